This is an optimization exercise on Yosys and OpenROAD, whose aim is small area, not a production implementation.
Function was checked by simulation only, so behaviour that the tests miss may differ from the original.
Order is by start time. A run may have started before the one above it ended, and the first run may already hold edits.
The series may have gaps, and a smaller design here may also do less where the tests do not look.

==> flow/design.v <==
`timescale 1ns/1ns
`default_nettype none
module reg_status (
    input  wire                     clk,
    input  wire                     rst,
    input  wire [5-1:0] rs1,
    input  wire [5-1:0] rs2,
    output wire [4-1:0]     src1_tag,
    output wire [32-1:0]    src1_value,
    output wire [4-1:0]     src2_tag,
    output wire [32-1:0]    src2_value,
    input  wire                     alloc_valid,
    input  wire [5-1:0] alloc_rd,
    input  wire                     alloc_has_rd,
    input  wire [4-1:0]     alloc_tag,
    input  wire                     commit_valid,
    input  wire [5-1:0] commit_rd,
    input  wire                     commit_has_rd,
    input  wire [4-1:0]     commit_tag,
    input  wire [32-1:0]    commit_value,
    input  wire                     commit_flush
);
    logic [32-1:0] val_q  [32];
    logic [4-1:0]  tag_q  [32];
    logic [32-1:0] val_rd [32];
    logic [4-1:0]  tag_rd [32];
    logic [4-1:0]  tag_d  [32];
    logic flush;
    logic commit_wr;
    logic rename_wr;
    assign flush     = commit_valid && commit_flush;
    assign commit_wr = commit_valid && commit_has_rd && (commit_rd != '0);
    assign rename_wr = alloc_valid && alloc_has_rd && (alloc_rd != '0);
    always_comb begin
        for (int i = 0; i < 32; i++) begin
            tag_rd[i] = flush ? '0 : tag_q[i];
            val_rd[i] = val_q[i];
        end
        if (commit_wr) begin
            val_rd[commit_rd] = commit_value;
            if (tag_rd[commit_rd] == commit_tag) begin
                tag_rd[commit_rd] = '0;
            end
        end
    end
    always_comb begin
        for (int i = 0; i < 32; i++) begin
            tag_d[i] = tag_rd[i];
        end
        if (rename_wr) begin
            tag_d[alloc_rd] = alloc_tag;
        end
    end
    assign src1_tag   = tag_rd[rs1];
    assign src1_value = val_rd[rs1];
    assign src2_tag   = tag_rd[rs2];
    assign src2_value = val_rd[rs2];
    always_ff @(posedge clk) begin
        for (int i = 0; i < 32; i++) begin
            if (rst) begin
                tag_q[i] <= '0;
                val_q[i] <= '0;
            end else begin
                tag_q[i] <= tag_d[i];
                val_q[i] <= val_rd[i];
            end
        end
    end
endmodule
`default_nettype wire
`timescale 1ns/1ns
`default_nettype none
module reorder_buffer (
    input  wire                     clk,
    input  wire                     rst,
    input  wire                     alloc_valid,
    input  wire [5-1:0] alloc_rd,
    input  wire                     alloc_has_rd,
    output wire                     alloc_ready,
    output wire [4-1:0]     next_tag,
    input  wire                     wb_valid,
    input  wire [4-1:0]     wb_tag,
    input  wire [32-1:0]    wb_value,
    input  wire                     wb_mispredict,
    output logic                    commit_valid,
    output logic [5-1:0] commit_rd,
    output logic                    commit_has_rd,
    output logic [4-1:0]    commit_tag,
    output logic [32-1:0]   commit_value,
    output logic                    commit_flush
);
    localparam int DEPTH = 8;
    localparam int PTR_W = $clog2(DEPTH);
    localparam int CNT_W = $clog2(DEPTH + 1);
    logic [5-1:0] ent_rd         [DEPTH];
    logic                     ent_has_rd     [DEPTH];
    logic [32-1:0]    ent_value      [DEPTH];
    logic                     ent_mispredict [DEPTH];
    logic [DEPTH-1:0]   busy;
    logic [DEPTH-1:0]   done;
    logic [PTR_W-1:0]   head;
    logic [PTR_W-1:0]   tail;
    logic [CNT_W-1:0]   count;
    logic flush;
    logic alloc_fire;
    logic commit_fire;
    logic [PTR_W-1:0] wb_idx;
    logic [PTR_W-1:0] head_inc;
    logic [PTR_W-1:0] tail_inc;
    logic [4-1:0] wb_tag_m1;
    assign head_inc = (head == PTR_W'(DEPTH - 1)) ? '0 : head + 1'b1;
    assign tail_inc = (tail == PTR_W'(DEPTH - 1)) ? '0 : tail + 1'b1;
    assign flush = commit_valid && commit_flush;
    assign alloc_ready = (count != CNT_W'(DEPTH)) && !flush;
    assign next_tag    = 4'(tail) + 1'b1;
    assign alloc_fire  = alloc_valid && alloc_ready;
    assign commit_fire = busy[head] && done[head] && !flush;
    assign wb_tag_m1   = wb_tag - 1'b1;
    assign wb_idx      = wb_tag_m1[PTR_W-1:0];
    always_ff @(posedge clk) begin
        if (rst || flush) begin
            head         <= '0;
            tail         <= '0;
            count        <= '0;
            busy         <= '0;
            done         <= '0;
            commit_valid <= 1'b0;
        end else begin
            if (alloc_fire) begin
                busy[tail] <= 1'b1;
                done[tail] <= 1'b0;
                tail       <= tail_inc;
            end
            if (wb_valid) begin
                done[wb_idx] <= 1'b1;
            end
            if (commit_fire) begin
                busy[head] <= 1'b0;
                done[head] <= 1'b0;
                head       <= head_inc;
            end
            count        <= count + CNT_W'(alloc_fire) - CNT_W'(commit_fire);
            commit_valid <= commit_fire;
        end
    end
    always_ff @(posedge clk) begin
        if (alloc_fire) begin
            ent_rd[tail]     <= alloc_rd;
            ent_has_rd[tail] <= alloc_has_rd;
        end
        if (wb_valid) begin
            ent_value[wb_idx]      <= wb_value;
            ent_mispredict[wb_idx] <= wb_mispredict;
        end
    end
    always_ff @(posedge clk) begin
        if (commit_fire) begin
            commit_rd     <= ent_rd[head];
            commit_has_rd <= ent_has_rd[head];
            commit_tag    <= 4'(head) + 1'b1;
            commit_value  <= ent_value[head];
            commit_flush  <= ent_mispredict[head];
        end
    end
endmodule
`default_nettype wire
`timescale 1ns/1ns
`default_nettype none
module dispatch_ctrl (
    input  wire                     clk,
    input  wire                     rst,
    input  wire                     dispatch_req,
    input  wire [5-1:0] issue_rs1,
    input  wire [5-1:0] issue_rs2,
    input  wire [5-1:0] issue_rd,
    input  wire                     issue_has_rd,
    output wire                     dispatch_ack,
    output logic [4-1:0]    disp_src1_tag,
    output logic [32-1:0]   disp_src1_value,
    output logic [4-1:0]    disp_src2_tag,
    output logic [32-1:0]   disp_src2_value,
    output logic [4-1:0]    disp_dest_tag,
    output wire [5-1:0] rs1,
    output wire [5-1:0] rs2,
    input  wire [4-1:0]     src1_tag,
    input  wire [32-1:0]    src1_value,
    input  wire [4-1:0]     src2_tag,
    input  wire [32-1:0]    src2_value,
    input  wire                     alloc_ready,
    input  wire [4-1:0]     next_tag,
    output wire                     alloc_valid,
    output wire [5-1:0] alloc_rd,
    output wire                     alloc_has_rd,
    output wire [4-1:0]     alloc_tag
);
    localparam logic [1:0] ST_IDLE       = 2'd0;
    localparam logic [1:0] ST_WAIT_READY = 2'd1;
    localparam logic [1:0] ST_ACK_HIGH   = 2'd2;
    logic [1:0] state;
    logic [1:0] state_d;
    logic       grant;
    assign grant = dispatch_req && alloc_ready && (state != ST_ACK_HIGH);
    always_comb begin
        state_d = state;
        case (state)
            ST_IDLE: begin
                if (dispatch_req) begin
                    state_d = alloc_ready ? ST_ACK_HIGH : ST_WAIT_READY;
                end
            end
            ST_WAIT_READY: begin
                if (!dispatch_req) begin
                    state_d = ST_IDLE;
                end else if (alloc_ready) begin
                    state_d = ST_ACK_HIGH;
                end
            end
            ST_ACK_HIGH: begin
                if (!dispatch_req) begin
                    state_d = ST_IDLE;
                end
            end
            default: state_d = ST_IDLE;
        endcase
    end
    always_ff @(posedge clk) begin
        if (rst) begin
            state <= ST_IDLE;
        end else begin
            state <= state_d;
        end
    end
    assign dispatch_ack = (state == ST_ACK_HIGH);
    always_ff @(posedge clk) begin
        if (grant) begin
            disp_src1_tag   <= src1_tag;
            disp_src1_value <= src1_value;
            disp_src2_tag   <= src2_tag;
            disp_src2_value <= src2_value;
            disp_dest_tag   <= next_tag;
        end
    end
    assign rs1 = issue_rs1;
    assign rs2 = issue_rs2;
    assign alloc_valid  = grant;
    assign alloc_rd     = issue_rd;
    assign alloc_has_rd = issue_has_rd && (issue_rd != '0);
    assign alloc_tag    = next_tag;
endmodule
`default_nettype wire
`timescale 1ns/1ns
`default_nettype none
module rename_core (
    input  wire                      clk,
    input  wire                      rst,
    input  wire                      dispatch_req,
    input  wire [5-1:0]  issue_rs1,
    input  wire [5-1:0]  issue_rs2,
    input  wire [5-1:0]  issue_rd,
    input  wire                      issue_has_rd,
    output wire                      dispatch_ack,
    output wire [4-1:0]      disp_src1_tag,
    output wire [32-1:0]     disp_src1_value,
    output wire [4-1:0]      disp_src2_tag,
    output wire [32-1:0]     disp_src2_value,
    output wire [4-1:0]      disp_dest_tag,
    input  wire                      wb_valid,
    input  wire [4-1:0]      wb_tag,
    input  wire [32-1:0]     wb_value,
    input  wire                      wb_mispredict,
    output wire                      commit_valid,
    output wire [5-1:0]  commit_rd,
    output wire                      commit_has_rd,
    output wire [4-1:0]      commit_tag,
    output wire [32-1:0]     commit_value,
    output wire                      commit_flush
);
    wire [5-1:0] rs1;
    wire [5-1:0] rs2;
    wire [4-1:0]     src1_tag;
    wire [32-1:0]    src1_value;
    wire [4-1:0]     src2_tag;
    wire [32-1:0]    src2_value;
    wire                     alloc_valid;
    wire [5-1:0] alloc_rd;
    wire                     alloc_has_rd;
    wire [4-1:0]     alloc_tag;
    wire                     alloc_ready;
    wire [4-1:0]     next_tag;
    reg_status i_reg_status (
        .clk           (clk),
        .rst           (rst),
        .rs1           (rs1),
        .rs2           (rs2),
        .src1_tag      (src1_tag),
        .src1_value    (src1_value),
        .src2_tag      (src2_tag),
        .src2_value    (src2_value),
        .alloc_valid   (alloc_valid),
        .alloc_rd      (alloc_rd),
        .alloc_has_rd  (alloc_has_rd),
        .alloc_tag     (alloc_tag),
        .commit_valid  (commit_valid),
        .commit_rd     (commit_rd),
        .commit_has_rd (commit_has_rd),
        .commit_tag    (commit_tag),
        .commit_value  (commit_value),
        .commit_flush  (commit_flush)
    );
    reorder_buffer i_rob (
        .clk           (clk),
        .rst           (rst),
        .alloc_valid   (alloc_valid),
        .alloc_rd      (alloc_rd),
        .alloc_has_rd  (alloc_has_rd),
        .alloc_ready   (alloc_ready),
        .next_tag      (next_tag),
        .wb_valid      (wb_valid),
        .wb_tag        (wb_tag),
        .wb_value      (wb_value),
        .wb_mispredict (wb_mispredict),
        .commit_valid  (commit_valid),
        .commit_rd     (commit_rd),
        .commit_has_rd (commit_has_rd),
        .commit_tag    (commit_tag),
        .commit_value  (commit_value),
        .commit_flush  (commit_flush)
    );
    dispatch_ctrl i_dispatch (
        .clk             (clk),
        .rst             (rst),
        .dispatch_req    (dispatch_req),
        .issue_rs1       (issue_rs1),
        .issue_rs2       (issue_rs2),
        .issue_rd        (issue_rd),
        .issue_has_rd    (issue_has_rd),
        .dispatch_ack    (dispatch_ack),
        .disp_src1_tag   (disp_src1_tag),
        .disp_src1_value (disp_src1_value),
        .disp_src2_tag   (disp_src2_tag),
        .disp_src2_value (disp_src2_value),
        .disp_dest_tag   (disp_dest_tag),
        .rs1             (rs1),
        .rs2             (rs2),
        .src1_tag        (src1_tag),
        .src1_value      (src1_value),
        .src2_tag        (src2_tag),
        .src2_value      (src2_value),
        .alloc_ready     (alloc_ready),
        .next_tag        (next_tag),
        .alloc_valid     (alloc_valid),
        .alloc_rd        (alloc_rd),
        .alloc_has_rd    (alloc_has_rd),
        .alloc_tag       (alloc_tag)
    );
endmodule
`default_nettype wire
==> flow/run.sh <==
#!/bin/bash
# synth_recipe.tcl (not shown) runs the flow's synth.tcl, then flattens the netlist and writes it again
# the make line also repeats each setting of config.mk as NAME=value (left out here)
make -C /OpenROAD-flow-scripts/flow DESIGN_CONFIG=/design/flow/config.mk WORK_HOME=/design/flow/orfs CLKGATE_MAP_FILE= SYNTH_SCRIPT=/design/flow/synth_recipe.tcl finish
==> flow/config.mk <==
export PLATFORM = sky130hd
export DESIGN_NAME = rename_core
export DESIGN_NICKNAME = rename_core
export VERILOG_FILES = /design/flow/design.v
export SDC_FILE = /design/flow/constraint.sdc
export NUM_CORES = 4
export LEC_CHECK = 0
export CAP_MARGIN = 20
export CORE_MARGIN = 2
export CORE_UTILIZATION = 25
export SLEW_MARGIN = 20
==> flow/constraint.sdc <==
create_clock -name core_clock -period 6.0 [get_ports {clk}]
set_input_delay 1.2000 -clock core_clock [delete_from_list [all_inputs] [get_ports {clk}]]
set_output_delay 1.2000 -clock core_clock [all_outputs]
set_load 0.01 [all_outputs]
==> results.json, run 1 <==
{
  "status": "finished clean",
  "hold_path.class": "reg2reg",
  "syn_area_um2": 71700,
  "die_w_um": 540,
  "crit_family": "compound AO/OA/AOI/OAI gates",
  "yosysTopAreaCell": "dfxtp_1",
  "place_inst": 10900,
  "io_buffers": 176,
  "grt_pass1_vias": 62000,
  "yosys-top-cells-area": "dfxtp_1 33%, edfxtp_1 18%, mux2i_1 14%",
  "tightest_slew_ns": 1.20,
  "synth_ff_type": "dfxtp_1",
  "final_cell_mix": "1,480 x nor2_1, 1,178 x dfxtp_1, 995 x mux2i_1",
  "dieArea_um2": 291000,
  "rsz0062_at_grt": "false",
  "critical_path.startpoint": "i_rob.commit_rd[2]",
  "io_pins": 178,
  "fin_hold_ws_ns": 0.440,
  "required_ns": 6.53,
  "post_cts_buffers": 0,
  "post-route-min-period_ns": 5.39,
  "root_buffer": "clkbuf_16",
  "rows": 196,
  "nNetsFinal": 7389,
  "syn-num-nets": 7326,
  "fin_ws_ns": 0.614,
  "cp_slowest_cell": "edfxtp_1",
  "seq_area_frac_synth_pct": 51.0,
  "synth-seq-cells": 1612,
  "syn2layout_area_growth_pct": 18.7,
  "place_congestion": 0.983,
  "first_pass_iters": 10,
  "vias": 66600,
  "cts_buffers": 173,
  "cpPeakStageDelay_ns": 0.74,
  "dp_hpwl_mm": 221,
  "drc_errors": 0,
  "synthCells": 7247,
  "r2r_setup_slack_ns": 0.61,
  "drive_gt1_share_pct": 11.6,
  "grt_max_degree": 191,
  "ys_types": 75,
  "clock_latency_ns": 0.88,
  "nFillCells": 29300,
  "drtAntennaViolNets": 0,
  "slew_viol_final": 0,
  "yosysWarnings": 8,
  "syn_avg_cell_area_um2": 9.90,
  "grt_pass1_wl_mm": 477,
  "clk_pin_slew_ns": 0.06,
  "cts_tree": "built",
  "finalSetupViolations": 0,
  "seqCellArea_um2": 36600,
  "wl_per_cell_um": 31.1,
  "cts_max_path_buffers": 4,
  "grt_use_total_pct": 22.7,
  "drv_cap": 0,
  "synth_top_area_share_pct": 33.0,
  "crit_top_cell": "buf_12",
  "fin_skew_ns": 0.131,
  "place_ws_ns": 0.641,
  "maxSlewHeadroom_pct": 19.9,
  "synth_edf_count": 431,
  "crit_path_max_fanout": 38,
  "drtIter0Drc": 12300,
  "final_common_cell": "nor2_1",
  "drt-total-wl_mm": 348,
  "finalCritPeriodShare_pct": 89.8,
  "fin_cells": 11200,
  "routed_via_density": 5.93,
  "timing.rr.end": "i_dispatch.disp_src1_tag[1]",
  "hold_viol": 0,
  "cts-hold-fix-buffers": 0,
  "worstReg2RegStart": "i_rob.commit_rd[2]",
  "dieHeight_um": 540,
  "async_flop_share_pct": 0,
  "coreArea_um2": 285000,
  "cp.arrival_ns": 5.92,
  "cts_sinks": 1612,
  "crit_end": "i_dispatch.disp_src1_tag[1]",
  "tns_ns": 0,
  "cts_max_level": 4,
  "multi_input_area_um2": 33100,
  "r2r_cells": 15,
  "cts.repair.resized": 0,
  "crit_buf_inv": 3,
  "cp.depth": 15,
  "start_util_pct": 25.2,
  "cp-start-kind": "flop",
  "max_freq_ghz": 0.186,
  "gr-total-overflow": 0,
  "path_cells": "buf_4, nand2b_1, a32o_1, a2111o_1, o32a_1, o41ai_2, xnor2_1, nor4_4, buf_12, buf_12, a21oi_1, a22oi_1, a41oi_1, nor4_1, a31oi_1",
  "crit_type": "reg2reg",
  "antenna_found_initial": 36,
  "critPathCaptureType": "flop"
}
-- cell families after synthesis --
logic type | share of synthesized area, %
compound gates | 13.5
simple gates | 14.4
xor+xnor | 0.134
buf+inv | 3.54
fa+ha+maj | 0.394
mux | 17.1
flops | 51.0
-- metrics by stage --
stage,util [%],instance area [um^2]
2_1_floorplan,-,71700
3_3_place_gp,27.9,79500
3_5_place_dp,27.9,79500
4_1_cts,29.8,85100
5_1_grt,29.8,85100
6_report,29.9,85100
-- state kept, by name, summed over array words and instances, names as in the netlist, 2 cells and up --
name,count
i_rob.commit_value,32
i_dispatch.disp_src1_value,32
i_rob.ent_has_rd,8
i_rob.commit_rd,5
i_rob.busy,8
i_reg_status.tag_q,128
i_dispatch.state,2
i_rob.count,4
i_rob.ent_mispredict,8
i_rob.tail,3
i_dispatch.disp_src1_tag,4
i_reg_status.val_q,1024
i_dispatch.disp_src2_tag,4
i_rob.done,8
i_rob.ent_value,256
i_dispatch.disp_dest_tag,4
i_rob.head,3
i_rob.commit_tag,4
i_dispatch.disp_src2_value,32
i_rob.ent_rd,40
-- worst min path at each step --
stage	start	slack, ns	to	depth (start not counted)
floorplan	i_dispatch.state[1]	0.41	i_dispatch.state[0]	1
global placement	i_dispatch.state[1]	0.43	i_dispatch.state[0]	1
detailed placement	i_dispatch.state[1]	0.43	i_dispatch.state[0]	1
CTS	i_dispatch.state[1]	0.44	i_dispatch.state[0]	1
global route	i_dispatch.state[1]	0.47	i_dispatch.state[0]	1
finish	i_dispatch.state[1]	0.44	i_dispatch.state[0]	1
-- worst register-to-register path: stages (launching register included) --
cell	delay [ns]
edfxtp_1	0.74
buf_4	0.36
nand2b_1	0.10
a32o_1	0.24
a2111o_1	0.40
o32a_1	0.31
o41ai_2	0.44
xnor2_1	0.18
nor4_4	0.36
buf_12	0.23
buf_12	0.28
a21oi_1	0.22
a22oi_1	0.28
a41oi_1	0.45
nor4_1	0.40
a31oi_1	0.12
-- layer usage --
layer,vias to the layer above,global-route usage (%),share of wire [%]
met3,1525,8.46,15
met4,26,12.0,6.8
met2,5719,31.7,39
met1,32300,30.0,39
met5,-,0,0.058
li1,27000,-,-
-- area by class of cell --
cell class              instances  area share, %
flip-flops and latches       1612           43.0
multi-input cells            4974           38.8
repair buffers                526           6.00
clock buffers                 245           5.94
well taps                    3762           5.53
clock inverters                57          0.582
inverters                      23          0.104
diodes                         17         0.0500
-- cells in the mapped netlist, drive strengths merged, types with 8 or more instances --
cell	n
nand2b	13
mux2	48
a31oi	62
a21oi	119
nand3	170
and2	24
a311oi	8
nor3	70
a32oi	41
nor4	146
clkbuf	476
nor2	1505
mux4	79
nor3b	16
inv	21
a22oi	126
or4	32
nand2	248
nor2b	56
a32o	10
edfxtp	431
o22a	25
dfxtp	1181
and3	28
o221ai	82
o22ai	866
nand3b	11
a211oi	28
ha	21
nand4	22
o21ai	19
and3b	10
mux2i	995
a41oi	9
buf	162
Power of run 1 is not shown: the default activity estimate is doubtful for this run.
==> inputs of run 2 (changes only) <==
==> flow/design.v (replaced) <==
`timescale 1ns/1ns
`default_nettype none
module rename_core (
    input  wire                      clk,
    input  wire                      rst,
    input  wire                      dispatch_req,
    input  wire [5-1:0]  issue_rs1,
    input  wire [5-1:0]  issue_rs2,
    input  wire [5-1:0]  issue_rd,
    input  wire                      issue_has_rd,
    output wire                      dispatch_ack,
    output wire [4-1:0]      disp_src1_tag,
    output wire [32-1:0]     disp_src1_value,
    output wire [4-1:0]      disp_src2_tag,
    output wire [32-1:0]     disp_src2_value,
    output wire [4-1:0]      disp_dest_tag,
    input  wire                      wb_valid,
    input  wire [4-1:0]      wb_tag,
    input  wire [32-1:0]     wb_value,
    input  wire                      wb_mispredict,
    output wire                      commit_valid,
    output wire [5-1:0]  commit_rd,
    output wire                      commit_has_rd,
    output wire [4-1:0]      commit_tag,
    output wire [32-1:0]     commit_value,
    output wire                      commit_flush
);
    localparam int NR = 32;
    localparam int DW = 32;
    localparam int RW = 5;
    localparam int D  = 8;
    logic [DW-1:0] rf [1:NR-1];
    logic [RW-1:0] ent_rd  [D];
    logic [DW-1:0] ent_val [D];
    logic [D-1:0]  ent_mis;
    logic [D-1:0]  done;
    logic [D-1:0]  pend;
    logic [3:0]    head;         
    logic [3:0]    tail;
    logic          ack_q;
    logic          cv_q;         
    logic [DW-1:0] hold_val;     
    logic [RW-1:0] live_idx;     
    logic          live1;        
    logic          live2;        
    logic [3:0]    s1tag_q;
    logic [3:0]    s2tag_q;
    logic [2:0]    dslot_q;      
    logic [2:0]    cslot;
    logic [DW-1:0] cval;
    logic [RW-1:0] crd;
    logic          chas;
    logic          flush;
    logic          cwr;
    assign cslot = head[2:0] - 3'd1;
    assign cval  = ent_val[cslot];
    assign crd   = ent_rd[cslot];
    assign chas  = pend[cslot];
    assign flush = cv_q && ent_mis[cslot];
    assign cwr   = cv_q && chas;
    assign commit_valid  = cv_q;
    assign commit_rd     = crd;
    assign commit_has_rd = chas;
    assign commit_tag    = {head[2:0] == 3'd0, head[2:0]};
    assign commit_value  = cval;
    assign commit_flush  = ent_mis[cslot];
    logic full;
    logic empty;
    logic grant;
    logic cfire;
    logic alloc_has;
    logic [2:0] wb_idx;
    assign empty     = (head == tail);
    assign full      = (head[2:0] == tail[2:0]) && (head[3] != tail[3]);
    assign grant     = dispatch_req && !ack_q && !full && !flush;
    assign cfire     = !empty && done[head[2:0]] && !flush;
    assign alloc_has = issue_has_rd && (issue_rd != '0);
    assign wb_idx    = wb_tag[2:0] - 3'd1;
    always_ff @(posedge clk) begin
        if (rst || flush) begin
            head <= '0;
            tail <= '0;
            cv_q <= 1'b0;
        end else begin
            if (grant) tail <= tail + 4'd1;
            if (cfire) head <= head + 4'd1;
            cv_q <= cfire;
        end
    end
    always_ff @(posedge clk) begin
        ack_q <= !rst && (grant || (ack_q && dispatch_req));
    end
    always_ff @(posedge clk) begin
        for (int i = 0; i < D; i++) begin
            if (grant && tail[2:0] == 3'(i)) begin
                done[i]   <= 1'b0;
                ent_rd[i] <= issue_rd;
            end else if (wb_valid && wb_idx == 3'(i)) begin
                done[i]   <= 1'b1;
            end
            if (wb_valid && wb_idx == 3'(i)) begin
                ent_val[i] <= wb_value;
                ent_mis[i] <= wb_mispredict;
            end
        end
    end
    always_ff @(posedge clk) begin
        for (int i = 0; i < D; i++) begin
            if (rst || flush) begin
                pend[i] <= 1'b0;
            end else if (grant && tail[2:0] == 3'(i)) begin
                pend[i] <= alloc_has;
            end else if (cv_q && cslot == 3'(i)) begin
                pend[i] <= 1'b0;
            end
        end
    end
    logic [D-1:0] live_pend;
    logic [D-1:0] below_tail;
    always_comb begin
        live_pend = pend;
        if (cv_q) live_pend[cslot] = 1'b0;
        for (int i = 0; i < D; i++) begin
            below_tail[i] = (3'(i) < tail[2:0]);
        end
    end
    function automatic logic [3:0] find_tag(input logic [D-1:0] m,
                                            input logic [D-1:0] bt);
        logic [D-1:0] ml;
        logic [3:0]   t;
        ml = m & bt;
        t = 4'd0;
        if (ml != '0) begin
            for (int i = 0; i < D; i++) if (ml[i]) t = 4'(i + 1);
        end else begin
            for (int i = 0; i < D; i++) if (m[i]) t = 4'(i + 1);
        end
        find_tag = t;
    endfunction
    logic [D-1:0] m1;
    logic [D-1:0] m2;
    logic [3:0]   s1tag;
    logic [3:0]   s2tag;
    always_comb begin
        for (int i = 0; i < D; i++) begin
            m1[i] = live_pend[i] && (ent_rd[i] == issue_rs1);
            m2[i] = live_pend[i] && (ent_rd[i] == issue_rs2);
        end
    end
    assign s1tag = find_tag(m1, below_tail);
    assign s2tag = find_tag(m2, below_tail);
    logic          swap;
    logic [RW-1:0] held_idx;
    logic [RW-1:0] rd_idx;
    logic [DW-1:0] rf_out;
    logic [DW-1:0] view_out;
    assign swap     = (issue_rd == issue_rs2);
    assign held_idx = swap ? issue_rs2 : issue_rs1;
    assign rd_idx   = ack_q ? live_idx : held_idx;
    always_comb begin
        rf_out = '0;
        for (int r = 1; r < NR; r++) begin
            rf_out = rf_out | (rf[r] & {DW{rd_idx == RW'(r)}});
        end
    end
    assign view_out = (cwr && crd == rd_idx) ? cval : rf_out;
    always_ff @(posedge clk) begin
        for (int r = 1; r < NR; r++) begin
            if (rst) begin
                rf[r] <= '0;
            end else if (cwr && crd == RW'(r)) begin
                rf[r] <= cval;
            end
        end
    end
    always_ff @(posedge clk) begin
        if (!ack_q) begin
            hold_val <= view_out;
            live_idx <= swap ? issue_rs1 : issue_rs2;
            live1    <= swap && (issue_rs1 != issue_rs2);
            live2    <= !swap && (issue_rs1 != issue_rs2);
            s1tag_q  <= s1tag;
            s2tag_q  <= s2tag;
            dslot_q  <= tail[2:0] + 3'd1;
        end
    end
    assign dispatch_ack    = ack_q;
    assign disp_src1_tag   = s1tag_q;
    assign disp_src2_tag   = s2tag_q;
    assign disp_src1_value = live1 ? view_out : hold_val;
    assign disp_src2_value = live2 ? view_out : hold_val;
    assign disp_dest_tag   = {dslot_q == 3'd0, dslot_q};
endmodule
`default_nettype wire
==> results.json, run 2 <==
{
  "antenna_found_initial": 26,
  "seqCellArea_um2": 31000,
  "finalCritPeriodShare_pct": 108,
  "synth-seq-cells": 1372,
  "hold_viol": 0,
  "io_buffers": 176,
  "cp-start-kind": "input pin",
  "yosysMostFrequentCell": "nand2_1",
  "drive_gt1_share_pct": 20.9,
  "final_cell_mix": "2,223 x nand2_1, 1,074 x a21oi_1, 1,016 x dfxtp_1",
  "rsz0062_at_grt": "true",
  "status": "failed layout checks",
  "synth_ff_type": "dfxtp_1",
  "reg_top3": "rf (992), ent_val (256), ent_rd (40)",
  "drtAntennaViolNets": 0,
  "grt_pass1_vias": 56900,
  "fin_area_um2": 78400,
  "yosysWarnings": 4,
  "hold_path.class": "reg2reg",
  "first_pass_iters": 9,
  "synth_top_area_share_pct": 33.9,
  "drtIter0Drc": 10200,
  "ys_types": 108,
  "fin_skew_ns": 0.0481,
  "tightest_slew_ns": 1.41,
  "dpl_cell_area_um2": 71200,
  "routed_via_density": 5.65,
  "finalSetupViolations": 64,
  "required_ns": 4.80,
  "cts_tree": "built",
  "async_flop_share_pct": 0,
  "grt_use_total_pct": 25.7,
  "drc_errors": 0,
  "syn_avg_cell_area_um2": 8.54,
  "io_pins": 178,
  "synth_edf_count": 354,
  "nNetsFinal": 7696,
  "slew_viol_final": 0,
  "crit_type": "in2out",
  "max_freq_ghz": 0.154,
  "wl_per_cell_um": 30.0,
  "clock_latency_ns": 0.86,
  "regMostFlops": "rf",
  "final_common_cell": "nand2_1",
  "syn-num-nets": 7118,
  "grt_max_degree": 222,
  "cts_max_path_buffers": 3,
  "cts_buffers": 154,
  "place_congestion": 0.986,
  "vias": 61800,
  "multi_input_area_um2": 28500,
  "coreArea_um2": 240000,
  "tns_ns": -21.81,
  "grt_pass1_wl_mm": 447,
  "dp_hpwl_mm": 208,
  "dieArea_um2": 245000,
  "critPathCaptureType": "output pin",
  "yosys-top-cells-area": "dfxtp_1 34%, edfxtp_1 18%, nand2_1 14%",
  "clk_pin_slew_ns": 0.06,
  "drv_cap": 0,
  "gr-total-overflow": 0,
  "violatedChecks": "setup timing",
  "die_w_um": 495,
  "post-route-min-period_ns": 6.50,
  "syn2layout_area_growth_pct": 30.3,
  "cp.arrival_ns": 5.30,
  "root_buffer": "clkbuf_16",
  "drt-total-wl_mm": 328,
  "crit_path_max_fanout": 25,
  "fin_ws_ns": -0.495,
  "synthCells": 7047,
  "cts_sinks": 1372,
  "largest_register_ffs": 992,
  "dieHeight_um": 495,
  "yosys-top-cells-count": "2,252 x nand2_1, 1,077 x a21oi_1, 1,018 x dfxtp_1",
  "cts_max_level": 4,
  "start_util_pct": 25.1,
  "fin_util_pct": 32.7,
  "rows": 180,
  "seq_area_frac_synth_pct": 51.5,
  "maxSlewHeadroom_pct": 6.26,
  "yosysTopAreaCell": "dfxtp_1",
  "nFillCells": 24700,
  "syn_area_um2": 60200
}
## run 2: cell types whose count changed in the layout (fill, tap and decap cells not counted), moves of 77 or more
cell             delta
dfxtp_1           -162
edfxtp_1           -77
clkdlybuf4s50_1    -83
buf_4             +474
nor4_1            -123
nand2_1          +2046
mux2i_1           -912
o221ai_1           -77
o22ai_1           -820
a21oi_1           +955
nor2_1           -1338
## run 2: routing by layer
layer  vias up  GRT usage [%]  wire [um]
met4        22           18.1      27700
li1      25700              -          -
met2      4987           35.9     131000
met5         -              0        158
met3      1340           8.78      46400
met1     29800           32.8     123000
## run 2: critical path, cell delays in order
cell and delay, ns:
dlygate4sd2_1 0.30, xor2_2 0.24, or3_4 0.45, o211ai_4 0.24
buf_4 0.16, nand2_4 0.05, buf_12 0.17, buf_4 0.21
nand4_1 0.23, buf_6 0.15, buf_4 0.09, o22ai_1 0.06
a2111o_1 0.44, a2111oi_4 0.37, a21oi_2 0.16, buf_12 0.18
buf_4 0.14, mux2_2 0.27, buf_6 0.12
## run 2: worst paths after layout
path / from / endpoint / slack [ns] / cells past startpoint
hold / removal: rf[10][15] / rf[10][15] / 0.45 / 2
setup reg to reg: head[1] / rf[22][19] / 0.83 / 16
hold reg to reg: rf[10][15] / rf[10][15] / 0.45 / 2
setup / recovery: issue_rd[1] / disp_src1_value[14] / -0.50 / 19
## run 2: what timing repair did
action,CTS,global route
resized for setup,487,80
gates cloned,6,1
pin swaps,73,39
hold buffers,0,0
setup endpoints to repair,64,65
setup buffers,60,26
## run 2: layout make-up
class	instances	share of cell area (%)
clock buffer	219	5.62
tap	3185	5.08
inverter	41	0.207
clock inverter	61	1.05
timing repair buffer	1060	12.2
multi-input combinational	4996	36.3
sequential	1372	39.5
antenna	14	0.0447
## run 2: cell families (layout without fill, tap and decap cells)
| logic type | Yosys count | after routing | share of synthesized area [%] |
|---|---|---|---|
| AO/OA/AOI/OAI | 1782 | 1782 | 18.5 |
| XOR/XNOR | 104 | 104 | 1.57 |
| adder cells (fa/ha/maj) | 14 | 14 | 0.291 |
| buffers and inverters | 681 | 1381 | 4.71 |
| flip-flops | 1372 | 1372 | 51.5 |
| multiplexers | 186 | 186 | 3.43 |
| other | 0 | 14 | 0 |
| AND/OR/NAND/NOR | 2908 | 2910 | 20.0 |
## run 2: through the flow
| step | setup slack (ns) | hold slack [ns] | cells |
|---|---|---|---|
| floorplan | 0.0519 | 0.431 | 7047 |
| global placement | -1.51 | 0.437 | 10600 |
| detailed placement | -1.49 | 0.442 | 10600 |
| CTS | -0.445 | 0.450 | 10900 |
| global route | -0.571 | 0.466 | 10900 |
| finish | -0.495 | 0.452 | 10900 |
Power of run 2 is not shown: the default activity estimate is doubtful for this run.
==> inputs of run 3 (changes only) <==
--- a/flow/design.v
+++ b/flow/design.v
@@ -166,8 +166,8 @@
     assign view_out = (cwr && crd == rd_idx) ? cval : rf_out;
+    logic [DW-1:0] rf_wdata;
+    assign rf_wdata = cval & {DW{!rst}};
     always_ff @(posedge clk) begin
         for (int r = 1; r < NR; r++) begin
-            if (rst) begin
-                rf[r] <= '0;
-            end else if (cwr && crd == RW'(r)) begin
-                rf[r] <= cval;
+            if (rst || (cwr && crd == RW'(r))) begin
+                rf[r] <= rf_wdata;
             end
@@ -189,4 +189,4 @@
     assign disp_src2_tag   = s2tag_q;
-    assign disp_src1_value = live1 ? view_out : hold_val;
-    assign disp_src2_value = live2 ? view_out : hold_val;
+    assign disp_src1_value = live1 ? rf_out : hold_val;
+    assign disp_src2_value = live2 ? rf_out : hold_val;
     assign disp_dest_tag   = {dslot_q == 3'd0, dslot_q};
--- a/flow/config.mk
+++ b/flow/config.mk
@@ -9,3 +9,5 @@
 export CORE_MARGIN = 2
-export CORE_UTILIZATION = 25
+export CORE_UTILIZATION = 55
+export CTS_BUF_LIST = sky130_fd_sc_hd__clkbuf_8
+export PLACE_DENSITY = 0.65
 export SLEW_MARGIN = 20
==> results.json, run 3 <==
{
  "status": "failed layout checks",
  "violatedChecks": "setup timing",
  "fin_skew_ns": 0.0453,
  "finalSetupViolations": 2,
  "cts_max_path_buffers": 3,
  "dp_hpwl_mm": 112,
  "io_buffers": 176,
  "synthCells": 3562,
  "tns_ns": -0.0683,
  "yosysTopAreaCell": "edfxtp_1",
  "wl_per_cell_um": 30.8,
  "yosys-top-cells-area": "edfxtp_1 74%, a22o_1 2.2%, a22oi_1 2.1%",
  "crit_path_max_fanout": 6,
  "finalCritPeriodShare_pct": 101,
  "crit_type": "in2out",
  "max_freq_ghz": 0.165,
  "synth_edf_count": 1346,
  "cp.arrival_ns": 4.86,
  "yosysMostFrequentCell": "edfxtp_1",
  "drv_cap": 0,
  "tightest_slew_ns": 1.17,
  "grt_pass1_wl_mm": 248,
  "drc_errors": 0,
  "clk_pin_slew_ns": 0.06,
  "reg_top3": "rf (992), ent_val (256), ent_rd (40)",
  "crit_family": "buffers and inverters",
  "yosysWarnings": 4,
  "required_ns": 4.80,
  "post-route-min-period_ns": 6.06,
  "syn_avg_cell_area_um2": 15.4,
  "antenna_found_initial": 9,
  "routed_via_density": 6.48,
  "rsz0062_at_grt": "true",
  "place_ws_ns": -1.24,
  "final_cell_mix": "1,346 x edfxtp_1, 434 x buf_4, 281 x nand2_1",
  "yosys-top-cells-count": "1,346 x edfxtp_1, 286 x nand2_1, 231 x nor2_1",
  "syn_area_um2": 54700,
  "syn2layout_area_growth_pct": 22.6,
  "cpPeakStageDelay_ns": 0.57,
  "io_pins": 178,
  "fin_ws_ns": -0.0588,
  "root_buffer": "clkbuf_8",
  "rows": 115,
  "drt-total-wl_mm": 176,
  "synth_ff_type": "edfxtp_1",
  "cts_max_level": 4,
  "cp_slowest_cell": "a2111oi_4",
  "final_common_cell": "edfxtp_1",
  "synth-seq-cells": 1372,
  "regMostFlops": "rf",
  "ys_types": 88,
  "grt_pass1_vias": 36500,
  "start_util_pct": 55.6,
  "slew_viol_final": 0,
  "die_w_um": 319,
  "drtIter0Drc": 5218,
  "hold_path.class": "reg2reg",
  "clock_latency_ns": 0.91,
  "cts-hold-fix-buffers": 0,
  "crit_top_cell": "buf_6",
  "grt_use_total_pct": 34.1,
  "dieArea_um2": 102000,
  "drive_gt1_share_pct": 24.6,
  "coreArea_um2": 98400,
  "critPathCaptureType": "output pin",
  "syn-num-nets": 3633,
  "cp-start-kind": "input pin",
  "cts_sinks": 1372,
  "seq_area_frac_synth_pct": 74.9,
  "crit_buf_inv": 11,
  "hold_viol": 0,
  "async_flop_share_pct": 0,
  "nNetsFinal": 4332,
  "dieHeight_um": 319,
  "fin_hold_ws_ns": 0.484,
  "largest_register_ffs": 992,
  "place_congestion": 0.894,
  "synth_top_area_share_pct": 73.9,
  "vias": 37000,
  "drtAntennaViolNets": 0,
  "path_cells": "buf_8, xor2_2, buf_4, nor4_4, buf_4, a21boi_4, buf_6, o211ai_1, clkbuf_16, buf_6, nor2_4, buf_12, buf_6, a22o_1, a221oi_2, o21ai_2, a2111oi_4, buf_4, buf_6, a21oi_2, buf_2",
  "maxSlewHeadroom_pct": 21.1,
  "gr-total-overflow": 0,
  "cts_tree": "built",
  "grt_max_degree": 65,
  "cts_buffers": 211,
  "first_pass_iters": 6
}
[run 3: cell types whose count changed in the layout (fill, tap and decap cells not counted), sizes merged, moves of 29 or more]
cell,change
nand2,-1969
dfxtp,-992
edfxtp,+992
a21oi,-875
buf,-394
nand3,-105
a22o,+74
inv,+70
mux2,-68
a22oi,+40
nor2,+39
nand4,-32
mux2i,-31
and3,-29
[run 3: worst paths after layout]
kind / slack [ns] / cells after the start / startpoint / to
setup / recovery: -0.06 / 21 / issue_rs2[4] / disp_src1_value[16]
hold / removal: 0.48 / 2 / done[2] / done[2]
setup reg to reg: 0.59 / 12 / head[0] / rf[15][9]
hold reg to reg: 0.48 / 2 / done[2] / done[2]
[run 3: layer usage]
metal	wire length (um)	vias to the layer above	part of all wire [%]	global-route usage (%)
met5	77	-	0.044	0
met3	23200	404	13	11.2
met1	64500	18400	37	45.0
li1	-	15700	-	-
met2	81000	2481	46	52.7
met4	6890	12	3.9	13.6
[run 3: cells by family (layout without fill, tap and decap cells)]
kind of cell	count (synthesis)	count (layout)	synth area share (%)
adders and majority gates	14	14	0.320
muxes	87	87	1.79
DFF	1372	1372	74.9
AOI/OAI and AO/OA	941	941	12.6
other	0	4	0
xor gates and xnor gates	105	105	1.70
buffers and inverters	252	1110	1.93
and+or+nand+nor	791	791	6.86
[run 3: tightest hold or removal path, delay by kind of cell (launching register included)]
| family | cells | cell delay, ns |
|---|---|---|
| simple gates | 2 | 0.12 |
| flops | 1 | 0.33 |
[run 3: area by class of cell]
class | count | area (um^2)
Sequential cell | 1372 | 40900
Timing Repair Buffer | 712 | 6630
Tap cell | 1287 | 1610
Antenna cell | 4 | 10.0
Clock inverter | 161 | 754
Multi-Input combinational cell | 1938 | 14100
Fill cell | 6771 | 31400
Clock buffer | 211 | 2900
Inverter | 26 | 97.6
[run 3: timing repair]
| action | in CTS | in global routing |
|---|---|---|
| setup buffers | 63 | 22 |
| setup endpoints to repair | 64 | 70 |
| hold endpoints to repair | 0 | 0 |
| resized for setup | 251 | 135 |
| pin swaps | 60 | 45 |
| gates cloned | 1 | 1 |
[run 3: stage by stage]
step / cell area [um^2] / utilization (%) / std cells
after detailed placement: 61700 / 62.7 / 5249
after floorplan: 54700 / - / 3562
after global placement: 61700 / 62.7 / 5247
after CTS: 66400 / 67.5 / 5685
after global routing: 67000 / 68.1 / 5709
final: 67000 / 68.1 / 5711
Power of run 3 is not shown: the default activity estimate is doubtful for this run.
==> inputs of run 4 (changes only) <==
--- a/flow/design.v
+++ b/flow/design.v
@@ -42,5 +42,8 @@
     logic [DW-1:0] hold_val;     
-    logic [RW-1:0] live_idx;     
-    logic          live1;        
-    logic          live2;        
+    logic [RW-1:0] rs1_q;
+    logic [RW-1:0] rs2_q;
+    logic          same_q;       
+    logic          haz_q;        
+    logic          flip_q;       
+    logic          hold2_q;      
     logic [3:0]    s1tag_q;
@@ -151,10 +154,17 @@
     assign s2tag = find_tag(m2, below_tail);
-    logic          swap;
-    logic [RW-1:0] held_idx;
-    logic [RW-1:0] rd_idx;
+    logic [NR-1:1] sel1;
+    logic [NR-1:1] sell;
+    logic [NR-1:1] sel;
+    logic [RW-1:0] live_idx;
     logic [DW-1:0] rf_out;
-    logic [DW-1:0] view_out;
-    assign swap     = (issue_rd == issue_rs2);
-    assign held_idx = swap ? issue_rs2 : issue_rs1;
-    assign rd_idx   = ack_q ? live_idx : held_idx;
+    logic [DW-1:0] hold_d;
+    logic          flip;
+    assign live_idx = flip_q ? rs1_q : rs2_q;
+    always_comb begin
+        for (int r = 1; r < NR; r++) begin
+            sel1[r] = (issue_rs1 == RW'(r));
+            sell[r] = (live_idx == RW'(r));
+            sel[r]  = ack_q ? sell[r] : sel1[r];
+        end
+    end
     always_comb begin
@@ -162,6 +172,7 @@
         for (int r = 1; r < NR; r++) begin
-            rf_out = rf_out | (rf[r] & {DW{rd_idx == RW'(r)}});
-        end
-    end
-    assign view_out = (cwr && crd == rd_idx) ? cval : rf_out;
+            rf_out = rf_out | (rf[r] & {DW{sel[r]}});
+        end
+    end
+    assign hold_d = (!ack_q && cwr && crd == issue_rs1) ? cval : rf_out;
+    assign flip = ack_q && haz_q && !flip_q && cv_q && (head[2:0] == dslot_q);
     logic [DW-1:0] rf_wdata;
@@ -176,7 +187,10 @@
     always_ff @(posedge clk) begin
+        if (!ack_q || flip) begin
+            hold_val <= hold_d;
+        end
         if (!ack_q) begin
-            hold_val <= view_out;
-            live_idx <= swap ? issue_rs1 : issue_rs2;
-            live1    <= swap && (issue_rs1 != issue_rs2);
-            live2    <= !swap && (issue_rs1 != issue_rs2);
+            rs1_q    <= issue_rs1;
+            rs2_q    <= issue_rs2;
+            same_q   <= (issue_rs1 == issue_rs2);
+            haz_q    <= (issue_rd == issue_rs2) && (issue_rs1 != issue_rs2);
             s1tag_q  <= s1tag;
@@ -186,2 +200,11 @@
     end
+    always_ff @(posedge clk) begin
+        if (!ack_q) begin
+            flip_q  <= 1'b0;
+            hold2_q <= (issue_rs1 == issue_rs2);
+        end else if (flip) begin
+            flip_q  <= 1'b1;
+            hold2_q <= 1'b1;
+        end
+    end
     assign dispatch_ack    = ack_q;
@@ -189,4 +212,4 @@
     assign disp_src2_tag   = s2tag_q;
-    assign disp_src1_value = live1 ? rf_out : hold_val;
-    assign disp_src2_value = live2 ? rf_out : hold_val;
+    assign disp_src1_value = flip_q  ? rf_out : hold_val;
+    assign disp_src2_value = hold2_q ? hold_val : rf_out;
     assign disp_dest_tag   = {dslot_q == 3'd0, dslot_q};
==> flow/flow/run.sh (new file) <==
#!/bin/bash
# Layout flow: the standard layout (standard.sh, unchanged synthesis and
# steps), except that the port buffers use the plain buf_1 cell instead of the
# delay buffer the resizer picks by default. Each tool's output is kept in
# its own log file in this folder.
set -euo pipefail
export BUFFER_PORTS_ARGS="-buffer_cell sky130_fd_sc_hd__buf_1"
bash standard.sh synth > log_synth.txt 2>&1
bash standard.sh floorplan > log_floorplan.txt 2>&1
bash standard.sh place > log_place.txt 2>&1
bash standard.sh cts > log_cts.txt 2>&1
bash standard.sh route > log_route.txt 2>&1
bash standard.sh finish > log_finish.txt 2>&1
==> flow/standard.sh (new file) <==
#!/bin/bash
# synth_recipe.tcl (not shown) runs the flow's synth.tcl, then flattens the netlist and writes it again
# the make line also repeats each setting of config.mk as NAME=value (left out here)
make -C /OpenROAD-flow-scripts/flow DESIGN_CONFIG=/design/flow/config.mk WORK_HOME=/design/flow/orfs CLKGATE_MAP_FILE= SYNTH_SCRIPT=/design/flow/synth_recipe.tcl "${@:-finish}"
--- a/flow/config.mk
+++ b/flow/config.mk
@@ -7,7 +7,8 @@
 export LEC_CHECK = 0
-export CAP_MARGIN = 20
+export CAP_MARGIN = 5
 export CORE_MARGIN = 2
 export CORE_UTILIZATION = 55
-export CTS_BUF_LIST = sky130_fd_sc_hd__clkbuf_8
+export CTS_CLUSTER_DIAMETER = 80
+export CTS_CLUSTER_SIZE = 25
 export PLACE_DENSITY = 0.65
-export SLEW_MARGIN = 20
+export SLEW_MARGIN = 5
removed: flow/run.sh
==> results.json, run 4 <==
{
  "clk_pin_slew_ns": 0.10,
  "wl_per_cell_um": 30.8,
  "crit_path_max_fanout": 15,
  "drc_errors": 0,
  "worstHoldPathCells": 2,
  "synth_edf_count": 1351,
  "yosysWarnings": 4,
  "nNetsFinal": 3661,
  "cts_sinks": 1378,
  "cts_buffers": 66,
  "worstReg2RegStart": "head[2]",
  "clock_latency_ns": 0.67,
  "first_pass_iters": 8,
  "antenna_found_initial": 6,
  "finalSetupViolations": 0,
  "syn-num-nets": 3432,
  "post-route-min-period_ns": 5.86,
  "ys_types": 80,
  "hold_path.class": "reg2reg",
  "syn2layout_area_growth_pct": 9.59,
  "syn_area_um2": 54500,
  "rows": 115,
  "drt-total-wl_mm": 151,
  "io_pins": 178,
  "drtIter0Drc": 4430,
  "synth_top_area_share_pct": 74.5,
  "path_cells": "nor2_1, a21oi_4, nor2_1, and3_1, a2111oi_0, buf_4, nand3_1, nor4_2, buf_4, a21oi_1, buf_1",
  "grt_pass1_vias": 31300,
  "dieArea_um2": 102000,
  "cp_slowest_cell": "dfxtp_1",
  "die_w_um": 319,
  "io_buffers": 176,
  "routed_via_density": 6.64,
  "grtUsageMet1_pct": 42.8,
  "drtAntennaViolNets": 0,
  "cts_tree": "built",
  "cp-start-kind": "flop",
  "hold_path_end": "done[5]",
  "gr-usage-met2_pct": 46.1,
  "finalCritPeriodShare_pct": 97.6,
  "tns_ns": 0,
  "start_util_pct": 55.4,
  "synth_ff_type": "edfxtp_1",
  "cts_max_level": 3,
  "max_freq_ghz": 0.171,
  "root_buffer": "clkbuf_16",
  "cpPeakStageDelay_ns": 0.76,
  "nFillCells": 7149,
  "drv_cap": 0,
  "final_cell_mix": "1,351 x edfxtp_1, 376 x a22oi_1, 175 x buf_1",
  "drive_gt1_share_pct": 12.5,
  "regMostFlops": "rf",
  "crit_type": "reg2out",
  "gr-total-overflow": 0,
  "grt_use_total_pct": 29.3,
  "r2r_setup_slack_ns": 0.81,
  "largest_register_ffs": 992,
  "coreArea_um2": 98300,
  "vias": 32500,
  "tightest_slew_ns": 1.30,
  "synth-seq-cells": 1378,
  "grt_pass1_wl_mm": 217,
  "cts_max_path_buffers": 3,
  "reg_top3": "rf (992), ent_val (256), ent_rd (40)",
  "dieHeight_um": 319,
  "seqCellArea_um2": 41100,
  "syn_avg_cell_area_um2": 16.2,
  "cts-hold-fix-buffers": 0,
  "final_common_cell": "edfxtp_1",
  "cp.arrival_ns": 4.66,
  "critPathCaptureType": "output pin",
  "seq_area_frac_synth_pct": 75.5,
  "fin_skew_ns": 0.0331,
  "slew_viol_final": 0,
  "multi_input_area_um2": 12500,
  "met3_usage_pct": 4.83,
  "maxSlewHeadroom_pct": 12.3,
  "synthCells": 3361,
  "timing.rr.end": "rf[26][19]",
  "required_ns": 4.80,
  "place_congestion": 0.917,
  "yosys-top-cells-count": "1,351 x edfxtp_1, 376 x a22oi_1, 161 x nor2_1",
  "hold_viol": 0,
  "hp-start": "done[5]",
  "rsz0062_at_grt": "false",
  "grt_max_degree": 51,
  "async_flop_share_pct": 0,
  "status": "finished clean",
  "r2r_cells": 11,
  "yosys-top-cells-area": "edfxtp_1 74%, a22oi_1 5.2%, mux2i_1 2.3%",
  "grt.busiest_layer": "met2",
  "yosysMostFrequentCell": "edfxtp_1",
  "dp_hpwl_mm": 94.0,
  "yosysTopAreaCell": "edfxtp_1"
}
run 4: cell count changes after synthesis, sizes merged, moves of 43 or more:
cell    delta
a31oi     -69
a21oi    -120
inv       +62
nand4     +70
nor2      -71
and3      +83
a22o     -133
nand2    -173
mux2i     +75
a22oi    +224
a221oi    -43
run 4: layer usage:
layer  up-vias  part of all wire, %
li1      13800                    -
met1     16500                   40
met2      1961                   47
met3       213                   11
met4        10                  2.5
met5         -                0.040
run 4: through the flow:
| step | util (%) | setup WS, ns | instances | hold slack, ns | area (um^2) |
|---|---|---|---|---|---|
| 6_report | 60.7 | 0.143 | 4894 | 0.486 | 59700 |
| 5_1_grt | 60.7 | 0.00172 | 4893 | 0.503 | 59700 |
| 4_1_cts | 60.7 | 0.187 | 4892 | 0.486 | 59700 |
| 3_5_place_dp | 58.8 | 0.404 | 4808 | 0.463 | 57800 |
| 3_3_place_gp | 58.8 | 0.401 | 4808 | 0.452 | 57800 |
| 2_1_floorplan | - | 0.978 | 3361 | 0.435 | 54500 |
run 4: timing repair:
item,4_1_cts,5_1_grt
endpoints found under the setup margin,0,3
setup buffers,0,0
resized for setup,0,2
run 4: area by class of cell:
cell class / count / share of cell area [%]
sequential: 1378 / 68.9
timing repair buffer: 360 / 3.84
tap: 1287 / 2.70
clock inverter: 11 / 0.201
clock buffer: 73 / 2.93
inverter: 88 / 0.553
antenna: 1 / 0.00419
multi-input combinational: 1696 / 20.9
run 4: critical path, delay by kind of cell, from the launching register on:
kind	cells	cell delay [ns]
simple gates	5	1.41
compound gates	3	1.19
buf+inv	3	0.61
flops	1	0.76
run 4: how the worst max path moves through the flow:
| stage | slack, ns | end | depth (start not counted) | from |
|---|---|---|---|---|
| after floorplan | 0.98 | rf[20][0] | 14 | head[0] |
| after global placement | 0.40 | disp_src1_value[23] | 13 | issue_rs1[2] |
| after detailed placement | 0.40 | disp_src1_value[26] | 13 | issue_rs1[2] |
| after CTS | 0.19 | disp_src2_value[7] | 11 | flip_q |
| after global routing | 0.002 | disp_src2_value[7] | 11 | ack_q |
| final | 0.14 | disp_src1_value[7] | 11 | ack_q |
run 4: cells by family after synthesis:
group | synth area share, %
multiplexers | 3.02
flip-flops | 75.5
buffers and inverters | 2.32
AO/OA/AOI/OAI | 10.3
AND/OR/NAND/NOR | 6.85
adder cells (fa/ha/maj) | 0.322
XOR/XNOR | 1.72
Power of run 4 is not shown: the default activity estimate is doubtful for this run.
==> inputs of run 5 (changes only) <==
--- a/flow/design.v
+++ b/flow/design.v
@@ -57,7 +57,36 @@
     logic          cwr;
+    logic [D-1:0]  csel;         
+    logic          cmis;
     assign cslot = head[2:0] - 3'd1;
-    assign cval  = ent_val[cslot];
-    assign crd   = ent_rd[cslot];
-    assign chas  = pend[cslot];
-    assign flush = cv_q && ent_mis[cslot];
+    always_comb begin
+        for (int i = 0; i < D; i++) csel[i] = (cslot == 3'(i));
+    end
+    localparam int CW = DW + RW + 2;     
+    logic [CW-1:0] ent_w [D];
+    logic [CW-1:0] cword;
+    always_comb begin
+        for (int i = 0; i < D; i++) ent_w[i] = {ent_mis[i], pend[i], ent_rd[i], ent_val[i]};
+    end
+    genvar cb;
+    generate
+        for (cb = 0; cb < CW; cb++) begin : g_c_bit
+            logic t0, t1, t2;
+            rf_aoi3 u_c0 (
+                .a0 (ent_w[0][cb]), .s0 (csel[0]),
+                .a1 (ent_w[1][cb]), .s1 (csel[1]),
+                .a2 (ent_w[2][cb]), .s2 (csel[2]),
+                .y  (t0)
+            );
+            rf_aoi3 u_c1 (
+                .a0 (ent_w[3][cb]), .s0 (csel[3]),
+                .a1 (ent_w[4][cb]), .s1 (csel[4]),
+                .a2 (ent_w[5][cb]), .s2 (csel[5]),
+                .y  (t1)
+            );
+            assign t2 = !((ent_w[6][cb] && csel[6]) || (ent_w[7][cb] && csel[7]));
+            assign cword[cb] = !(t0 && t1 && t2);
+        end
+    endgenerate
+    assign {cmis, chas, crd, cval} = cword;
+    assign flush = cv_q && cmis;
     assign cwr   = cv_q && chas;
@@ -68,3 +97,3 @@
     assign commit_value  = cval;
-    assign commit_flush  = ent_mis[cslot];
+    assign commit_flush  = cmis;
     logic full;
@@ -169,8 +198,19 @@
     end
-    always_comb begin
-        rf_out = '0;
-        for (int r = 1; r < NR; r++) begin
-            rf_out = rf_out | (rf[r] & {DW{sel[r]}});
-        end
-    end
+    localparam int NG = (NR - 1) / 3;    
+    logic [NG:0] rf_t [DW];
+    genvar gb, gg;
+    generate
+        for (gb = 0; gb < DW; gb++) begin : g_rd_bit
+            for (gg = 0; gg < NG; gg++) begin : g_rd_grp
+                rf_aoi3 u_aoi (
+                    .a0 (rf[3*gg+1][gb]), .s0 (sel[3*gg+1]),
+                    .a1 (rf[3*gg+2][gb]), .s1 (sel[3*gg+2]),
+                    .a2 (rf[3*gg+3][gb]), .s2 (sel[3*gg+3]),
+                    .y  (rf_t[gb][gg])
+                );
+            end
+            assign rf_t[gb][NG] = !(rf[NR-1][gb] && sel[NR-1]);
+            assign rf_out[gb]   = !(&rf_t[gb]);
+        end
+    endgenerate
     assign hold_d = (!ack_q && cwr && crd == issue_rs1) ? cval : rf_out;
@@ -216,2 +256,13 @@
 endmodule
+module rf_aoi3 (
+    input  wire a0,
+    input  wire s0,
+    input  wire a1,
+    input  wire s1,
+    input  wire a2,
+    input  wire s2,
+    output wire y
+);
+    assign y = !((a0 && s0) || (a1 && s1) || (a2 && s2));
+endmodule
 `default_nettype wire
--- a/flow/config.mk
+++ b/flow/config.mk
@@ -14 +14,3 @@
 export SLEW_MARGIN = 5
+export SYNTH_HIERARCHICAL = 1
+export SYNTH_MINIMUM_KEEP_SIZE = 0
==> results.json, run 5 <==
{
  "root_buffer": "clkbuf_16",
  "cp.arrival_ns": 4.52,
  "synthCells": 2668,
  "cts_max_level": 3,
  "gr-total-overflow": 0,
  "multi_input_area_um2": 10400,
  "cts_max_path_buffers": 3,
  "cts_tree": "built",
  "async_flop_share_pct": 0,
  "yosys-top-cells-count": "1,351 x edfxtp_1, 398 x a222oi_1, 89 x nor2_1",
  "die_w_um": 309,
  "rows": 111,
  "post-route-min-period_ns": 5.72,
  "fin_hold_ws_ns": 0.479,
  "synth-seq-cells": 1378,
  "hold_viol": 0,
  "drtIter0Drc": 4703,
  "yosysWarnings": 17,
  "status": "finished clean",
  "slew_viol_final": 0,
  "grt_pass1_wl_mm": 191,
  "max_freq_ghz": 0.175,
  "seq_area_frac_synth_pct": 80.2,
  "yosysTopAreaCell": "edfxtp_1",
  "dieArea_um2": 95700,
  "cp_slowest_cell": "a21oi_1",
  "drt-total-wl_mm": 133,
  "routed_via_density": 6.85,
  "grt_use_total_pct": 27.6,
  "drive_gt1_share_pct": 12.9,
  "synthAdderAreaFrac_pct": 0.293,
  "critPathCaptureType": "output pin",
  "cpPeakStageDelay_ns": 0.54,
  "largest_register_ffs": 992,
  "io_pins": 178,
  "synth_comb_area_leader": "compound AO/OA/AOI/OAI gates",
  "start_util_pct": 55.7,
  "dp_hpwl_mm": 80.7,
  "final_common_cell": "edfxtp_1",
  "final_cell_mix": "1,351 x edfxtp_1, 398 x a222oi_1, 175 x buf_1",
  "reg_top3": "rf (992), ent_val (256), ent_rd (40)",
  "drv_cap": 0,
  "seqCellArea_um2": 41100,
  "wl_per_cell_um": 31.3,
  "coreArea_um2": 92100,
  "synth_top_area_share_pct": 79.1,
  "nFillCells": 6426,
  "cp-start-kind": "input pin",
  "clk_pin_slew_ns": 0.09,
  "antenna_found_initial": 3,
  "dieHeight_um": 309,
  "vias": 29100,
  "finalCritPeriodShare_pct": 95.3,
  "r2r_cells": 14,
  "path_cells": "buf_1, nor2_1, a21oi_1, or3_1, nor2_2, buf_4, a222oi_1, nand4_1, a2111o_1, mux2_2, buf_1",
  "yosysMostFrequentCell": "edfxtp_1",
  "tightest_slew_ns": 1.13,
  "fin_skew_ns": 0.0241,
  "diodes": 0,
  "yosys-top-cells-area": "edfxtp_1 79%, a222oi_1 7.8%, mux2_2 1.4%",
  "first_pass_iters": 13,
  "io_buffers": 176,
  "synthMuxAreaShare_pct": 2.37,
  "maxSlewHeadroom_pct": 24.4,
  "drc_errors": 0,
  "synth_ff_type": "edfxtp_1",
  "crit_type": "in2out",
  "syn_avg_cell_area_um2": 19.2,
  "synth_simple_gate_area_share_pct": 3.84,
  "hold_path.class": "reg2reg",
  "syn2layout_area_growth_pct": 10.6,
  "cts_buffers": 68,
  "regMostFlops": "rf",
  "grt_pass1_vias": 28600,
  "required_ns": 4.80,
  "grt_max_degree": 40,
  "drtAntennaViolNets": 0,
  "ys_types": 65,
  "synth_compound_area_share_pct": 10.8,
  "rsz0062_at_grt": "false",
  "nNetsFinal": 3050,
  "worstHoldPathCells": 2,
  "cts_sinks": 1378,
  "synth_edf_count": 1351,
  "crit_top_cell": "buf_1",
  "clock_latency_ns": 0.66,
  "crit_path_max_fanout": 18,
  "syn_area_um2": 51300,
  "syn-num-nets": 2737,
  "finalSetupViolations": 0,
  "place_congestion": 0.934,
  "synth_xor_area_share_pct": 1.88
}
## run 5: cell types whose count changed in the layout (fill, tap and decap cells not counted), sizes merged, moves of 35 or more
cell,previous run,this run
o21ai,47,8
mux2,16,96
nor2,163,89
nand3,98,59
mux2i,130,9
and3,98,3
inv,91,27
buf,359,301
a22oi,376,35
a222oi,37,398
nand2,115,79
a2111oi,35,0
a21oi,88,23
## run 5: path summary, 6_finish.rpt
path | start | to | slack (ns)
worst max-delay path | issue_rs1[4] | disp_src2_value[5] | 0.28
worst min-delay path | done[6] | done[6] | 0.48
worst max register to register | head[0] | hold_val[6] | 0.96
worst min register to register | done[6] | done[6] | 0.48
## run 5: cell families (layout without fill, tap and decap cells)
| group | count (synthesis) | in the layout |
|---|---|---|
| compound gates | 595 | 595 |
| xor+xnor | 108 | 108 |
| buf+inv | 78 | 406 |
| mux | 107 | 107 |
| fa+ha+maj | 12 | 12 |
| flops | 1378 | 1378 |
| simple gates | 390 | 390 |
## run 5: critical path: cells and delay by family
kind            cells  cell delay, ns
compound gates      3            1.42
simple gates        4            1.04
buf+inv             3            0.53
mux                 1            0.30
## run 5: layer usage
metal	global-route usage, %	part of all wire (%)	vias to the layer above
met5	0	0.0098	-
met4	6.04	1.7	2
met3	5.38	11	158
met1	39.7	40	14900
met2	44.4	48	1654
li1	-	-	12400
## run 5: layout make-up
class	count	area share (%)
Clock buffer	72	3.14
Timing Repair Buffer	301	2.84
Sequential cell	1378	72.5
Clock inverter	13	0.300
Inverter	20	0.132
Multi-Input combinational cell	1212	18.4
Tap cell	1243	2.74
## run 5: per-module statistics from Yosys (local to each module, per instance)
module       cell area (um^2)  cells inside  flip-flops and latches  copies in the design
rename_core             47300          2270                    1378                     1
rf_aoi3                  10.0             1                       0                   398
## run 5: metrics by stage
step | TNS (ns) | area, um^2 | instances | util, % | setup WS, ns
after floorplan | -40.11 | 51300 | 2668 | - | -0.418
after global placement | 0 | 54700 | 4154 | 59.4 | 0.442
after detailed placement | 0 | 54700 | 4154 | 59.4 | 0.265
after CTS | 0 | 56700 | 4239 | 61.5 | 0.0762
after global routing | 0 | 56700 | 4239 | 61.6 | 0.160
final | 0 | 56700 | 4239 | 61.6 | 0.283
## run 5: repair_timing
| item | CTS | global route |
|---|---|---|
| endpoints found under the setup margin | 0 | 39 |
| setup buffers | 0 | 0 |
| gates resized for setup | 0 | 4 |
| hold buffers | 0 | 0 |
Power of run 5 is not shown: the default activity estimate is doubtful for this run.
==> inputs of run 6 (changes only) <==
--- a/flow/design.v
+++ b/flow/design.v
@@ -41,3 +41,3 @@
     logic          cv_q;         
-    logic [DW-1:0] hold_val;     
+    logic [DW-1:0] hold_n;       
     logic [RW-1:0] rs1_q;
@@ -151,5 +151,8 @@
     logic [D-1:0] below_tail;
+    logic [2:0]   own_slot;
+    assign own_slot = dslot_q - 3'd1;
     always_comb begin
         live_pend = pend;
-        if (cv_q) live_pend[cslot] = 1'b0;
+        if (ack_q) live_pend[own_slot] = 1'b0;
+        else if (cv_q) live_pend[cslot] = 1'b0;
         for (int i = 0; i < D; i++) begin
@@ -171,16 +174,13 @@
     endfunction
-    logic [D-1:0] m1;
-    logic [D-1:0] m2;
-    logic [3:0]   s1tag;
-    logic [3:0]   s2tag;
-    always_comb begin
-        for (int i = 0; i < D; i++) begin
-            m1[i] = live_pend[i] && (ent_rd[i] == issue_rs1);
-            m2[i] = live_pend[i] && (ent_rd[i] == issue_rs2);
-        end
-    end
-    assign s1tag = find_tag(m1, below_tail);
-    assign s2tag = find_tag(m2, below_tail);
-    logic [NR-1:1] sel1;
-    logic [NR-1:1] sell;
+    logic [D-1:0]  m;
+    logic [RW-1:0] cam_idx;
+    logic [3:0]    cam_tag;
+    logic          first_q;      
+    assign cam_idx = ack_q ? rs2_q : issue_rs1;
+    always_comb begin
+        for (int i = 0; i < D; i++) begin
+            m[i] = live_pend[i] && (ent_rd[i] == cam_idx);
+        end
+    end
+    assign cam_tag = find_tag(m, below_tail);
     logic [NR-1:1] sel;
@@ -188,2 +188,3 @@
     logic [DW-1:0] rf_out;
+    logic [DW-1:0] rf_all;       
     logic [DW-1:0] hold_d;
@@ -191,7 +192,7 @@
     assign live_idx = flip_q ? rs1_q : rs2_q;
+    logic [RW-1:0] rd_idx;
+    assign rd_idx = ack_q ? live_idx : issue_rs1;
     always_comb begin
         for (int r = 1; r < NR; r++) begin
-            sel1[r] = (issue_rs1 == RW'(r));
-            sell[r] = (live_idx == RW'(r));
-            sel[r]  = ack_q ? sell[r] : sel1[r];
+            sel[r] = (rd_idx == RW'(r));
         end
@@ -212,3 +213,4 @@
             assign rf_t[gb][NG] = !(rf[NR-1][gb] && sel[NR-1]);
-            assign rf_out[gb]   = !(&rf_t[gb]);
+            assign rf_all[gb]   = &rf_t[gb];
+            assign rf_out[gb]   = !rf_all[gb];
         end
@@ -228,3 +230,3 @@
         if (!ack_q || flip) begin
-            hold_val <= hold_d;
+            hold_n   <= ~hold_d;
         end
@@ -235,5 +237,10 @@
             haz_q    <= (issue_rd == issue_rs2) && (issue_rs1 != issue_rs2);
-            s1tag_q  <= s1tag;
-            s2tag_q  <= s2tag;
+            s1tag_q  <= cam_tag;
             dslot_q  <= tail[2:0] + 3'd1;
+        end
+    end
+    always_ff @(posedge clk) begin
+        first_q <= !ack_q;
+        if (ack_q && first_q) begin
+            s2tag_q <= cam_tag;
         end
@@ -251,6 +258,28 @@
     assign disp_src1_tag   = s1tag_q;
-    assign disp_src2_tag   = s2tag_q;
-    assign disp_src1_value = flip_q  ? rf_out : hold_val;
-    assign disp_src2_value = hold2_q ? hold_val : rf_out;
+    assign disp_src2_tag   = first_q ? cam_tag : s2tag_q;
+    genvar ob;
+    generate
+        for (ob = 0; ob < DW; ob++) begin : g_out_bit
+            out_oai22 u_o1 (
+                .a1 (rf_all[ob]), .a2 (!flip_q),
+                .b1 (hold_n[ob]), .b2 (flip_q),
+                .y  (disp_src1_value[ob])
+            );
+            out_oai22 u_o2 (
+                .a1 (hold_n[ob]), .a2 (!hold2_q),
+                .b1 (rf_all[ob]), .b2 (hold2_q),
+                .y  (disp_src2_value[ob])
+            );
+        end
+    endgenerate
     assign disp_dest_tag   = {dslot_q == 3'd0, dslot_q};
+endmodule
+module out_oai22 (
+    input  wire a1,
+    input  wire a2,
+    input  wire b1,
+    input  wire b2,
+    output wire y
+);
+    assign y = !((a1 || a2) && (b1 || b2));
 endmodule
==> results.json, run 6 <==
{
  "syn_avg_cell_area_um2": 19.2,
  "synth_simple_gate_area_share_pct": 3.56,
  "worstReg2RegStart": "head[0]",
  "nNetsFinal": 3065,
  "hold_viol": 0,
  "cts_max_path_buffers": 3,
  "drive_gt1_share_pct": 11.7,
  "drc_errors": 0,
  "syn-num-nets": 2713,
  "syn_area_um2": 50700,
  "grt_use_total_pct": 27.8,
  "coreArea_um2": 91500,
  "critical_path.startpoint": "issue_rs1[2]",
  "drtIter0Drc": 5048,
  "cp.arrival_ns": 4.46,
  "tns_ns": 0,
  "synthMuxAreaShare_pct": 1.11,
  "grt_pass1_vias": 28500,
  "gr-total-overflow": 0,
  "path_cells": "buf_1, nor2_1, a21oi_1, buf_4, nand3_1, nor2_2, buf_4, a222oi_1, nand4_1, a2111o_1, inv_1, o22ai_1, buf_1",
  "synth-seq-cells": 1379,
  "clk_pin_slew_ns": 0.08,
  "io_buffers": 176,
  "grt_max_degree": 40,
  "syn2layout_area_growth_pct": 11.0,
  "final_cell_mix": "1,351 x edfxtp_1, 398 x a222oi_1, 175 x buf_1",
  "root_buffer": "clkbuf_16",
  "reg_top3": "rf (992), ent_val (256), ent_rd (40)",
  "hp-start": "done[4]",
  "max_freq_ghz": 0.177,
  "crit_type": "in2out",
  "seq_area_frac_synth_pct": 81.1,
  "grt_pass1_wl_mm": 191,
  "cts_max_level": 3,
  "cts-hold-fix-buffers": 0,
  "yosysMostFrequentCell": "edfxtp_1",
  "io_pins": 178,
  "critPathCaptureType": "output pin",
  "tightest_slew_ns": 1.24,
  "fin_skew_ns": 0.0378,
  "yosysWarnings": 17,
  "synth_comb_area_leader": "compound AO/OA/AOI/OAI gates",
  "place_congestion": 0.952,
  "dp_hpwl_mm": 82.4,
  "maxSlewHeadroom_pct": 17.1,
  "rsz0062_at_grt": "false",
  "synth_ff_type": "edfxtp_1",
  "yosysTopAreaCell": "edfxtp_1",
  "drt-total-wl_mm": 133,
  "drtAntennaViolNets": 0,
  "dieArea_um2": 94600,
  "cts_tree": "built",
  "yosys-top-cells-area": "edfxtp_1 80%, a222oi_1 7.9%, dfxtp_1 1.1%",
  "fin_area_um2": 56300,
  "synthCells": 2638,
  "yosys-top-cells-count": "1,351 x edfxtp_1, 398 x a222oi_1, 94 x nor2_1",
  "cts_buffers": 66,
  "synth_edf_count": 1351,
  "synth_compound_area_share_pct": 11.6,
  "cp_slowest_cell": "nor2_2",
  "finalCritPeriodShare_pct": 94.3,
  "crit_path_max_fanout": 17,
  "hold_path.class": "reg2reg",
  "clock_latency_ns": 0.66,
  "required_ns": 4.80,
  "finalSetupViolations": 0,
  "regMostFlops": "rf",
  "routed_via_density": 6.92,
  "r2r_setup_slack_ns": 1.45,
  "r2r_cells": 11,
  "synth_xor_area_share_pct": 1.21,
  "antenna_found_initial": 2,
  "largest_register_ffs": 992,
  "synth_top_area_share_pct": 80.0,
  "slew_viol_final": 0,
  "final_common_cell": "edfxtp_1",
  "async_flop_share_pct": 0,
  "first_pass_iters": 14,
  "wl_per_cell_um": 31.8,
  "cts_sinks": 1379,
  "timing.rr.end": "ent_rd[3][4]",
  "start_util_pct": 55.4,
  "rows": 111,
  "post-route-min-period_ns": 5.66,
  "cp-start-kind": "input pin",
  "vias": 29000,
  "dieHeight_um": 308,
  "synthAdderAreaFrac_pct": 0.466,
  "dpl_cell_area_um2": 54400,
  "die_w_um": 308,
  "ys_types": 70,
  "crit_end": "disp_src1_value[25]",
  "status": "finished clean",
  "cpPeakStageDelay_ns": 0.91,
  "drv_cap": 0
}
## run 6: cells by family (layout without fill, tap and decap cells)
kind of cell / Yosys count / in the layout
flip-flops: 1379 / 1379
AO/OA/AOI/OAI: 657 / 657
AND/OR/NAND/NOR: 362 / 362
buffers and inverters: 106 / 474
XOR/XNOR: 68 / 68
multiplexers: 47 / 47
adder cells (fa/ha/maj): 19 / 19
other: 0 / 1
## run 6: layer usage
layer  up-vias  global-route usage, %  wire (um)
met5         -                      0          0
met4         0                   6.43       2830
met3       174                   6.81      14700
met2      1610                   44.9      63700
met1     14900                   38.6      51900
li1      12400                      -          -
## run 6: final cells by class
type                            count  area [um^2]
Antenna cell                        1         2.50
Multi-Input combinational cell   1153         9700
Fill cell                        6430        35200
Clock inverter                     12          135
Timing Repair Buffer              325         1900
Inverter                           65          244
Clock buffer                       72         1700
Sequential cell                  1379        41100
Tap cell                         1186         1480
## run 6: how the worst min path moves through the flow
| stage | end | depth (start not counted) |
|---|---|---|
| 2_1_floorplan | done[2] | 2 |
| 3_3_place_gp | done[1] | 2 |
| 3_5_place_dp | done[5] | 2 |
| 4_1_cts | done[6] | 2 |
| 5_1_grt | done[7] | 2 |
| 6_report | done[4] | 2 |
## run 6: modules after synthesis, one instance, submodules excluded
| module | times used | cells | flops+latches | area (um^2) |
|---|---|---|---|---|
| rename_core | 1 | 2176 | 1379 | 46300 |
| rf_aoi3 | 398 | 1 | 0 | 10.0 |
| out_oai22 | 64 | 1 | 0 | 6.26 |
## run 6: metrics by stage
step,setup slack (ns),hold WS (ns),std cells,utilization [%]
2_1_floorplan,0.561,0.435,2638,-
3_3_place_gp,0.240,0.450,4108,59.5
3_5_place_dp,0.215,0.462,4108,59.5
4_1_cts,0.0865,0.488,4192,61.5
5_1_grt,0.0824,0.515,4192,61.5
6_report,0.341,0.483,4193,61.5
## run 6: timing repair
item                       CTS  global route
setup endpoints to repair    0            35
setup buffers                0             0
gates resized for setup      0             5
## run 6: critical path, delay by kind of cell
family	cells	cell delay (ns)
buffers and inverters	5	1.13
AOI/OAI and AO/OA	4	0.71
and+or+nand+nor	4	1.40
Power of run 6 is not shown: the default activity estimate is doubtful for this run.
==> inputs of run 7 (changes only) <==
--- a/flow/config.mk
+++ b/flow/config.mk
@@ -9,6 +9,6 @@
 export CORE_MARGIN = 2
-export CORE_UTILIZATION = 55
+export CORE_UTILIZATION = 70
 export CTS_CLUSTER_DIAMETER = 80
 export CTS_CLUSTER_SIZE = 25
-export PLACE_DENSITY = 0.65
+export PLACE_DENSITY = 0.8
 export SLEW_MARGIN = 5
==> results.json, run 7 <==
{
  "start_util_pct": 70.8,
  "crit_type": "in2out",
  "syn_avg_cell_area_um2": 19.2,
  "syn-num-nets": 2713,
  "drtIter0Drc": 6389,
  "grt_use_total_pct": 35.8,
  "cts_tree": "built",
  "root_buffer": "clkbuf_16",
  "gr-usage-met2_pct": 58.2,
  "grt_pass1_vias": 30000,
  "async_flop_share_pct": 0,
  "synth_ff_type": "edfxtp_1",
  "post_cts_buffers": 0,
  "maxSlewHeadroom_pct": 13.1,
  "yosysWarnings": 17,
  "status": "finished clean",
  "required_ns": 4.80,
  "routed_via_density": 7.72,
  "antenna_found_initial": 4,
  "fin_skew_ns": 0.0384,
  "clock_latency_ns": 0.66,
  "dieArea_um2": 74600,
  "io_pins": 178,
  "wl_per_cell_um": 33.9,
  "crit_buf_inv": 4,
  "nFillCells": 3742,
  "syn2layout_area_growth_pct": 10.0,
  "synth_xor_area_share_pct": 1.21,
  "clk_pin_slew_ns": 0.09,
  "finalCritPeriodShare_pct": 95.9,
  "synth_compound_area_share_pct": 11.6,
  "rsz0062_at_grt": "false",
  "hold_path.class": "reg2reg",
  "cp.arrival_ns": 4.55,
  "grt_pass1_wl_mm": 193,
  "synthMuxAreaShare_pct": 1.11,
  "crit_top_cell": "buf_1",
  "yosys-top-cells-count": "1,351 x edfxtp_1, 398 x a222oi_1, 94 x nor2_1",
  "drt-total-wl_mm": 134,
  "cts-hold-fix-buffers": 0,
  "grt.busiest_layer": "met2",
  "rows": 98,
  "cts_max_level": 3,
  "cts_buffers": 66,
  "drc_errors": 0,
  "max_freq_ghz": 0.174,
  "met3_usage_pct": 7.23,
  "drv_cap": 0,
  "grtUsageMet1_pct": 49.5,
  "dp_hpwl_mm": 80.2,
  "cp_slowest_cell": "nor2_2",
  "cts_max_path_buffers": 3,
  "tightest_slew_ns": 1.30,
  "syn_area_um2": 50700,
  "largest_register_ffs": 992,
  "place_congestion": 0.959,
  "reg_top3": "rf (992), ent_val (256), ent_rd (40)",
  "regMostFlops": "rf",
  "path_cells": "buf_1, nor2_1, a21oi_1, nand2_1, nor2_2, buf_4, a222oi_1, nand4_1, a2111o_1, inv_1, o22ai_1, buf_1",
  "post-route-min-period_ns": 5.75,
  "hold_viol": 0,
  "crit_family": "simple AND/OR/NAND/NOR gates",
  "synth-seq-cells": 1379,
  "dieHeight_um": 273,
  "grt_max_degree": 40,
  "drtAntennaViolNets": 0,
  "yosysTopAreaCell": "edfxtp_1",
  "gr-total-overflow": 0,
  "synth_edf_count": 1351,
  "yosys-top-cells-area": "edfxtp_1 80%, a222oi_1 7.9%, dfxtp_1 1.1%",
  "finalSetupViolations": 0,
  "first_pass_iters": 10,
  "final_common_cell": "edfxtp_1",
  "synthCells": 2638,
  "vias": 30400,
  "ys_types": 70,
  "cts.repair.resized": 0,
  "coreArea_um2": 71600,
  "synth_comb_area_leader": "compound AO/OA/AOI/OAI gates",
  "synth_top_area_share_pct": 80.0,
  "cpPeakStageDelay_ns": 0.87,
  "final_cell_mix": "1,351 x edfxtp_1, 398 x a222oi_1, 175 x buf_1",
  "synth_simple_gate_area_share_pct": 3.56,
  "crit_path_max_fanout": 17,
  "nNetsFinal": 3052,
  "critPathCaptureType": "output pin",
  "seq_area_frac_synth_pct": 81.1,
  "slew_viol_final": 0,
  "synthAdderAreaFrac_pct": 0.466,
  "die_w_um": 273,
  "cp-start-kind": "input pin",
  "drive_gt1_share_pct": 11.3,
  "tns_ns": 0,
  "io_buffers": 176,
  "yosysMostFrequentCell": "edfxtp_1",
  "cts_sinks": 1379
}
==> run 7: cell counts after synthesis <==
Identical to the previous run, type by type.
==> run 7: worst paths after layout <==
| kind | startpoint | cells past startpoint | slack [ns] | end |
|---|---|---|---|---|
| setup / recovery | issue_rs1[3] | 12 | 0.25 | disp_src1_value[30] |
| hold / removal | done[2] | 2 | 0.50 | done[2] |
| setup reg to reg | head[0] | 11 | 1.46 | ent_rd[3][0] |
| hold reg to reg | done[2] | 2 | 0.50 | done[2] |
==> run 7: cells by family after synthesis <==
logic type                 Yosys count
buffers and inverters              106
and+or+nand+nor                    362
adders and majority gates           19
AOI/OAI and AO/OA                  657
xor gates and xnor gates            68
muxes                               47
DFF                               1379
==> run 7: metrics by stage <==
step	cells	area [um^2]	hold slack, ns	setup slack, ns	util (%)
global placement	3859	53900	0.447	0.434	75.3
floorplan	2638	50700	0.435	0.561	-
global route	3940	55800	0.512	0.0238	77.9
detailed placement	3859	53900	0.469	0.323	75.3
finish	3942	55800	0.496	0.245	77.9
CTS	3940	55800	0.490	0.311	77.9
==> run 7: layout make-up <==
class | count | area [um^2] | share of cell area [%]
diodes | 2 | 5.00 | 0.00897
repair buffers | 312 | 1730 | 3.11
clock inverters | 8 | 103 | 0.184
flip-flops and latches | 1379 | 41100 | 73.7
inverters | 65 | 244 | 0.437
well taps | 950 | 1190 | 2.13
multi-input cells | 1153 | 9650 | 17.3
clock buffers | 73 | 1740 | 3.12
==> run 7: worst reg2reg max path, stage by stage, from the launching register on <==
cell	delay (ns)
dfxtp_1	0.34
inv_1	0.08
ha_1	0.28
xnor2_4	0.33
inv_2	0.17
ha_1	0.36
buf_4	0.34
a222oi_1	0.41
a41oi_1	0.31
nor2b_1	0.30
and2_0	0.37
nor2b_1	0.86
==> run 7: Yosys stat by module, one instance, submodules excluded <==
module / cells inside / flops+latches / copies in the design / cell area [um^2]
out_oai22: 1 / 0 / 64 / 6.26
rf_aoi3: 1 / 0 / 398 / 10.0
rename_core: 2176 / 1379 / 1 / 46300
==> run 7: metal layers <==
| metal | vias up | wire, um | share of wire [%] |
|---|---|---|---|
| li1 | 12300 | - | - |
| met1 | 15000 | 45500 | 34 |
| met2 | 2737 | 65200 | 49 |
| met3 | 338 | 18600 | 14 |
| met4 | 4 | 4300 | 3.2 |
| met5 | - | 22 | 0.016 |
Power of run 7 is not shown: the default activity estimate is doubtful for this run.
==> inputs of run 8 (changes only) <==
--- a/flow/config.mk
+++ b/flow/config.mk
@@ -9,6 +9,7 @@
 export CORE_MARGIN = 2
-export CORE_UTILIZATION = 70
-export CTS_CLUSTER_DIAMETER = 80
-export CTS_CLUSTER_SIZE = 25
-export PLACE_DENSITY = 0.8
+export CORE_UTILIZATION = 55
+export CTS_BUF_LIST = sky130_fd_sc_hd__clkbuf_8 sky130_fd_sc_hd__clkbuf_16
+export CTS_CLUSTER_DIAMETER = 60
+export CTS_CLUSTER_SIZE = 20
+export PLACE_DENSITY = 0.65
 export SLEW_MARGIN = 5
==> results.json, run 8 <==
{
  "finalSetupViolations": 0,
  "syn_avg_cell_area_um2": 19.2,
  "drt-total-wl_mm": 134,
  "seqCellArea_um2": 41100,
  "cts_sinks": 1379,
  "hold_path.class": "reg2reg",
  "multi_input_area_um2": 9700,
  "antenna_found_initial": 3,
  "dieArea_um2": 94600,
  "crit_buf_inv": 5,
  "largest_register_ffs": 992,
  "synth_top_area_share_pct": 80.0,
  "regMostFlops": "rf",
  "io_buffers": 176,
  "ys_types": 70,
  "drc_errors": 0,
  "final_common_cell": "edfxtp_1",
  "yosysWarnings": 17,
  "syn2layout_area_growth_pct": 13.1,
  "die_w_um": 308,
  "io_pins": 178,
  "critPathCaptureType": "output pin",
  "first_pass_iters": 10,
  "crit_family": "compound AO/OA/AOI/OAI gates",
  "reg_top3": "rf (992), ent_val (256), ent_rd (40)",
  "required_ns": 4.80,
  "drtAntennaViolNets": 0,
  "synth-seq-cells": 1379,
  "r2r_cells": 13,
  "clock_latency_ns": 0.69,
  "grt_max_degree": 40,
  "finalCritPeriodShare_pct": 93.7,
  "rows": 111,
  "cpPeakStageDelay_ns": 0.59,
  "drtIter0Drc": 4891,
  "yosys-top-cells-area": "edfxtp_1 80%, a222oi_1 7.9%, dfxtp_1 1.1%",
  "drive_gt1_share_pct": 13.3,
  "post_cts_buffers": 0,
  "rsz0062_at_grt": "false",
  "async_flop_share_pct": 0,
  "r2r_setup_slack_ns": 1.50,
  "coreArea_um2": 91500,
  "yosys-top-cells-count": "1,351 x edfxtp_1, 398 x a222oi_1, 94 x nor2_1",
  "synthCells": 2638,
  "gr-total-overflow": 0,
  "nNetsFinal": 3091,
  "worstReg2RegStart": "head[0]",
  "crit_type": "in2out",
  "tightest_slew_ns": 1.26,
  "cp-start-kind": "input pin",
  "worstHoldPathCells": 2,
  "cts_max_path_buffers": 3,
  "dp_hpwl_mm": 82.4,
  "syn_area_um2": 50700,
  "cts_tree": "built",
  "grt_pass1_wl_mm": 192,
  "drv_cap": 0,
  "cp_slowest_cell": "a2111o_1",
  "syn-num-nets": 2713,
  "final_cell_mix": "1,351 x edfxtp_1, 398 x a222oi_1, 175 x buf_1",
  "cts_buffers": 92,
  "grt_pass1_vias": 29000,
  "slew_viol_final": 0,
  "place_congestion": 0.952,
  "nFillCells": 6343,
  "post-route-min-period_ns": 5.62,
  "fin_util_pct": 62.6,
  "synth_ff_type": "edfxtp_1",
  "fin_skew_ns": 0.0271,
  "hold_viol": 0,
  "cts_max_level": 3,
  "cp.arrival_ns": 4.42,
  "yosysMostFrequentCell": "edfxtp_1",
  "seq_area_frac_synth_pct": 81.1,
  "max_freq_ghz": 0.178,
  "grt_use_total_pct": 28.1,
  "path_cells": "buf_1, a21oi_1, buf_4, nor2_1, nand2_1, nor2_4, buf_4, a222oi_1, nand4_1, a2111o_1, inv_1, o22ai_1, buf_1",
  "vias": 29300,
  "crit_path_max_fanout": 17,
  "timing.rr.end": "pend[3]",
  "start_util_pct": 55.4,
  "yosysTopAreaCell": "edfxtp_1",
  "synth_edf_count": 1351,
  "routed_via_density": 6.89,
  "dieHeight_um": 308,
  "wl_per_cell_um": 31.6,
  "hp-start": "done[6]",
  "maxSlewHeadroom_pct": 16.0,
  "clk_pin_slew_ns": 0.07,
  "tns_ns": 0,
  "status": "finished clean",
  "root_buffer": "clkbuf_16",
  "hold_path_end": "done[6]"
}
## run 8: per-module statistics from Yosys, one instance, submodules excluded
module / flops+latches / times used
out_oai22: 0 / 64
rename_core: 1379 / 1
rf_aoi3: 0 / 398
## run 8: kinds of logic (layout without fill, tap and decap cells)
kind of cell,after synthesis,after routing,synth area share [%]
adders and majority gates,19,19,0.466
xor gates and xnor gates,68,68,1.21
DFF,1379,1379,81.1
muxes,47,47,1.11
AOI/OAI and AO/OA,657,657,11.6
buffers and inverters,106,533,0.906
and+or+nand+nor,362,362,3.56
other,0,1,0
## run 8: how the worst max path moves through the flow
stage | depth (start not counted) | to | start
2_1_floorplan | 11 | rf[12][0] | head[1]
3_3_place_gp | 13 | disp_src1_value[4] | issue_rs1[4]
3_5_place_dp | 13 | disp_src1_value[11] | issue_rs1[4]
4_1_cts | 14 | disp_src1_value[11] | ack_q
5_1_grt | 14 | disp_src1_value[4] | flip_q
6_report | 13 | disp_src1_value[11] | issue_rs1[4]
## run 8: per-stage QoR
stage	instance area [um^2]	instances	setup slack, ns	hold WS [ns]
floorplan	50700	2638	0.561	0.435
global placement	54400	4108	0.240	0.450
detailed placement	54400	4108	0.215	0.462
CTS	57300	4251	0.0650	0.483
global route	57300	4251	0.115	0.513
finish	57300	4252	0.378	0.478
## run 8: tightest hold or removal path, cell delays in order, from the launching register on
cell and delay, ns:
dfxtp_1 0.33, nor2_1 0.04, nor2_1 0.07
## run 8: cell type report
cell class              instances  area share, %
multi-input cells            1153           16.9
diodes                          1        0.00436
inverters                      65          0.426
flip-flops and latches       1379           71.7
clock buffers                  94           4.10
repair buffers                325           3.31
clock inverters                49          0.916
well taps                    1186           2.59
## run 8: timing repair
item,4_1_cts,5_1_grt
hold buffers,0,0
gates resized for setup,0,5
setup endpoints to repair,0,39
## run 8: metal layers
| layer | wire (um) | track usage (%) |
|---|---|---|
| met4 | 2680 | 7.26 |
| met5 | 12 | 0 |
| met3 | 15500 | 7.26 |
| met2 | 64500 | 45.2 |
| met1 | 51700 | 38.4 |
Power of run 8 is not shown: the default activity estimate is doubtful for this run.
==> inputs of run 9 (changes only) <==
==> flow/config.mk (replaced) <==
export PLATFORM = sky130hd
export DESIGN_NAME = rename_core
export DESIGN_NICKNAME = rename_core
export VERILOG_FILES = /design/flow/design.v
export SDC_FILE = /design/flow/constraint.sdc
export NUM_CORES = 4
export LEC_CHECK = 0
export CAP_MARGIN = 0
export CORE_MARGIN = 2
export CORE_UTILIZATION = 70
export CTS_CLUSTER_DIAMETER = 80
export CTS_CLUSTER_SIZE = 25
export PLACE_DENSITY = 0.8
export SLEW_MARGIN = 0
export SYNTH_HIERARCHICAL = 1
export SYNTH_MINIMUM_KEEP_SIZE = 0
==> results.json, run 9 <==
{
  "status": "finished clean",
  "finalCritPeriodShare_pct": 95.9,
  "grt_pass1_wl_mm": 193,
  "coreArea_um2": 71600,
  "drt-total-wl_mm": 134,
  "drtAntennaViolNets": 0,
  "first_pass_iters": 10,
  "place_congestion": 0.959,
  "synthAdderAreaFrac_pct": 0.466,
  "cts-hold-fix-buffers": 0,
  "synth_edf_count": 1351,
  "dp_hpwl_mm": 80.2,
  "drtIter0Drc": 6389,
  "synth_xor_area_share_pct": 1.21,
  "tns_ns": 0,
  "syn2layout_area_growth_pct": 10.0,
  "crit_path_max_fanout": 17,
  "post-route-min-period_ns": 5.75,
  "regMostFlops": "rf",
  "wl_per_cell_um": 33.9,
  "synth_top_area_share_pct": 80.0,
  "io_pins": 178,
  "yosysWarnings": 17,
  "slew_viol_final": 0,
  "required_ns": 4.80,
  "grt_max_degree": 40,
  "grt_use_total_pct": 35.8,
  "yosys-top-cells-count": "1,351 x edfxtp_1, 398 x a222oi_1, 94 x nor2_1",
  "cp-start-kind": "input pin",
  "hold_path.class": "reg2reg",
  "finalSetupViolations": 0,
  "critPathCaptureType": "output pin",
  "cts_sinks": 1379,
  "synth_ff_type": "edfxtp_1",
  "root_buffer": "clkbuf_16",
  "fin_skew_ns": 0.0384,
  "cts_buffers": 66,
  "crit_top_cell": "buf_1",
  "gr-total-overflow": 0,
  "seq_area_frac_synth_pct": 81.1,
  "syn_area_um2": 50700,
  "die_w_um": 273,
  "synth_simple_gate_area_share_pct": 3.56,
  "yosysTopAreaCell": "edfxtp_1",
  "drive_gt1_share_pct": 11.3,
  "drc_errors": 0,
  "grt_pass1_vias": 30000,
  "start_util_pct": 70.8,
  "dieHeight_um": 273,
  "crit_type": "in2out",
  "maxSlewHeadroom_pct": 13.1,
  "cts_tree": "built",
  "hold_viol": 0,
  "path_cells": "buf_1, nor2_1, a21oi_1, nand2_1, nor2_2, buf_4, a222oi_1, nand4_1, a2111o_1, inv_1, o22ai_1, buf_1",
  "rsz0062_at_grt": "false",
  "yosys-top-cells-area": "edfxtp_1 80%, a222oi_1 7.9%, dfxtp_1 1.1%",
  "synth-seq-cells": 1379,
  "dieArea_um2": 74600,
  "synth_comb_area_leader": "compound AO/OA/AOI/OAI gates",
  "cts_max_path_buffers": 3,
  "clock_latency_ns": 0.66,
  "cpPeakStageDelay_ns": 0.87,
  "ys_types": 70,
  "cp_slowest_cell": "nor2_2",
  "async_flop_share_pct": 0,
  "dpl_cell_area_um2": 53900,
  "fin_area_um2": 55800,
  "final_common_cell": "edfxtp_1",
  "cp.arrival_ns": 4.55,
  "drv_cap": 0,
  "max_freq_ghz": 0.174,
  "io_buffers": 176,
  "largest_register_ffs": 992,
  "rows": 98,
  "vias": 30400,
  "yosysMostFrequentCell": "edfxtp_1",
  "syn-num-nets": 2713,
  "nNetsFinal": 3052,
  "cts_max_level": 3,
  "place_ws_ns": 0.323,
  "antenna_found_initial": 4,
  "reg_top3": "rf (992), ent_val (256), ent_rd (40)",
  "cts.repair.resized": 0,
  "clk_pin_slew_ns": 0.09,
  "routed_via_density": 7.72,
  "fin_util_pct": 77.9,
  "post_cts_buffers": 0,
  "final_cell_mix": "1,351 x edfxtp_1, 398 x a222oi_1, 175 x buf_1",
  "synthMuxAreaShare_pct": 1.11,
  "tightest_slew_ns": 1.30,
  "syn_avg_cell_area_um2": 19.2,
  "fin_ws_ns": 0.245,
  "synth_compound_area_share_pct": 11.6,
  "synthCells": 2638
}
run 9: cell families (layout without fill, tap and decap cells):
family | count (synthesis) | in the layout
flops | 1379 | 1379
mux | 47 | 47
compound gates | 657 | 657
simple gates | 362 | 362
xor+xnor | 68 | 68
fa+ha+maj | 19 | 19
buf+inv | 106 | 458
other cells | 0 | 2
run 9: area by class of cell:
cell class / count / area, um^2
Sequential cell: 1379 / 41100
Fill cell: 3742 / 15800
Multi-Input combinational cell: 1153 / 9650
Clock buffer: 73 / 1740
Timing Repair Buffer: 312 / 1730
Tap cell: 950 / 1190
Inverter: 65 / 244
Clock inverter: 8 / 103
Antenna cell: 2 / 5.00
run 9: layer usage:
| layer | wire [um] | up-vias | GRT usage, % |
|---|---|---|---|
| li1 | - | 12300 | - |
| met1 | 45500 | 15000 | 49.5 |
| met2 | 65200 | 2737 | 58.2 |
| met3 | 18600 | 338 | 7.23 |
| met4 | 4300 | 4 | 11.9 |
| met5 | 22 | - | 0 |
run 9: path summary, 6_finish.rpt:
path,slack (ns),startpoint,cells after the start,endpoint
min,0.50,done[2],2,done[2]
max,0.25,issue_rs1[3],12,disp_src1_value[30]
max reg2reg,1.46,head[0],11,ent_rd[3][0]
min reg2reg,0.50,done[2],2,done[2]
run 9: per-module statistics from Yosys (local to each module, per instance):
module / cells inside / cell area, um^2
rf_aoi3: 1 / 10.0
rename_core: 2176 / 46300
out_oai22: 1 / 6.26
run 9: worst max-delay path, delay by kind of cell:
| family | cells | cell delay [ns] |
|---|---|---|
| buffers and inverters | 4 | 0.84 |
| AOI/OAI and AO/OA | 4 | 1.06 |
| and+or+nand+nor | 4 | 1.42 |
run 9: per-stage QoR:
step / hold WS [ns] / instances
after floorplan: 0.435 / 2638
after global placement: 0.447 / 3859
after detailed placement: 0.469 / 3859
after CTS: 0.490 / 3940
after global routing: 0.512 / 3940
final: 0.496 / 3942
Power of run 9 is not shown: the default activity estimate is doubtful for this run.
==> inputs of run 10 (changes only) <==
--- a/flow/config.mk
+++ b/flow/config.mk
@@ -7,3 +7,3 @@
 export LEC_CHECK = 0
-export CAP_MARGIN = 0
+export CAP_MARGIN = 5
 export CORE_MARGIN = 2
@@ -11,5 +11,5 @@
 export CTS_CLUSTER_DIAMETER = 80
-export CTS_CLUSTER_SIZE = 25
+export CTS_CLUSTER_SIZE = 28
 export PLACE_DENSITY = 0.8
-export SLEW_MARGIN = 0
+export SLEW_MARGIN = 5
 export SYNTH_HIERARCHICAL = 1
==> results.json, run 10 <==
{
  "final_cell_mix": "1,351 x edfxtp_1, 398 x a222oi_1, 175 x buf_1",
  "grt_max_degree": 40,
  "yosysMostFrequentCell": "edfxtp_1",
  "drv_cap": 0,
  "synthCells": 2638,
  "clk_pin_slew_ns": 0.10,
  "regMostFlops": "rf",
  "nNetsFinal": 3042,
  "reg_top3": "rf (992), ent_val (256), ent_rd (40)",
  "hold_path.class": "reg2reg",
  "fin_skew_ns": 0.0470,
  "yosysTopAreaCell": "edfxtp_1",
  "io_pins": 178,
  "syn_area_um2": 50700,
  "syn_avg_cell_area_um2": 19.2,
  "ys_types": 70,
  "yosysWarnings": 17,
  "syn2layout_area_growth_pct": 9.38,
  "largest_register_ffs": 992,
  "cts.repair.resized": 0,
  "nFillCells": 3763,
  "tightest_slew_ns": 1.30,
  "tns_ns": 0,
  "critPathCaptureType": "output pin",
  "dieHeight_um": 273,
  "cpPeakStageDelay_ns": 0.80,
  "crit_family": "simple AND/OR/NAND/NOR gates",
  "cts-hold-fix-buffers": 0,
  "io_buffers": 176,
  "finalCritPeriodShare_pct": 97.2,
  "cp.arrival_ns": 4.63,
  "cts_max_level": 2,
  "cp_slowest_cell": "nor2_2",
  "clock_latency_ns": 0.69,
  "slew_viol_final": 0,
  "yosys-top-cells-count": "1,351 x edfxtp_1, 398 x a222oi_1, 94 x nor2_1",
  "seq_area_frac_synth_pct": 81.1,
  "wl_per_cell_um": 33.4,
  "place_congestion": 0.959,
  "gr-total-overflow": 0,
  "synth_top_area_share_pct": 80.0,
  "synth-seq-cells": 1379,
  "rsz0062_at_grt": "false",
  "antenna_found_initial": 2,
  "crit_path_max_fanout": 17,
  "yosys-top-cells-area": "edfxtp_1 80%, a222oi_1 7.9%, dfxtp_1 1.1%",
  "dieArea_um2": 74600,
  "crit_type": "reg2out",
  "die_w_um": 273,
  "cts_sinks": 1379,
  "drive_gt1_share_pct": 10.9,
  "multi_input_area_um2": 9650,
  "drtAntennaViolNets": 0,
  "worstReg2RegStart": "head[0]",
  "drtIter0Drc": 6284,
  "coreArea_um2": 71600,
  "drc_errors": 0,
  "hp-start": "done[2]",
  "maxSlewHeadroom_pct": 12.9,
  "rows": 98,
  "first_pass_iters": 14,
  "syn-num-nets": 2713,
  "start_util_pct": 70.8,
  "vias": 30200,
  "cts_max_path_buffers": 3,
  "post-route-min-period_ns": 5.83,
  "critical_path.startpoint": "ack_q",
  "grt_use_total_pct": 35.0,
  "grt_pass1_wl_mm": 189,
  "required_ns": 4.80,
  "async_flop_share_pct": 0,
  "dp_hpwl_mm": 80.2,
  "finalSetupViolations": 0,
  "cts_buffers": 56,
  "final_common_cell": "edfxtp_1",
  "path_cells": "inv_1, a21oi_1, nor2b_1, nand2_1, nor2_2, buf_4, a222oi_1, nand4_1, a2111o_1, inv_1, o22ai_1, buf_1",
  "status": "finished clean",
  "root_buffer": "clkbuf_16",
  "cp-start-kind": "flop",
  "cts_tree": "built",
  "synth_edf_count": 1351,
  "hold_viol": 0,
  "grt_pass1_vias": 29600,
  "seqCellArea_um2": 41100,
  "max_freq_ghz": 0.172,
  "routed_via_density": 7.69,
  "post_cts_buffers": 0,
  "crit_buf_inv": 4,
  "synth_ff_type": "edfxtp_1",
  "crit_top_cell": "inv_1",
  "drt-total-wl_mm": 131
}
## run 10: worst reg2reg max path, cell delays in order (launching register included)
cell	delay [ns]
dfxtp_1	0.34
inv_1	0.09
ha_1	0.28
xnor2_4	0.33
inv_2	0.17
ha_1	0.35
buf_4	0.34
a222oi_1	0.41
a41oi_1	0.29
nor2b_1	0.30
and2_0	0.37
nor2b_1	0.88
nand3b_1	0.20
a21oi_1	0.06
## run 10: modules after synthesis, one instance, submodules excluded
module | area, um^2 | flip-flops and latches | times used
rename_core | 46300 | 1379 | 1
out_oai22 | 6.26 | 0 | 64
rf_aoi3 | 10.0 | 0 | 398
## run 10: logic make-up (layout without fill, tap and decap cells)
kind of cell	after synthesis	count (layout)	synth area share (%)
compound gates	657	657	11.6
xor+xnor	68	68	1.21
fa+ha+maj	19	19	0.466
buf+inv	106	448	0.906
flops	1379	1379	81.1
mux	47	47	1.11
other cells	0	2	0
simple gates	362	362	3.56
## run 10: final cells by class
type / instances / share of cell area, %
antenna: 2 / 0.00902
clock buffer: 62 / 2.57
clock inverter: 9 / 0.162
inverter: 65 / 0.440
multi-input combinational: 1153 / 17.4
sequential: 1379 / 74.2
tap: 950 / 2.14
timing repair buffer: 312 / 3.12
## run 10: layer usage
layer / part of all wire (%) / global-route usage (%) / wire length [um]
met5: 0 / 0 / 0
met2: 48 / 56.3 / 63600
met3: 14 / 6.95 / 18600
met4: 3.0 / 11.3 / 3920
met1: 34 / 49.2 / 45200
## run 10: worst paths after layout
kind	end	slack, ns	depth (start not counted)
max	disp_src1_value[25]	0.17	12
min	done[2]	0.49	2
max reg2reg	pend[3]	1.46	13
min reg2reg	done[2]	0.49	2
## run 10: metrics by stage
step,hold WS [ns],utilization (%),cells,instance area (um^2),setup WS [ns]
4_1_cts,0.493,77.4,3930,55500,0.241
6_report,0.490,77.5,3932,55500,0.170
3_5_place_dp,0.469,75.3,3859,53900,0.323
5_1_grt,0.505,77.5,3931,55500,0.00222
3_3_place_gp,0.447,75.3,3859,53900,0.434
2_1_floorplan,0.435,-,2638,50700,0.561
Power of run 10 is not shown: the default activity estimate is doubtful for this run.
==> inputs of run 11 (changes only) <==
--- a/flow/config.mk
+++ b/flow/config.mk
@@ -11,3 +11,3 @@
 export CTS_CLUSTER_DIAMETER = 80
-export CTS_CLUSTER_SIZE = 28
+export CTS_CLUSTER_SIZE = 32
 export PLACE_DENSITY = 0.8
==> results.json, run 11 <==
{
  "async_flop_share_pct": 0,
  "synthAdderAreaFrac_pct": 0.466,
  "grt_pass1_wl_mm": 189,
  "coreArea_um2": 71600,
  "final_common_cell": "edfxtp_1",
  "reg_top3": "rf (992), ent_val (256), ent_rd (40)",
  "first_pass_iters": 14,
  "syn_area_um2": 50700,
  "post_cts_buffers": 0,
  "required_ns": 4.80,
  "seq_area_frac_synth_pct": 81.1,
  "crit_type": "reg2out",
  "clk_pin_slew_ns": 0.11,
  "antenna_found_initial": 4,
  "synth_comb_area_leader": "compound AO/OA/AOI/OAI gates",
  "finalCritPeriodShare_pct": 96.7,
  "ys_types": 70,
  "grt_use_total_pct": 35.0,
  "critPathCaptureType": "output pin",
  "max_freq_ghz": 0.172,
  "synthCells": 2638,
  "hold_viol": 0,
  "tightest_slew_ns": 1.38,
  "cp-start-kind": "flop",
  "maxSlewHeadroom_pct": 8.21,
  "slew_viol_final": 0,
  "yosys-top-cells-area": "edfxtp_1 80%, a222oi_1 7.9%, dfxtp_1 1.1%",
  "dpl_cell_area_um2": 53900,
  "synth_edf_count": 1351,
  "clock_latency_ns": 0.67,
  "yosysMostFrequentCell": "edfxtp_1",
  "place_congestion": 0.959,
  "drtIter0Drc": 6046,
  "cts_buffers": 51,
  "yosysTopAreaCell": "edfxtp_1",
  "syn_avg_cell_area_um2": 19.2,
  "drv_cap": 0,
  "hold_path.class": "reg2reg",
  "drt-total-wl_mm": 131,
  "vias": 29900,
  "cts.repair.resized": 0,
  "post-route-min-period_ns": 5.80,
  "cts_max_path_buffers": 3,
  "finalSetupViolations": 0,
  "start_util_pct": 70.8,
  "dieArea_um2": 74600,
  "io_pins": 178,
  "grt_pass1_vias": 29700,
  "drtAntennaViolNets": 0,
  "rsz0062_at_grt": "false",
  "synth_ff_type": "edfxtp_1",
  "largest_register_ffs": 992,
  "cp.arrival_ns": 4.60,
  "fin_skew_ns": 0.0336,
  "synthMuxAreaShare_pct": 1.11,
  "synth_compound_area_share_pct": 11.6,
  "status": "finished clean",
  "synth_simple_gate_area_share_pct": 3.56,
  "routed_via_density": 7.60,
  "nNetsFinal": 3037,
  "fin_area_um2": 55400,
  "cts_max_level": 2,
  "synth_xor_area_share_pct": 1.21,
  "synth-seq-cells": 1379,
  "syn2layout_area_growth_pct": 9.33,
  "rows": 98,
  "cts-hold-fix-buffers": 0,
  "yosys-top-cells-count": "1,351 x edfxtp_1, 398 x a222oi_1, 94 x nor2_1",
  "dieHeight_um": 273,
  "die_w_um": 273,
  "grt_max_degree": 40,
  "regMostFlops": "rf",
  "root_buffer": "clkbuf_16",
  "io_buffers": 176,
  "drive_gt1_share_pct": 10.8,
  "wl_per_cell_um": 33.2,
  "cts_tree": "built",
  "drc_errors": 0,
  "yosysWarnings": 17,
  "crit_path_max_fanout": 17,
  "cts_sinks": 1379,
  "dp_hpwl_mm": 80.2,
  "synth_top_area_share_pct": 80.0,
  "final_cell_mix": "1,351 x edfxtp_1, 398 x a222oi_1, 175 x buf_1",
  "tns_ns": 0,
  "syn-num-nets": 2713,
  "gr-total-overflow": 0
}
run 11: modules after synthesis, one instance, submodules excluded:
module       copies in the design  flip-flops and latches  cells inside
rename_core                     1                    1379          2176
rf_aoi3                       398                       0             1
out_oai22                      64                       0             1
run 11: area by class of cell:
type	count	area [um^2]
Antenna cell	1	2.50
Clock inverter	11	140
Sequential cell	1379	41100
Fill cell	3783	16200
Tap cell	950	1190
Multi-Input combinational cell	1153	9650
Clock buffer	59	1350
Timing Repair Buffer	312	1730
Inverter	65	244
run 11: path summary, 6_finish.rpt:
| path | from | end | slack (ns) | cells after the start |
|---|---|---|---|---|
| max | ack_q | disp_src1_value[25] | 0.20 | 12 |
| min reg2reg | done[2] | done[2] | 0.49 | 2 |
| max reg2reg | head[0] | pend[3] | 1.49 | 13 |
| min | done[2] | done[2] | 0.49 | 2 |
run 11: cell families after synthesis:
| group | Yosys count |
|---|---|
| buffers and inverters | 106 |
| and+or+nand+nor | 362 |
| adders and majority gates | 19 |
| AOI/OAI and AO/OA | 657 |
| xor gates and xnor gates | 68 |
| muxes | 47 |
| DFF | 1379 |
run 11: layer usage:
metal	up-vias	track usage, %	wire, um	share of wire (%)
li1	12300	-	-	-
met1	14900	48.7	45300	35
met2	2431	56.4	63500	49
met3	285	7.55	17800	14
met4	4	11.5	3880	3.0
met5	-	0	27	0.021
run 11: worst max-delay path, stage by stage (launching register included):
cell,delay [ns]
dfxtp_2,0.55
inv_1,0.20
a21oi_1,0.45
nor2b_1,0.28
nand2_1,0.16
nor2_2,0.76
buf_4,0.41
a222oi_1,0.13
nand4_1,0.17
a2111o_1,0.23
inv_1,0.09
o22ai_1,0.31
buf_1,0.20
run 11: through the flow:
| stage | instances | utilization (%) | hold slack, ns | worst slack [ns] |
|---|---|---|---|---|
| global placement | 3859 | 75.3 | 0.447 | 0.434 |
| global route | 3930 | 77.4 | 0.506 | 0.0632 |
| CTS | 3929 | 77.4 | 0.496 | 0.231 |
| detailed placement | 3859 | 75.3 | 0.469 | 0.323 |
| floorplan | 2638 | - | 0.435 | 0.561 |
| finish | 3930 | 77.4 | 0.494 | 0.200 |
Power of run 11 is not shown: the default activity estimate is doubtful for this run.

-- port drivers added, routing unchanged --
The flow's constraints put no driver on any port. The routed layouts listed below were extracted and timed again, unchanged, in two steps.
Step 1, drivers: a clkbuf_16 drives clk and a buf_2 each remaining input, both assumed.
Step 2 times the ports against the registers' clock, not the clock port: input delays grow and output delays shrink by t, the midpoint of the rising clock arrivals with the driver on.
Three values: ideal, step 1, step 2; two values: the first two.
run | t, ns | setup slack, ns | worst setup path at the end | clock arrival spread, ns | cell pins on the clock port's net
run 1 | 0.915 | 0.614 / 0.614 / 0.319 | input to register | 0.138 / 0.138 | 1
run 2 | 0.930 | -0.495 / -0.554 / -0.512 | input to output | 0.052 / 0.052 | 1
run 3 | 0.957 | -0.059 / -0.098 / -0.098 | input to output | 0.046 / 0.045 | 1
run 4 | 0.738 | 0.143 / 0.064 / 0.339 | input to output | 0.037 / 0.037 | 1
run 5 | 0.712 | 0.283 / 0.239 / 0.239 | input to output | 0.033 / 0.033 | 1
run 6 | 0.708 | 0.341 / 0.295 / 0.297 | input to output | 0.038 / 0.038 | 1
run 7 | 0.711 | 0.245 / 0.187 / 0.195 | input to output | 0.038 / 0.038 | 1
run 8 | 0.745 | 0.378 / 0.307 / 0.339 | input to output | 0.034 / 0.034 | 1
run 9 | 0.711 | 0.245 / 0.187 / 0.195 | input to output | 0.038 / 0.038 | 1
run 10 | 0.730 | 0.170 / 0.104 / 0.173 | input to output | 0.050 / 0.051 | 1
run 11 | 0.724 | 0.200 / 0.133 / 0.171 | input to output | 0.034 / 0.033 | 1
For run 1, which loses most, drivers alone change the setup slack by 0.000 ns; drivers and shift together by -0.295 ns.
